This is an optimization exercise on Yosys and OpenROAD, whose aim is small area and a short achievable clock period, not a production implementation.
RTL that was checked went through simulation tests only; none was proved equivalent to the original.
The runs stand in the order in which they began. Some may have run side by side, so a run need not build on the results above it, and the first need not be the original design.
Not every run is shown, and edits may drop behaviour that the tests do not exercise.
For runs 1, 6, 7, 14 and 15, only the layout was checked, not whether the RTL still works.
Power is estimated from default activity; no workload was simulated.

`design/flow/flow/run.sh`:
```
#!/bin/bash
# The standard layout (standard.sh), with one change: the port buffers
# that global placement inserts are plain sky130_fd_sc_hd__buf_1 cells
# instead of the delay cells buffer_ports picks by default.
# make's full output goes to standard.log; ORFS keeps each step's log
# under orfs/logs/.
set -euo pipefail
export BUFFER_PORTS_ARGS="-buffer_cell sky130_fd_sc_hd__buf_1"
bash standard.sh > standard.log 2>&1
```
`design/flow/standard.sh`:
```
#!/bin/bash
# synth_recipe.tcl (not shown) runs the flow's synth.tcl, then flattens the netlist and writes it again
# the make line also repeats each setting of config.mk as NAME=value (left out here)
make -C /OpenROAD-flow-scripts/flow DESIGN_CONFIG=/design/flow/config.mk WORK_HOME=/design/flow/orfs CLKGATE_MAP_FILE= SYNTH_SCRIPT=/design/flow/synth_recipe.tcl "${@:-finish}"
```
`design/flow/config.mk`:
```
export PLATFORM = sky130hd
export DESIGN_NAME = rob_top
export DESIGN_NICKNAME = rob_top
export VERILOG_FILES = /design/flow/design.v
export SDC_FILE = /design/flow/constraint.sdc
export NUM_CORES = 4
export LEC_CHECK = 0
export ABC_AREA = 1
export CAP_MARGIN = 20
export CORE_MARGIN = 2
export CORE_UTILIZATION = 40
export CTS_CLUSTER_DIAMETER = 80
export CTS_CLUSTER_SIZE = 30
export PLACE_DENSITY = 0.6
export SETUP_SLACK_MARGIN = 3.8
export SLEW_MARGIN = 20
```
`design/flow/constraint.sdc`:
```
create_clock -name core_clock -period 7.0 [get_ports {clk}]
set_input_delay 1.4000 -clock core_clock [delete_from_list [all_inputs] [get_ports {clk}]]
set_output_delay 1.4000 -clock core_clock [all_outputs]
set_load 0.01 [all_outputs]
```
`design/flow/design.v`:
```
`timescale 1ns/1ps
`default_nettype none
package rob_cfg_pkg;
    localparam int WAY = 2;
    localparam int ROB_DEPTH    = 16;
    localparam int ROB_ID_WIDTH = 4;
    localparam int ARCH_WIDTH = 5;
    localparam int PRF_WIDTH  = 6;
    localparam int CDB_CHANNELS = 3;
    localparam int FULL_THRESHOLD = 2 * WAY;
    typedef logic [ROB_ID_WIDTH-1:0] rob_id_t;
    typedef logic [ROB_ID_WIDTH:0]   rob_ptr_t;
endpackage
`default_nettype wire
`timescale 1ns/1ps
`default_nettype none
module rob_top (
    input  logic         clk,
    input  logic         rst_n,
    input  logic         alloc_en,
    input  logic [27:0]  alloc_lanes,
    output logic [7:0]   tail_ids,
    input  logic [116:0] cdb,
    output logic [23:0]  commit_lanes,
    output logic         flush,
    output logic [31:0]  redirect_pc,
    output logic         full,
    output logic [1:0]   status
);
    localparam int N    = rob_cfg_pkg::ROB_DEPTH;
    localparam int NP   = N / 2;
    localparam int NCDB = rob_cfg_pkg::CDB_CHANNELS;
    function automatic logic [3:0] inc4(input logic [3:0] x);
        inc4 = {x[3] ^ (x[2] & x[1] & x[0]), x[2] ^ (x[1] & x[0]), x[1] ^ x[0], !x[0]};
    endfunction
    function automatic logic [3:0] dec4(input logic [3:0] x);
        dec4 = {x[3] ^ !(x[2] | x[1] | x[0]), x[2] ^ !(x[1] | x[0]), x[1] ^ !x[0], !x[0]};
    endfunction
    function automatic logic [2:0] inc3(input logic [2:0] x);
        inc3 = {x[2] ^ (x[1] & x[0]), x[1] ^ x[0], !x[0]};
    endfunction
    function automatic logic lt4(input logic [3:0] a, input logic [3:0] b);
        logic [3:0] g, p;
        g = ~a & b;
        p = ~a | b;
        lt4 = g[3] || (p[3] && g[2]) || (p[3] && p[2] && g[1]) || (p[3] && p[2] && p[1] && g[0]);
    endfunction
    logic [N-1:0]  st_a, st_b;
    logic [10:0]   e_d [N];     
    logic [3:0]  head;
    logic [N-1:0] hoh;          
    logic [2:0]  tail3;         
    logic [3:0]  occ;           
    logic        full_r, empty_r;
    logic        c0_r, c1_r, flush_r;
    logic [10:0] l0_r, l1_r;
    logic        mp_v;          
    logic [3:0]  mp_id;         
    logic [31:0] mp_pc;
    assign tail_ids     = {tail3, 1'b1, tail3, 1'b0};
    assign full         = full_r;
    assign status       = {full_r, empty_r};
    assign flush        = flush_r;
    assign redirect_pc  = mp_pc;
    assign commit_lanes = {c1_r, l1_r, c0_r, l0_r};
    logic [NCDB-1:0]       cv, ctk;
    logic [NCDB-1:0][3:0]  cid;
    logic [NCDB-1:0][31:0] cpc;
    logic [1:0]            la, lb, ldai;
    logic [1:0][10:0]      ld;
    always_comb begin
        for (int c = 0; c < NCDB; c++) begin
            cv[c]  = cdb[c*39 + 38];
            cid[c] = cdb[c*39 + 34 +: 4];
            ctk[c] = cdb[c*39 + 32];
            cpc[c] = cdb[c*39 +: 32];
        end
        for (int l = 0; l < 2; l++) begin
            ld[l]   = alloc_lanes[l*14 + 3 +: 11];
            ldai[l] = alloc_lanes[l*14 + 2];
            la[l] = !alloc_lanes[l*14 + 2] && (!alloc_lanes[l*14 + 1] ||  alloc_lanes[l*14 + 0]);
            lb[l] = !alloc_lanes[l*14 + 2] && (!alloc_lanes[l*14 + 1] || !alloc_lanes[l*14 + 0]);
        end
    end
    logic         clr, acc;
    logic [N-1:0] hnoh;
    logic [3:0] hn, hn1, k, k_in;
    logic       k0, k1, kge2, kge11, kge13;
    assign clr  = !rst_n || flush_r;
    assign acc  = alloc_en && !full_r;
    assign hn   = c1_r ? inc4(inc4(head)) : c0_r ? inc4(head) : head;
    assign hn1  = inc4(hn);
    assign hnoh = c1_r ? {hoh[N-3:0], hoh[N-1:N-2]} : c0_r ? {hoh[N-2:0], hoh[N-1]} : hoh;
    assign k    = c1_r ? dec4(dec4(occ)) : c0_r ? dec4(occ) : occ;
    assign k0    = (k == 4'd0);
    assign k1    = (k == 4'd1);
    assign kge2  = k[3] || k[2] || k[1];
    assign kge11 = k[3] && (k[2] || (k[1] && k[0]));
    assign kge13 = k[3] && k[2] && (k[1] || k[0]);
    assign k_in  = {k[3] ^ (k[2] & k[1]), k[2] ^ k[1], !k[1], k[0]};    
    always_ff @(posedge clk) begin
        if (clr) begin
            head    <= '0;
            hoh     <= N'(1);
            tail3   <= '0;
            occ     <= '0;
            full_r  <= 1'b0;
            empty_r <= 1'b1;
        end else begin
            head    <= hn;
            hoh     <= hnoh;
            tail3   <= acc ? inc3(tail3) : tail3;
            occ     <= acc ? k_in : k;
            full_r  <= acc ? kge11 : kge13;
            empty_r <= !acc && k0;
        end
    end
    logic [NCDB-1:0][N-1:0] cdec;
    logic [N-1:0]           hit;
    always_comb begin
        for (int c = 0; c < NCDB; c++)
            for (int i = 0; i < N; i++)
                cdec[c][i] = cv[c] && (cid[c] == 4'(i));
        hit = cdec[0] | cdec[1] | cdec[2];
    end
    always_ff @(posedge clk) begin
        for (int i = 0; i < N; i++) begin
            if (tail3 == 3'(i / 2)) e_d[i] <= ld[i%2];
            if (hit[i]) begin
                st_a[i] <= 1'b0;
                st_b[i] <= 1'b0;
            end else if (tail3 == 3'(i / 2)) begin
                st_a[i] <= la[i%2];
                st_b[i] <= lb[i%2];
            end
        end
    end
    logic [10:0] dev, dod, ds0, ds1;
    logic        aev, bev, aod, bod, sa0, sb0, sa1, sb1;
    logic        hit0, hit1, cmis0, cmis1;
    logic        rdy0, rdy1, live0, live1, mis0, mis1, c0_n, c1_n;
    logic [NP-1:0] poh, peh;
    always_comb begin
        for (int p = 0; p < NP; p++) begin
            poh[p] = hnoh[2*p] | hnoh[2*p+1];
            peh[p] = hnoh[2*p] | hnoh[(2*p+N-1)%N];
        end
        dev = '0; dod = '0; aev = 1'b0; bev = 1'b0; aod = 1'b0; bod = 1'b0;
        for (int p = 0; p < NP; p++) begin
            dev = dev | (e_d[2*p]   & {11{peh[p]}});
            dod = dod | (e_d[2*p+1] & {11{poh[p]}});
            aev = aev | (st_a[2*p]   && peh[p]);
            bev = bev | (st_b[2*p]   && peh[p]);
            aod = aod | (st_a[2*p+1] && poh[p]);
            bod = bod | (st_b[2*p+1] && poh[p]);
        end
    end
    assign ds0 = hn[0] ? dod : dev;
    assign ds1 = hn[0] ? dev : dod;
    assign sa0 = hn[0] ? aod : aev;
    assign sb0 = hn[0] ? bod : bev;
    assign sa1 = hn[0] ? aev : aod;
    assign sb1 = hn[0] ? bev : bod;
    always_comb begin
        hit0 = 1'b0; hit1 = 1'b0; cmis0 = 1'b0; cmis1 = 1'b0;
        for (int c = 0; c < NCDB; c++) begin
            if (cv[c] && (cid[c] == hn)) begin
                hit0  = 1'b1;
                cmis0 = cmis0 || (ctk[c] ? (!sa0 && sb0) : (sa0 && !sb0));
            end
            if (cv[c] && (cid[c] == hn1)) begin
                hit1  = 1'b1;
                cmis1 = cmis1 || (ctk[c] ? (!sa1 && sb1) : (sa1 && !sb1));
            end
        end
    end
    assign live0 = !k0 || acc;
    assign live1 = kge2 || acc;
    assign rdy0  = !k0 ? ((!sa0 && !sb0) || hit0) : ldai[0];
    assign rdy1  = kge2 ? ((!sa1 && !sb1) || hit1) : k1 ? ldai[0] : ldai[1];
    assign mis0  = !k0 && ((mp_v && (mp_id == hn))  || cmis0);
    assign mis1  = kge2 && ((mp_v && (mp_id == hn1)) || cmis1);
    assign c0_n  = !clr && live0 && rdy0;
    assign c1_n  = c0_n && !mis0 && live1 && rdy1;
    always_ff @(posedge clk) begin
        c0_r    <= c0_n;
        c1_r    <= c1_n;
        flush_r <= c0_n && (mis0 || (live1 && rdy1 && mis1));
        l0_r    <= !k0 ? ds0 : ld[0];
        l1_r    <= kge2 ? ds1 : k1 ? ld[0] : ld[1];
    end
    logic [NCDB-1:0] cmis, cmist, cmisn, cwrap, cbeat, csel;
    logic [NCDB-1:0][NCDB-1:0] cold;    
    logic            hwrap;
    logic [NCDB-1:0] cltm;
    logic [3:0][3:0] cgt, cgn;
    assign hwrap = lt4(mp_id, head);
    always_comb begin
        for (int c = 0; c < NCDB; c++) begin
            for (int g = 0; g < 4; g++) begin
                cgt[g] = (~st_a[4*g +: 4]) >> cid[c][1:0];
                cgn[g] = (~st_b[4*g +: 4]) >> cid[c][1:0];
            end
            cmist[c] = cv[c] && cgt[cid[c][3:2]][0];
            cmisn[c] = cv[c] && cgn[cid[c][3:2]][0];
            cmis[c]  = ctk[c] ? cmist[c] : cmisn[c];
            cwrap[c] = lt4(cid[c], head);
            cltm[c]  = lt4(cid[c], mp_id);
            cbeat[c] = !mp_v || (cwrap[c] ? (hwrap && cltm[c]) : (hwrap || cltm[c]));
        end
        for (int c = 0; c < NCDB; c++)
            for (int d = 0; d < NCDB; d++)
                cold[c][d] = cwrap[c] ? (cwrap[d] && lt4(cid[c], cid[d])) : (cwrap[d] || lt4(cid[c], cid[d]));
        for (int c = 0; c < NCDB; c++) begin
            csel[c] = cmis[c] && cbeat[c];
            for (int d = 0; d < NCDB; d++)
                if (d != c) csel[c] = csel[c] && (!cmis[d] || cold[c][d]);
        end
    end
    always_ff @(posedge clk) begin
        if (clr) mp_v <= 1'b0;
        else     mp_v <= mp_v || (|cmis);
        if (|csel) begin
            mp_pc <= ({32{csel[0]}} & cpc[0]) | ({32{csel[1]}} & cpc[1]) | ({32{csel[2]}} & cpc[2]);
            mp_id <= ({4{csel[0]}} & cid[0]) | ({4{csel[1]}} & cid[1]) | ({4{csel[2]}} & cid[2]);
        end
    end
endmodule
`default_nettype wire
```
==> results_dict.tcl, run 1 <==
set metrics [dict create \
    outcome "timing/DRC/antenna clean" \
    fin_nets 2161 \
    period_minus_slack_ns 3.17 \
    syn_area_sq_um 15400 \
    path_depth 16 \
    synth.top_cell.area_share_pct 41.3 \
    synth_most_common_cell "nand2_1" \
    max-vdd-ir-drop_uv 266 \
    hold_path.class "reg2reg" \
    setup_viol_count_final 0 \
    worstPathRequired_ns 7.23 \
    numCtsBuffers 20 \
    combPwrFrac_pct 46.4 \
    tightest_slew_ns 0.780 \
    synth_seq_cells 299 \
    wl_per_cell_um 20.4 \
    die_w_um 200 \
    finalInstanceArea_sq_um 18300 \
    root_buffer "clkbuf_16" \
    wl_mm 51.7 \
    syn_inst 1798 \
    synth_edf_count 212 \
    critPathLaunchType "input port" \
    r2r_cells 16 \
    ys_seq_area_share_pct 52.6 \
    leakagePower_uw 0.00703 \
    fmax_mhz 316 \
    syn_nets 1958 \
    clock_latency_ns 0.56 \
    cts-hold-fix-buffers 0 \
    async_flop_share_pct 0 \
    viasPerCell 5.58 \
    power_switching_uw 3270 \
    ant_nets 0 \
    ys_warn_count 2 \
    die_height_um 200 \
    cts_tree "done" \
    netlist_top_cells_count "nand2_1 (508), edfxtp_1 (212), nor2_1 (146), nand3_1 (124), inv_1 (95)" \
    portBuffers 210 \
    swShare_pct 44.4 \
    rsz0062_at_grt "yes" \
    cts_max_path_buffers 3 \
    intPower_uw 4100 \
    drv_slew 0 \
    yosys-top-cells-area "edfxtp_1 (41%), nand2_1 (12%), dfxtp_1 (11%)" \
    p_seq_share_pct 36.0 \
    maxSlewHeadroom_pct 47.9 \
    worst-path-buf-inv 6 \
    place_congestion 0.961 \
    dp_hpwl_mm 33.9 \
    grt_antenna_before_repair 2 \
    ys.flop_type "edfxtp_1" \
    grt_pass1_vias 12918 \
    fin_crit_sh_pct 45.3 \
    critical_path.max_stage_delay_ns 0.29 \
    gr-total-overflow 0 \
    yosysUniqueCellTypes 56 \
    cp_slowest_cell "a21oi_4" \
    whs_path_depth 2 \
    power_density_nw_per_um2 403 \
    tns_ns 0 \
    crit_chain "buf_12, clkinvlp_4, nor2_2, inv_2, a21oi_1, o21ai_1, nand4_1, a21oi_4, nand2_2, nor2_2, nand2_2, a21oi_4, buf_12, nand3b_1, buf_6, clkbuf_16" \
    critPathKind "in2reg" \
    synth_top_area_cell "edfxtp_1" \
    hold_viol_final 0 \
    fin_total_pwr_uw 7380 \
    core-area_sq_um 37800 \
    dr.pass1.iters 8 \
    arrival_ns 3.40 \
    vias 14103 \
    h-tree-depth 1 \
    path_max_fanout 8 \
    clock-sinks 299 \
    drive_gt1_share_pct 12.1 \
    drtIter0Drc 1498 \
    grt_max_degree 39 \
    num_rows 71 \
    path_clk_slew_ns 0.11 \
    start_util_pct 40.8 \
    nFillCells 3571 \
    grt_usage_pct 24.8 \
    critPathCaptureType "flip-flop" \
    max-cap-violations 0 \
    dieArea_sq_um 40100 \
    skew_ns 0.0602 \
    pin_count 216 \
    crit_family "buffers and inverters" \
    syn_to_final_growth_pct 18.8 \
    p_clk_share_pct 17.6 \
    syn_avg_cell_area_sq_um 8.57 \
    route.detailed.drc 0 \
    grt_pass1_wl_mm 77.7 \
    post_dp_cell_area_sq_um 16500 \
]
-- cell type report --
cell class                      instances  area, sq um  share of cell area [%]
Multi-Input combinational cell       1296         6750                    36.9
Antenna cell                            3         7.51                  0.0410
Clock inverter                         10          154                   0.841
Tap cell                              511          639                    3.49
Timing Repair inverter                  1         5.00                  0.0273
Timing Repair Buffer                  266         1580                    8.66
Clock buffer                           26          554                    3.03
Sequential cell                       299         8110                    44.3
Inverter                              117          492                    2.69
-- state kept, by name, indices dropped and copies added (netlist names), 3 cells and up --
register,count
hoh,16
tail3,3
occ,4
mp_pc,32
st_a,16
head,4
l1_r,11
l0_r,11
e_d,176
mp_id,4
st_b,16
-- repair_timing --
action | in CTS | in global routing
setup buffers | 22 | 12
setup endpoints to repair | 96 | 79
cloned | 9 | 4
pin swaps | 15 | 24
gates resized for setup | 96 | 77
-- tightest hold or removal path, cell delays in order (launching register included) --
cell and delay (ns):
dfxtp_1 0.34, nand2_1 0.06, a21oi_1 0.05
-- cells in the final DEF (no fill, tap or decap), types with 25 or more instances in the layout --
master and count:
dfxtp_1 84, nand2_2 32, buf_1 196, buf_4 43, clkbuf_16 25, o21ai_1 40
inv_1 83, nand3_1 120, a21oi_1 88, nand2_1 487, nor2_1 131, nand4_1 88
edfxtp_1 212, o21ai_0 71
-- metrics by stage --
step	hold WS, ns	utilization [%]	worst slack (ns)	cells
floorplan	0.452	-	2.97	1798
global placement	0.471	43.7	1.68	2443
detailed placement	0.481	43.7	1.64	2443
CTS	0.496	47.3	3.81	2510
global route	0.515	48.5	3.72	2526
finish	0.496	48.5	3.83	2529
-- power groups by stage --
| stage | Clock (uW) | Combinational (uW) | Sequential (uW) |
|---|---|---|---|
| final | 1300 | 3430 | 2660 |
| after global routing | 1390 | 3770 | 2700 |
| after detailed placement | 0 | 3090 | 2680 |
| after floorplan | 0 | 2130 | 2670 |
| after global placement | 0 | 3060 | 2670 |
| after CTS | 1320 | 3310 | 2650 |
-- cell families (layout without fill, tap and decap cells) --
logic type	Yosys count	count (layout)	synth area share [%]
AOI/OAI and AO/OA	316	318	12.7
xor gates and xnor gates	17	17	0.967
DFF	299	299	52.6
buffers and inverters	207	420	5.94
adders and majority gates	13	13	1.04
other	2	5	0.0488
and+or+nand+nor	944	946	26.7
-- path summary, 6_finish.rpt --
check                          endpoint                   from  slack, ns
setup / recovery    mp_pc[23]$_DFFE_PP_                cdb[74]       3.83
hold / removal    st_a[10]$_SDFFE_PP0N_  st_a[10]$_SDFFE_PP0N_       0.50
setup reg to reg        flush_r$_DFF_P_           c1_r$_DFF_P_       4.17
hold reg to reg   st_a[10]$_SDFFE_PP0N_  st_a[10]$_SDFFE_PP0N_       0.50
-- metal layers --
metal	track usage (%)	wire [um]	up-vias
met5	0	0	-
met4	7.41	1640	0
met3	3.48	4260	120
met2	42.2	24700	647
met1	32.8	21100	6666
li1	-	-	6670
==> run 2, diff against run 1 <==
--- a/design/flow/design.v
+++ b/design/flow/design.v
@@ -46,8 +46,9 @@
         lt4 = g[3] || (p[3] && g[2]) || (p[3] && p[2] && g[1]) || (p[3] && p[2] && p[1] && g[0]);
     endfunction
-    logic [N-1:0]  st_a, st_b;
+    logic [N-1:0]  st_na, st_nb, st_a, st_b;
+    assign st_a = ~st_na;
+    assign st_b = ~st_nb;
     logic [10:0]   e_d [N];     
     logic [3:0]  head;
-    logic [N-1:0] hoh;          
     logic [2:0]  tail3;         
     logic [3:0]  occ;           
@@ -83,6 +84,5 @@
         end
     end
-    logic         clr, acc;
-    logic [N-1:0] hnoh;
+    logic       clr, acc;
     logic [3:0] hn, hn1, k, k_in;
     logic       k0, k1, kge2, kge11, kge13;
@@ -91,5 +91,4 @@
     assign hn   = c1_r ? inc4(inc4(head)) : c0_r ? inc4(head) : head;
     assign hn1  = inc4(hn);
-    assign hnoh = c1_r ? {hoh[N-3:0], hoh[N-1:N-2]} : c0_r ? {hoh[N-2:0], hoh[N-1]} : hoh;
     assign k    = c1_r ? dec4(dec4(occ)) : c0_r ? dec4(occ) : occ;
     assign k0    = (k == 4'd0);
@@ -102,5 +101,4 @@
         if (clr) begin
             head    <= '0;
-            hoh     <= N'(1);
             tail3   <= '0;
             occ     <= '0;
@@ -109,5 +107,4 @@
         end else begin
             head    <= hn;
-            hoh     <= hnoh;
             tail3   <= acc ? inc3(tail3) : tail3;
             occ     <= acc ? k_in : k;
@@ -128,30 +125,28 @@
             if (tail3 == 3'(i / 2)) e_d[i] <= ld[i%2];
             if (hit[i]) begin
-                st_a[i] <= 1'b0;
-                st_b[i] <= 1'b0;
+                st_na[i] <= 1'b1;
+                st_nb[i] <= 1'b1;
             end else if (tail3 == 3'(i / 2)) begin
-                st_a[i] <= la[i%2];
-                st_b[i] <= lb[i%2];
-            end
-        end
-    end
+                st_na[i] <= !la[i%2];
+                st_nb[i] <= !lb[i%2];
+            end
+        end
+    end
+    logic [2:0]  pe, po;
     logic [10:0] dev, dod, ds0, ds1;
     logic        aev, bev, aod, bod, sa0, sb0, sa1, sb1;
     logic        hit0, hit1, cmis0, cmis1;
     logic        rdy0, rdy1, live0, live1, mis0, mis1, c0_n, c1_n;
-    logic [NP-1:0] poh, peh;
-    always_comb begin
-        for (int p = 0; p < NP; p++) begin
-            poh[p] = hnoh[2*p] | hnoh[2*p+1];
-            peh[p] = hnoh[2*p] | hnoh[(2*p+N-1)%N];
-        end
+    assign po  = hn[3:1];
+    assign pe  = hn1[3:1];
+    always_comb begin
         dev = '0; dod = '0; aev = 1'b0; bev = 1'b0; aod = 1'b0; bod = 1'b0;
         for (int p = 0; p < NP; p++) begin
-            dev = dev | (e_d[2*p]   & {11{peh[p]}});
-            dod = dod | (e_d[2*p+1] & {11{poh[p]}});
-            aev = aev | (st_a[2*p]   && peh[p]);
-            bev = bev | (st_b[2*p]   && peh[p]);
-            aod = aod | (st_a[2*p+1] && poh[p]);
-            bod = bod | (st_b[2*p+1] && poh[p]);
+            dev = dev | (e_d[2*p]   & {11{pe == 3'(p)}});
+            dod = dod | (e_d[2*p+1] & {11{po == 3'(p)}});
+            aev = aev | (st_a[2*p]   && pe == 3'(p));
+            bev = bev | (st_b[2*p]   && pe == 3'(p));
+            aod = aod | (st_a[2*p+1] && po == 3'(p));
+            bod = bod | (st_b[2*p+1] && po == 3'(p));
         end
     end
@@ -199,6 +194,6 @@
         for (int c = 0; c < NCDB; c++) begin
             for (int g = 0; g < 4; g++) begin
-                cgt[g] = (~st_a[4*g +: 4]) >> cid[c][1:0];
-                cgn[g] = (~st_b[4*g +: 4]) >> cid[c][1:0];
+                cgt[g] = st_na[4*g +: 4] >> cid[c][1:0];
+                cgn[g] = st_nb[4*g +: 4] >> cid[c][1:0];
             end
             cmist[c] = cv[c] && cgt[cid[c][3:2]][0];
--- a/design/flow/config.mk
+++ b/design/flow/config.mk
@@ -13,4 +13,4 @@
 export CTS_CLUSTER_SIZE = 30
 export PLACE_DENSITY = 0.6
-export SETUP_SLACK_MARGIN = 3.8
+export SETUP_SLACK_MARGIN = 3.9
 export SLEW_MARGIN = 20
==> run 2 against run 1 <==
Sequential power fell by 3%. Utilization rose by 2.9 points. Synthesized cell count fell by 9.6%. Sequential share of layout area fell by 1.8 points. Maximum frequency fell by 1.5%. Total power rose by 17%. First-iteration DRC count fell by 28%. Clock power fell by 13%. Critical endpoint is now mp_pc[21]$_DFFE_PP_.
==> results_dict.tcl, run 2 <==
set metrics [dict create \
    outcome "timing/DRC/antenna clean" \
    power_density_nw_per_um2 471 \
    drv_slew 0 \
    gr-total-overflow 0 \
    period_minus_slack_ns 3.22 \
    ys_warn_count 2 \
    portBuffers 210 \
    reg.largest.list "e_d (176), mp_pc (32)" \
    fmax_mhz 311 \
    place_congestion 0.918 \
    yosysUniqueCellTypes 55 \
    yosys-top-cells-area "edfxtp_1 (44%), nand2_1 (10%), dfxtp_1 (9.8%)" \
    power_switching_uw 4030 \
    arrival_ns 3.56 \
    leakagePower_uw 0.00709 \
    h-tree-depth 1 \
    whs_ns 0.574 \
    netlist_top_cells_count "nand2_1 (391), edfxtp_1 (212), inv_1 (184), nor2_1 (114), o21ai_0 (102)" \
    place_ws_ns 1.56 \
    grt_antenna_before_repair 1 \
    mostFrequentLayoutCells "nand2_1 (354), edfxtp_1 (212), buf_1 (195)" \
    grt_pass1_wl_mm 72.9 \
    r2r_end "c1_r$_DFF_P_" \
    whs_path_depth 2 \
    cts_tree "done" \
    fin_ws_ns 3.78 \
    core-area_sq_um 35700 \
    syn_area_sq_um 14600 \
    nFillCells 3340 \
    combPwrFrac_pct 57.1 \
    clock_latency_ns 0.53 \
    skew_ns 0.0372 \
    clock-sinks 283 \
    grt_pass1_vias 12273 \
    path_clk_slew_ns 0.10 \
    setup_viol_count_final 0 \
    grt_usage_pct 25.2 \
    fin_crit_sh_pct 46.0 \
    hold_viol_final 0 \
    vias 13306 \
    intPower_uw 4620 \
    dp_hpwl_mm 31.7 \
    drive_gt1_share_pct 18.9 \
    critPathCaptureType "flip-flop" \
    crit_path_start "cdb[113]" \
    fin_nets 2065 \
    rsz0062_at_grt "yes" \
    synth_most_common_cell "nand2_1" \
    viasPerCell 5.60 \
    p_clk_share_pct 13.0 \
    grt_max_degree 34 \
    final_common_cell "nand2_1" \
    die_height_um 195 \
    critPathCapture "mp_pc[21]$_DFFE_PP_" \
    multi_input_area_sq_um 6400 \
    p_seq_share_pct 29.9 \
    diodes 0 \
    r2r_start "head[1]$_SDFF_PP0_" \
    largest_register_ff_count 176 \
    tns_ns 0 \
    tightest_slew_ns 1.02 \
    dr.pass1.iters 5 \
    swShare_pct 46.6 \
    synth_edf_count 212 \
    r2r_cells 18 \
    wl_per_cell_um 21.2 \
    ys.flop_type "edfxtp_1" \
    ant_nets 0 \
    hold_path.class "reg2reg" \
    cts_max_path_buffers 3 \
    synth.top_cell.area_share_pct 43.7 \
    cts-hold-fix-buffers 0 \
    root_buffer "clkbuf_16" \
    ff_latch_area_sq_um 7800 \
    critPathLaunchType "input port" \
    async_flop_share_pct 0 \
    rrSetupSlack_ns 4.04 \
    synth_seq_cells 283 \
    numCtsBuffers 17 \
    dieArea_sq_um 37900 \
    start_util_pct 40.7 \
    pin_count 216 \
    drtIter0Drc 1074 \
    num_rows 69 \
    syn_to_final_growth_pct 26.1 \
    maxSlewHeadroom_pct 32.1 \
    syn_inst 1625 \
    regMostFlops "e_d" \
    die_w_um 195 \
    syn_nets 1785 \
    max-cap-violations 0 \
    wl_mm 50.4 \
    worstPathRequired_ns 7.34 \
    path_max_fanout 9 \
    route.detailed.drc 0 \
    synth_top_area_cell "edfxtp_1" \
    syn_avg_cell_area_sq_um 8.96 \
    ys_seq_area_share_pct 53.5 \
    critPathKind "in2reg" \
    max-vdd-ir-drop_uv 267 \
]
run 2: cell types whose count changed after synthesis, moves of 20 or more:
cell / before / now
nand3_1: 124 / 85
o221ai_1: 3 / 40
o22ai_1: 9 / 33
a21oi_1: 92 / 56
inv_1: 95 / 184
buf_2: 46 / 18
nand2_1: 508 / 391
nand4_1: 88 / 23
o211ai_1: 13 / 67
nor2_1: 146 / 114
a22o_1: 20 / 0
run 2: worst min-delay path by stage:
stage	start	endpoint
after floorplan	st_nb[11]$_SDFFE_PP1N_	st_nb[11]$_SDFFE_PP1N_
after detailed placement	st_nb[4]$_SDFFE_PP1N_	st_nb[4]$_SDFFE_PP1N_
after CTS	st_nb[4]$_SDFFE_PP1N_	st_nb[4]$_SDFFE_PP1N_
after global placement	st_nb[4]$_SDFFE_PP1N_	st_nb[4]$_SDFFE_PP1N_
final	st_nb[4]$_SDFFE_PP1N_	st_nb[4]$_SDFFE_PP1N_
after global routing	st_na[7]$_SDFFE_PP1N_	st_na[7]$_SDFFE_PP1N_
run 2: power groups by stage:
stage / clock, uW / combinational, uW / sequential, uW
2_1_floorplan: 0 / 2640 / 2590
3_3_place_gp: 0 / 3860 / 2600
3_5_place_dp: 0 / 3880 / 2610
4_1_cts: 1150 / 4430 / 2580
5_1_grt: 1200 / 5370 / 2630
6_report: 1130 / 4940 / 2580
run 2: cell families after synthesis:
logic type / Yosys count / synth area share (%)
xor+xnor: 22 / 1.32
other cells: 2 / 0.0516
buf+inv: 280 / 7.90
simple gates: 669 / 20.1
compound gates: 356 / 16.1
fa+ha+maj: 13 / 1.10
flops: 283 / 53.5
run 2: metrics by stage:
stage | util [%] | power (uW) | area, sq um | instances
after floorplan | - | 5240 | 14700 | 1625
after global placement | 44.0 | 6460 | 15700 | 2238
after detailed placement | 44.1 | 6490 | 15700 | 2238
after CTS | 48.6 | 8160 | 17400 | 2326
after global routing | 51.3 | 9200 | 18300 | 2377
final | 51.3 | 8650 | 18300 | 2377
run 2: what timing repair did:
item / 4_1_cts / 5_1_grt
gates cloned: 7 / 6
setup buffers: 51 / 45
gates resized for setup: 150 / 123
endpoints found under the setup margin: 99 / 97
pin swaps: 29 / 38
run 2: cell type report:
cell class	count	share of cell area, %
inverters	208	4.90
clock buffers	22	2.48
clock inverters	8	0.641
flip-flops and latches	283	42.5
repair buffers	327	11.4
well taps	461	3.14
multi-input cells	1068	34.9
run 2: routing by layer:
metal	routed length (um)	global-route usage, %
met4	2080	10.1
met5	0	0
met1	20100	31.7
met2	24500	43.5
met3	3690	3.77
run 2: critical path, cell delays in order:
cell and delay [ns]:
buf_12 0.12, clkinvlp_4 0.10, buf_12 0.12, buf_4 0.12
o21ai_0 0.07, o22ai_1 0.13, a21oi_1 0.06, nor2_1 0.11
a21oi_1 0.06, maj3_2 0.34, a21oi_4 0.17, buf_4 0.17
nand3_2 0.29, o221ai_1 0.30
==> run 3, diff against run 2 <==
--- a/design/flow/config.mk
+++ b/design/flow/config.mk
@@ -13,4 +13,4 @@
 export CTS_CLUSTER_SIZE = 30
 export PLACE_DENSITY = 0.6
-export SETUP_SLACK_MARGIN = 3.9
+export SETUP_SLACK_MARGIN = 3.7
 export SLEW_MARGIN = 20
==> run 3 against run 2 <==
Still clean. Total power is 5.6% lower. Clock-buffer cell count shrank 1. Synthesized cell count did not move. Sequential cell count stayed put. Largest power group unchanged.
==> results_dict.tcl, run 3 <==
set metrics [dict create \
    outcome "timing/DRC/antenna clean" \
    r2r_start "head[0]$_SDFF_PP0_" \
    grt_pass1_vias 11892 \
    fmax_mhz 307 \
    synthSimpleGateAreaFrac_pct 20.1 \
    root_buffer "clkbuf_16" \
    intPower_uw 4320 \
    final_common_cell "nand2_1" \
    r2r_end "l0_r[6]$_DFF_P_" \
    crit_path_start "cdb[34]" \
    dr.pass1.iters 6 \
    worstPathRequired_ns 7.24 \
    power_switching_uw 3850 \
    synth.top_cell.area_share_pct 43.7 \
    critPathKind "in2reg" \
    syn_inst 1625 \
    viasPerCell 5.59 \
    rsz0062_at_grt "yes" \
    rrSetupSlack_ns 3.94 \
    leakagePower_uw 0.00668 \
    critPathCapture "mp_id[2]$_DFFE_PP_" \
    diodes 0 \
    drtIter0Drc 1050 \
    ys_warn_count 2 \
    fin_ws_ns 3.74 \
    yosysUniqueCellTypes 55 \
    wl_mm 48.2 \
    clock_latency_ns 0.55 \
    skew_ns 0.0329 \
    num_rows 69 \
    cts_tree "done" \
    syn_avg_cell_area_sq_um 8.96 \
    r2r_cells 19 \
    fin_nets 2006 \
    cts-hold-fix-buffers 0 \
    whs_ns 0.570 \
    max-cap-violations 0 \
    path_clk_slew_ns 0.07 \
    fin_crit_sh_pct 46.6 \
    period_minus_slack_ns 3.26 \
    route.detailed.drc 0 \
    h-tree-depth 1 \
    dp_hpwl_mm 31.8 \
    synth_compound_area_share_pct 16.1 \
    pin_count 216 \
    grt_antenna_before_repair 2 \
    synth_fa_ha_area_share_pct 1.10 \
    yosys-top-cells-area "edfxtp_1 (44%), nand2_1 (10%), dfxtp_1 (9.8%)" \
    mostFrequentLayoutCells "nand2_1 (381), edfxtp_1 (212), buf_1 (195)" \
    synth_top_area_cell "edfxtp_1" \
    hold_viol_final 0 \
    dieArea_sq_um 37900 \
    critPathCaptureType "flip-flop" \
    synth_most_common_cell "nand2_1" \
    swShare_pct 47.1 \
    start_util_pct 40.7 \
    wl_per_cell_um 20.8 \
    synth_comb_area_leader "simple AND/OR/NAND/NOR gates" \
    synth_seq_cells 283 \
    regMostFlops "e_d" \
    vias 12964 \
    hold_path.class "reg2reg" \
    p_clk_share_pct 14.9 \
    syn_nets 1785 \
    numCtsBuffers 19 \
    drv_slew 0 \
    ys.flop_type "edfxtp_1" \
    tns_ns 0 \
    place_congestion 0.917 \
    ys_seq_area_share_pct 53.5 \
    max-vdd-ir-drop_uv 252 \
    setup_viol_count_final 0 \
    synthMuxAreaShare_pct 0 \
    power_density_nw_per_um2 470 \
    reg.largest.list "e_d (176), mp_pc (32)" \
    arrival_ns 3.50 \
    synth-xor-area-share_pct 1.32 \
    grt_pass1_wl_mm 70.7 \
    path_max_fanout 8 \
    syn_area_sq_um 14600 \
    syn_to_final_growth_pct 19.3 \
    largest_register_ff_count 176 \
    clock-sinks 283 \
    critPathLaunchType "input port" \
    netlist_top_cells_count "nand2_1 (391), edfxtp_1 (212), inv_1 (184), nor2_1 (114), o21ai_0 (102)" \
    place_ws_ns 1.75 \
    maxSlewHeadroom_pct 37.1 \
    cts_max_path_buffers 3 \
    core-area_sq_um 35700 \
    async_flop_share_pct 0 \
    portBuffers 210 \
    grt_usage_pct 24.2 \
    tightest_slew_ns 0.940 \
    ant_nets 0 \
    gr-total-overflow 0 \
    combPwrFrac_pct 53.5 \
    grt_max_degree 37 \
    p_seq_share_pct 31.6 \
    die_w_um 195 \
    drive_gt1_share_pct 13.0 \
    synth_edf_count 212 \
    die_height_um 195 \
]
## run 3: changes by cell type in the layout (fill, tap and decap cells not counted), sizes merged
| cell | before | now |
|---|---|---|
| buf | 320 | 261 |
| inv | 192 | 195 |
| clkbuf | 29 | 26 |
| clkinvlp | 14 | 11 |
| clkinv | 9 | 14 |
| nand3 | 96 | 94 |
| bufbuf | 0 | 2 |
## run 3: metal layers
metal	up-vias	part of all wire, %	global-route usage, %
li1	6107	-	-
met1	6189	42	31.1
met2	565	48	41.9
met3	101	6.6	3.12
met4	2	3.8	9.02
met5	-	0.023	0
## run 3: worst min-delay path by stage
stage / depth (start not counted) / endpoint / slack, ns / startpoint
after floorplan: 2 / st_nb[11]$_SDFFE_PP1N_ / 0.48 / st_nb[11]$_SDFFE_PP1N_
after global placement: 2 / st_nb[13]$_SDFFE_PP1N_ / 0.55 / st_nb[13]$_SDFFE_PP1N_
after detailed placement: 2 / st_nb[14]$_SDFFE_PP1N_ / 0.55 / st_nb[14]$_SDFFE_PP1N_
after CTS: 2 / st_nb[14]$_SDFFE_PP1N_ / 0.57 / st_nb[14]$_SDFFE_PP1N_
after global routing: 2 / st_nb[13]$_SDFFE_PP1N_ / 0.59 / st_nb[13]$_SDFFE_PP1N_
final: 2 / st_nb[14]$_SDFFE_PP1N_ / 0.57 / st_nb[14]$_SDFFE_PP1N_
## run 3: kinds of logic after synthesis
| family | count (synthesis) |
|---|---|
| buffers and inverters | 280 |
| XOR/XNOR | 22 |
| flip-flops | 283 |
| other | 2 |
| AO/OA/AOI/OAI | 356 |
| AND/OR/NAND/NOR | 669 |
| adder cells (fa/ha/maj) | 13 |
## run 3: final cells by class
class                      instances  area (sq um)
clock buffer                      21           483
multi-input combinational       1066          5990
timing repair buffer             268          1470
clock inverter                    13           188
tap                              461           577
inverter                         208           857
sequential                       283          7800
fill                            3421         18400
## run 3: repair_timing
item | in CTS | in global routing
setup buffers | 16 | 21
resized for setup | 79 | 65
pin swaps | 8 | 26
cloned | 6 | 2
endpoints found under the setup margin | 99 | 97
## run 3: worst max-delay path, cell delays in order
cell and delay, ns:
buf_4 0.18, inv_2 0.14, nor2_4 0.20, o21ai_0 0.11, o221ai_1 0.19, nor2_1 0.11, o21ai_1 0.22, and2_4 0.22
o21a_4 0.17, nand3_4 0.10, nand3b_1 0.15, buf_6 0.15, clkbuf_16 0.15
## run 3: power by group through the flow
stage | sequential (uW) | clock (uW) | combinational (uW)
floorplan | 2590 | 0 | 2640
global placement | 2600 | 0 | 3830
detailed placement | 2610 | 0 | 3870
CTS | 2580 | 1240 | 4110
global route | 2620 | 1290 | 4790
finish | 2580 | 1220 | 4370
## run 3: metrics by stage
stage,area (sq um),power (uW),cells,utilization (%)
floorplan,14700,5240,1625,-
global placement,15800,6440,2241,44.1
detailed placement,15800,6480,2241,44.1
CTS,16900,7930,2297,47.3
global route,17400,8700,2320,48.6
finish,17400,8170,2320,48.6
==> run 4, diff against run 3 <==
--- a/design/flow/config.mk
+++ b/design/flow/config.mk
@@ -9,8 +9,8 @@
 export CAP_MARGIN = 20
 export CORE_MARGIN = 2
-export CORE_UTILIZATION = 40
+export CORE_UTILIZATION = 55
 export CTS_CLUSTER_DIAMETER = 80
 export CTS_CLUSTER_SIZE = 30
-export PLACE_DENSITY = 0.6
-export SETUP_SLACK_MARGIN = 3.7
+export PLACE_DENSITY = 0.7
+export SETUP_SLACK_MARGIN = 3.8
 export SLEW_MARGIN = 20
==> run 4 against run 3 <==
Clock-buffer cell count is 1 lower. Clock power fell by 24%. Die area is 27% lower. Highest routed layer is now met4. Cell area grew 2.1%. Still clean on timing, DRC and antenna.
==> results_dict.tcl, run 4 <==
set metrics [dict create \
    outcome "timing/DRC/antenna clean" \
    die_height_um 167 \
    drive_gt1_share_pct 15.8 \
    path_max_fanout 9 \
    cts-hold-fix-buffers 0 \
    dieArea_sq_um 27800 \
    yosysUniqueCellTypes 55 \
    critical_path.max_stage_delay_ns 0.27 \
    route.detailed.drc 0 \
    crit_chain "buf_12, buf_12, buf_12, nand2_2, o211ai_1, a41oi_2, nor3_2, o21ai_2, nand2_2, inv_2, o211ai_1, nand2_2, nor2_4, nand3b_1, buf_6, bufbuf_16" \
    final_core_util_pct 68.2 \
    gr-total-overflow 0 \
    rsz0062_at_grt "yes" \
    critPathKind "in2reg" \
    worst-path-buf-inv 6 \
    arrival_ns 3.59 \
    reg.largest.list "e_d (176), mp_pc (32)" \
    start_util_pct 56.0 \
    cts_tree "done" \
    path_clk_slew_ns 0.09 \
    largest_register_ff_count 176 \
    leakagePower_uw 0.00689 \
    root_buffer "clkbuf_16" \
    dp_hpwl_mm 29.9 \
    grt_usage_pct 31.6 \
    async_flop_share_pct 0 \
    final_common_cell "nand2_1" \
    nFillCells 2043 \
    hold_path.class "reg2reg" \
    synth_top_area_cell "edfxtp_1" \
    wl_mm 47.4 \
    clock_latency_ns 0.53 \
    ys.flop_type "edfxtp_1" \
    synth_seq_cells 283 \
    wl_per_cell_um 21.3 \
    syn_inst 1625 \
    die_w_um 167 \
    num_rows 59 \
    max-cap-violations 0 \
    ys_warn_count 2 \
    regMostFlops "e_d" \
    drv_slew 0 \
    critPathLaunchType "input port" \
    fmax_mhz 297 \
    grt_antenna_before_repair 1 \
    cts_max_path_buffers 3 \
    place_congestion 0.990 \
    maxSlewHeadroom_pct 29.3 \
    netlist_top_cells_count "nand2_1 (391), edfxtp_1 (212), inv_1 (184), nor2_1 (114), o21ai_0 (102)" \
    synth_edf_count 212 \
    power_density_nw_per_um2 467 \
    skew_ns 0.0438 \
    synth_most_common_cell "nand2_1" \
    drtIter0Drc 1687 \
    tns_ns 0 \
    clock-sinks 283 \
    yosys-top-cells-area "edfxtp_1 (44%), nand2_1 (10%), dfxtp_1 (9.8%)" \
    period_minus_slack_ns 3.36 \
    h-tree-depth 1 \
    whs_ns 0.587 \
    portBuffers 210 \
    hold_viol_final 0 \
    ant_nets 0 \
    fin_nets 2046 \
    grt_pass1_vias 12188 \
    syn_to_final_growth_pct 21.8 \
    synth.top_cell.area_share_pct 43.7 \
    crit_family "buffers and inverters" \
    cp_slowest_cell "bufbuf_16" \
    mostFrequentLayoutCells "nand2_1 (375), edfxtp_1 (212), buf_1 (195)" \
    numCtsBuffers 14 \
    setup_viol_count_final 0 \
    critPathCaptureType "flip-flop" \
    grt_pass1_wl_mm 68.9 \
    vias 13644 \
    worstPathRequired_ns 7.22 \
    syn_avg_cell_area_sq_um 8.96 \
    fin_crit_sh_pct 48.0 \
    dr.pass1.iters 6 \
    core-area_sq_um 26000 \
    tightest_slew_ns 1.06 \
    max-vdd-ir-drop_uv 290 \
    grt_max_degree 37 \
    syn_nets 1785 \
    ys_seq_area_share_pct 53.5 \
    syn_area_sq_um 14600 \
    viasPerCell 6.12 \
    pin_count 216 \
]
==> run 4: cell counts after synthesis <==
Identical to the previous run, type by type.
==> run 4: routing by layer <==
| metal | routed length (um) | up-vias | GRT usage, % |
|---|---|---|---|
| met5 | 0 | - | 0 |
| met4 | 2070 | 0 | 12.2 |
| met3 | 4100 | 152 | 4.40 |
| met2 | 22600 | 783 | 53.1 |
| met1 | 18700 | 6518 | 41.7 |
| li1 | - | 6191 | - |
==> run 4: repair_timing <==
| item | 4_1_cts | 5_1_grt |
|---|---|---|
| endpoints found under the setup margin | 99 | 97 |
| endpoints found under the hold margin | 0 | 0 |
| resized for setup | 130 | 66 |
| setup buffers | 33 | 43 |
| pin swaps | 23 | 20 |
| gates cloned | 10 | 6 |
==> run 4: report_power, final <==
| group | switching, uW | leakage (uW) | total, uW | internal, uW |
|---|---|---|---|---|
| logic | 3050 | 0.00412 | 4750 | 1700 |
| registers | 265 | 0.00257 | 2600 | 2330 |
| clock network | 529 | 0.000205 | 926 | 397 |
| total | 3850 | 0.00689 | 8270 | 4430 |
==> run 4: final timing paths <==
path / start / to / slack, ns / cells past startpoint
min reg2reg: tail3[1]$_SDFFE_PP0P_ / tail3[1]$_SDFFE_PP0P_ / 0.59 / 2
max reg2reg: head[1]$_SDFF_PP0_ / l1_r[9]$_DFF_P_ / 3.88 / 19
max: cdb[110] / mp_pc[5]$_DFFE_PP_ / 3.64 / 16
min: tail3[1]$_SDFFE_PP0P_ / tail3[1]$_SDFFE_PP0P_ / 0.59 / 2
==> run 4: worst reg2reg max path, stage by stage, from the launching register on <==
cell	delay, ns
dfxtp_4	0.40
ha_1	0.31
inv_1	0.08
nand2_1	0.05
nand3_1	0.13
nand2_4	0.09
ha_2	0.19
inv_1	0.07
nand3_1	0.09
nand2_2	0.15
buf_4	0.15
nor2_4	0.05
buf_4	0.17
nand2_1	0.11
clkinvlp_4	0.17
buf_4	0.18
a221oi_1	0.29
nand2_1	0.13
nor2_1	0.11
o211ai_1	0.12
==> run 4: area by class of cell <==
cell class | count | area (sq um) | share of cell area (%)
repair buffers | 312 | 2070 | 11.7
well taps | 335 | 419 | 2.36
clock inverters | 4 | 38.8 | 0.219
multi-input cells | 1067 | 6130 | 34.6
flip-flops and latches | 283 | 7800 | 44.0
diodes | 1 | 2.50 | 0.0141
inverters | 208 | 886 | 5.00
clock buffers | 20 | 383 | 2.16
==> run 4: through the flow <==
step                power (uW)  cells  cell area (sq um)  worst slack, ns
floorplan                 5240   1625              14700             2.84
CTS                       7700   2180              16900             3.78
finish                    8270   2230              17700             3.64
detailed placement        6380   2113              15600             2.14
global route              8750   2229              17700             3.62
global placement          6310   2113              15600             2.13
==> run 4: logic make-up after synthesis <==
kind of cell / Yosys count / synth area share (%)
flip-flops: 283 / 53.5
adder cells (fa/ha/maj): 13 / 1.10
AND/OR/NAND/NOR: 669 / 20.1
other: 2 / 0.0516
AO/OA/AOI/OAI: 356 / 16.1
buffers and inverters: 280 / 7.90
XOR/XNOR: 22 / 1.32
==> run 5, diff against run 4 <==
--- a/design/flow/config.mk
+++ b/design/flow/config.mk
@@ -9,8 +9,8 @@
 export CAP_MARGIN = 20
 export CORE_MARGIN = 2
-export CORE_UTILIZATION = 55
+export CORE_UTILIZATION = 40
 export CTS_CLUSTER_DIAMETER = 80
 export CTS_CLUSTER_SIZE = 30
-export PLACE_DENSITY = 0.7
+export PLACE_DENSITY = 0.6
 export SETUP_SLACK_MARGIN = 3.8
 export SLEW_MARGIN = 20
==> run 5 against run 4 <==
Maximum frequency rose by 6.3%. Utilization fell by 19 points. Sequential power barely moved. Global-route usage fell by 7.7 points. Non-clock buffer count fell by 21. Via count fell by 4.7%. Sequential share of layout area rose by 0.56 points. Still clean. Cell count rose by 5.0%.
==> results_dict.tcl, run 5 <==
set metrics [dict create \
    syn_nets 1785 \
    ant_nets 0 \
    fin_nets 2029 \
    path_max_fanout 18 \
    final_common_cell "nand2_1" \
    dp_hpwl_mm 31.4 \
    synth_most_common_cell "nand2_1" \
    dp_cells 2240 \
    yosysUniqueCellTypes 55 \
    die_w_um 195 \
    regMostFlops "e_d" \
    core-area_sq_um 35700 \
    drtIter0Drc 1003 \
    outcome "timing/DRC/antenna clean" \
    arrival_ns 3.38 \
    max-vdd-ir-drop_uv 269 \
    portBuffers 210 \
    vias 13003 \
    syn_to_final_growth_pct 20.3 \
    viasPerCell 5.55 \
    tightest_slew_ns 0.827 \
    hold_path.class "reg2reg" \
    maxSlewHeadroom_pct 44.5 \
    cts_max_path_buffers 3 \
    synth_top_area_cell "edfxtp_1" \
    fin_crit_sh_pct 45.2 \
    critPathLaunchType "input port" \
    drv_slew 0 \
    max-cap-violations 0 \
    reg.largest.list "e_d (176), mp_pc (32)" \
    skew_ns 0.0464 \
    largest_register_ff_count 176 \
    grt_usage_pct 23.9 \
    synth_seq_cells 283 \
    gr-total-overflow 0 \
    drive_gt1_share_pct 14.6 \
    critPathKind "in2reg" \
    grt_pass1_wl_mm 69.4 \
    num_rows 69 \
    worstPathRequired_ns 7.21 \
    grt_antenna_before_repair 0 \
    ys_warn_count 2 \
    wl_mm 47.9 \
    path_clk_slew_ns 0.09 \
    dr.pass1.iters 7 \
    root_buffer "clkbuf_16" \
    netlist_top_cells_count "nand2_1 (391), edfxtp_1 (212), inv_1 (184), nor2_1 (114), o21ai_0 (102)" \
    setup_viol_count_final 0 \
    start_util_pct 40.7 \
    syn_area_sq_um 14600 \
    synth_edf_count 212 \
    syn_avg_cell_area_sq_um 8.96 \
    grt_max_degree 34 \
    ys.flop_type "edfxtp_1" \
    numCtsBuffers 17 \
    critPathCaptureType "flip-flop" \
    leakagePower_uw 0.00672 \
    yosys-top-cells-area "edfxtp_1 (44%), nand2_1 (10%), dfxtp_1 (9.8%)" \
    pin_count 216 \
    wl_per_cell_um 20.5 \
    power_density_nw_per_um2 467 \
    route.detailed.drc 0 \
    async_flop_share_pct 0 \
    diodes 0 \
    clock_latency_ns 0.54 \
    fin_total_pwr_uw 8180 \
    post_dp_cell_area_sq_um 15800 \
    cts-hold-fix-buffers 0 \
    place_congestion 0.926 \
    clock-sinks 283 \
    h-tree-depth 1 \
    multi_input_area_sq_um 6040 \
    ff_latch_area_sq_um 7800 \
    synth.top_cell.area_share_pct 43.7 \
    rsz0062_at_grt "no" \
    hold_viol_final 0 \
    tns_ns 0 \
    grt_pass1_vias 11811 \
    die_height_um 195 \
    fmax_mhz 316 \
    mostFrequentLayoutCells "nand2_1 (374), edfxtp_1 (212), buf_1 (195)" \
    nFillCells 3338 \
    instances_no_fill 2341 \
    period_minus_slack_ns 3.16 \
    syn_inst 1625 \
    cts_tree "done" \
    dieArea_sq_um 37900 \
    finalInstanceArea_sq_um 17500 \
    ys_seq_area_share_pct 53.5 \
]
[run 5: area by class of cell]
type                       count  area share, %
clock buffer                  21           2.63
clock inverter                 9          0.693
inverter                     208           5.05
multi-input combinational   1066           34.5
sequential                   283           44.6
tap                          461           3.29
timing repair buffer         291           9.19
timing repair inverter         2         0.0858
[run 5: worst max-delay path: stages]
cell        delay [ns]
buf_12            0.12
clkinvlp_4        0.10
buf_4             0.11
buf_4             0.14
o21ai_0           0.09
o22ai_1           0.12
a21oi_1           0.06
nor2_1            0.11
a21oi_1           0.06
maj3_2            0.34
a21oi_4           0.24
nand3_4           0.10
nand3b_1          0.12
buf_4             0.13
buf_12            0.14
[run 5: report_power, final]
| group | switching, uW | internal [uW] |
|---|---|---|
| clock | 617 | 507 |
| sequential | 252 | 2330 |
| combinational | 3000 | 1470 |
| total | 3870 | 4310 |
[run 5: metrics by stage]
stage | hold slack (ns) | worst slack [ns] | util [%]
after floorplan | 0.484 | 2.84 | -
after global placement | 0.548 | 1.64 | 44.1
after detailed placement | 0.554 | 1.64 | 44.1
after CTS | 0.569 | 3.80 | 47.2
after global routing | 0.594 | 3.73 | 49.0
final | 0.576 | 3.84 | 49.0
[run 5: worst paths after layout]
check / start / to / slack, ns / cells after the start
max: cdb[112] / mp_pc[26]$_DFFE_PP_ / 3.84 / 15
min reg2reg: st_nb[4]$_SDFFE_PP1N_ / st_nb[4]$_SDFFE_PP1N_ / 0.58 / 2
min: st_nb[4]$_SDFFE_PP1N_ / st_nb[4]$_SDFFE_PP1N_ / 0.58 / 2
max reg2reg: head[1]$_SDFF_PP0_ / l1_r[3]$_DFF_P_ / 3.97 / 18
[run 5: timing repair]
| item | 4_1_cts | 5_1_grt |
|---|---|---|
| cloned | 5 | 3 |
| setup endpoints to repair | 99 | 97 |
| setup buffers | 21 | 42 |
| gates resized for setup | 97 | 80 |
| pin swaps | 10 | 25 |
[run 5: cell families (layout without fill, tap and decap cells)]
logic type,Yosys count,after routing,synth area share [%]
AO/OA/AOI/OAI,356,356,16.1
XOR/XNOR,22,22,1.32
adder cells (fa/ha/maj),13,13,1.10
buffers and inverters,280,531,7.90
flip-flops,283,283,53.5
other,2,2,0.0516
AND/OR/NAND/NOR,669,673,20.1
[run 5: layer usage]
metal  GRT usage, %  part of all wire [%]  vias to the layer above  wire [um]
met5              0                     0                        -          0
met3           3.78                   7.6                       96       3640
met2           41.2                    48                      614      22900
met4           9.22                   4.1                        0       1990
li1               -                     -                     6156          -
met1           30.0                    40                     6137      19400
==> run 6, diff against run 5 <==
--- a/design/flow/design.v
+++ b/design/flow/design.v
@@ -185,5 +185,5 @@
         l1_r    <= kge2 ? ds1 : k1 ? ld[0] : ld[1];
     end
-    logic [NCDB-1:0] cmis, cmist, cmisn, cwrap, cbeat, csel;
+    logic [NCDB-1:0] cmis, cmist, cmisn, cwrap, cbeat, cand, csel;
     logic [NCDB-1:0][NCDB-1:0] cold;    
     logic            hwrap;
@@ -208,5 +208,6 @@
                 cold[c][d] = cwrap[c] ? (cwrap[d] && lt4(cid[c], cid[d])) : (cwrap[d] || lt4(cid[c], cid[d]));
         for (int c = 0; c < NCDB; c++) begin
-            csel[c] = cmis[c] && cbeat[c];
+            cand[c] = cmis[c] && cbeat[c];
+            csel[c] = cand[c];
             for (int d = 0; d < NCDB; d++)
                 if (d != c) csel[c] = csel[c] && (!cmis[d] || cold[c][d]);
@@ -216,5 +217,5 @@
         if (clr) mp_v <= 1'b0;
         else     mp_v <= mp_v || (|cmis);
-        if (|csel) begin
+        if (|cand) begin
             mp_pc <= ({32{csel[0]}} & cpc[0]) | ({32{csel[1]}} & cpc[1]) | ({32{csel[2]}} & cpc[2]);
             mp_id <= ({4{csel[0]}} & cid[0]) | ({4{csel[1]}} & cid[1]) | ({4{csel[2]}} & cid[2]);
==> run 6 against run 5 <==
Still clean. Hold slack better by 0.0012 ns. Die area stayed put. Combinational power is 6.7% higher. Register-to-register slack better by 0.05 ns. Clock skew is 0.010 ns lower. Sequential cell count stayed put. Clock-buffer cell count is 2 higher. Critical path type unchanged.
==> results_dict.tcl, run 6 <==
set metrics [dict create \
    fin_crit_sh_pct 46.4 \
    hold_viol_final 0 \
    syn_to_final_growth_pct 26.3 \
    drive_gt1_share_pct 19.6 \
    period_minus_slack_ns 3.25 \
    route.detailed.drc 0 \
    crit_path_start "cdb[74]" \
    h-tree-depth 1 \
    path_clk_slew_ns 0.11 \
    grt.busiest_layer "met2" \
    die_w_um 195 \
    arrival_ns 3.61 \
    skew_ns 0.0360 \
    vias 13363 \
    fmax_mhz 308 \
    gr-total-overflow 0 \
    syn_inst 1634 \
    reg.largest.list "e_d (176), mp_pc (32)" \
    syn_area_sq_um 14600 \
    ys.flop_type "edfxtp_1" \
    synth_most_common_cell "nand2_1" \
    rsz0062_at_grt "yes" \
    num_rows 69 \
    grtUsageMet2_pct 42.5 \
    portBuffers 210 \
    die_height_um 195 \
    regMostFlops "e_d" \
    power_density_nw_per_um2 465 \
    path_max_fanout 6 \
    syn_nets 1794 \
    grt_pass1_wl_mm 71.8 \
    root_buffer "clkbuf_16" \
    cts_tree "done" \
    grt_usage_pct 24.4 \
    final_core_util_pct 51.4 \
    numCtsBuffers 19 \
    met3_usage_pct 3.23 \
    drv_slew 0 \
    async_flop_share_pct 0 \
    tightest_slew_ns 0.815 \
    hold_path.class "reg2reg" \
    cts_max_path_buffers 3 \
    synth_seq_cells 283 \
    start_util_pct 40.7 \
    core-area_sq_um 35700 \
    worstPathRequired_ns 7.37 \
    final_common_cell "nand2_1" \
    yosysUniqueCellTypes 63 \
    synth.top_cell.area_share_pct 43.7 \
    largest_register_ff_count 176 \
    ys_seq_area_share_pct 53.5 \
    dieArea_sq_um 37900 \
    grt_antenna_before_repair 2 \
    max-cap-violations 0 \
    r2r_start "occ[0]$_SDFF_PP0_" \
    mostFrequentLayoutCells "nand2_1 (418), edfxtp_1 (212), buf_1 (195)" \
    fin_nets 2071 \
    place_congestion 0.953 \
    leakagePower_uw 0.00699 \
    dp_hpwl_mm 31.4 \
    dr.pass1.iters 6 \
    clock-sinks 283 \
    maxSlewHeadroom_pct 45.6 \
    ant_nets 0 \
    gr-usage-met1_pct 31.3 \
    syn_avg_cell_area_sq_um 8.91 \
    pin_count 216 \
    critPathKind "in2reg" \
    rrSetupSlack_ns 4.02 \
    setup_viol_count_final 0 \
    critPathCaptureType "flip-flop" \
    grt_pass1_vias 12400 \
    ys_warn_count 2 \
    wl_mm 50.3 \
    tns_ns 0 \
    yosys-top-cells-area "edfxtp_1 (44%), nand2_1 (12%), dfxtp_1 (9.8%)" \
    grt_max_degree 32 \
    cts-hold-fix-buffers 0 \
    clock_latency_ns 0.54 \
    hp-start "st_nb[8]$_SDFFE_PP1N_" \
    critPathLaunchType "input port" \
    synth_edf_count 212 \
    max-vdd-ir-drop_uv 270 \
    viasPerCell 5.60 \
    synth_top_area_cell "edfxtp_1" \
    wl_per_cell_um 21.1 \
    drtIter0Drc 1139 \
    netlist_top_cells_count "nand2_1 (455), edfxtp_1 (212), inv_1 (128), nor2_1 (115), nand3_1 (109)" \
    outcome "timing/DRC/antenna clean" \
]
## run 6: changes by cell type after synthesis, moves of 17 or more
cell / delta
nand3_1: +24
inv_1: -56
o221ai_1: -37
a21oi_1: +17
nand2_1: +64
o21ai_0: -20
## run 6: cells by family (layout without fill, tap and decap cells)
family                   Yosys count  count (layout)  share of synthesized area [%]
adder cells (fa/ha/maj)           12              12                           1.03
other                              2               3                         0.0516
multiplexers                       1               1                         0.0688
XOR/XNOR                          18              18                           1.08
flip-flops                       283             283                           53.5
AO/OA/AOI/OAI                    326             329                           14.4
buffers and inverters            220             500                           6.57
AND/OR/NAND/NOR                  772             779                           23.3
## run 6: path summary, 6_finish.rpt
kind | endpoint | depth (start not counted)
setup / recovery | mp_pc[27]$_DFFE_PP_ | 15
hold / removal | st_nb[8]$_SDFFE_PP1N_ | 2
setup reg to reg | c1_r$_DFF_P_ | 16
hold reg to reg | st_nb[8]$_SDFFE_PP1N_ | 2
## run 6: what timing repair did
item | CTS | global route
pin swaps | 6 | 62
setup endpoints to repair | 98 | 97
gates cloned | 8 | 13
setup buffers | 40 | 46
gates resized for setup | 86 | 184
## run 6: critical path: stages
cell	delay [ns]
buf_6	0.10
buf_8	0.14
buf_6	0.12
nor2_4	0.14
o211ai_1	0.15
a41oi_2	0.26
nor3_2	0.05
o21ai_1	0.12
nand2_2	0.16
a21oi_4	0.23
nand2_4	0.10
a21oi_4	0.28
buf_6	0.19
nand2_1	0.05
nand3_1	0.12
## run 6: power by group
group	switching [uW]	leakage (uW)	total, uW	internal [uW]
Combinational	3090	0.00411	4770	1680
Clock	643	0.000308	1190	549
Sequential	255	0.00258	2580	2330
## run 6: layer usage
metal	up-vias	share of wire, %
met3	156	7.4
met1	6296	40
met4	2	4.9
met5	-	0.026
li1	6254	-
met2	655	47
## run 6: final cells by class
type / count / area [sq um]
multi-input combinational: 1141 / 6660
inverter: 145 / 646
antenna: 1 / 2.50
fill: 3307 / 17400
clock inverter: 11 / 125
tap: 461 / 577
clock buffer: 23 / 500
sequential: 283 / 7800
timing repair buffer: 321 / 2060
## run 6: stage by stage
stage                     cell area (sq um)  worst slack [ns]  hold slack [ns]  cells  total power, uW
after floorplan                       14700              3.77            0.493   1634             5250
after CTS                             17100              3.79            0.575   2326             8060
after detailed placement              15700              2.15            0.562   2244             6420
after global placement                15700              2.19            0.546   2244             6380
after global routing                  18400              3.71            0.608   2385             9070
final                                 18400              3.75            0.577   2386             8540
==> run 7, diff against run 6 <==
--- a/design/flow/config.mk
+++ b/design/flow/config.mk
@@ -13,4 +13,4 @@
 export CTS_CLUSTER_SIZE = 30
 export PLACE_DENSITY = 0.6
-export SETUP_SLACK_MARGIN = 3.8
+export SETUP_SLACK_MARGIN = 3.9
 export SLEW_MARGIN = 20
==> run 7 against run 6 <==
Total power grew 1.2%. Critical path depth is the same. Sequential share of layout area shrank 0.16 points. Maximum frequency is essentially flat. Utilization grew 0.20 points. Combinational power grew 5.5%. Sequential cell count is the same. Hold slack lost 0.0028 ns. Synthesized cell count is the same. Cell area grew 0.39%. Clock skew grew 0.0083 ns. Critical path type unchanged. Largest power group unchanged.
==> results_dict.tcl, run 7 <==
set metrics [dict create \
    outcome "timing/DRC/antenna clean" \
    setup_viol_count_final 0 \
    synth_seq_cells 283 \
    wl_per_cell_um 21.0 \
    hold_viol_final 0 \
    period_minus_slack_ns 3.24 \
    ys_warn_count 2 \
    vias 13530 \
    intPower_uw 4630 \
    worstPathRequired_ns 7.36 \
    syn_inst 1634 \
    synth.top_cell.area_share_pct 43.7 \
    min_to "st_nb[2]$_SDFFE_PP1N_" \
    p_seq_share_pct 29.7 \
    p_clk_share_pct 12.1 \
    start_util_pct 40.7 \
    yosys-top-cells-area "edfxtp_1 (44%), nand2_1 (12%), dfxtp_1 (9.8%)" \
    pin_count 216 \
    power_switching_uw 4010 \
    tns_ns 0 \
    max-vdd-ir-drop_uv 274 \
    skew_ns 0.0443 \
    max-cap-violations 0 \
    async_flop_share_pct 0 \
    dieArea_sq_um 37900 \
    ys.flop_type "edfxtp_1" \
    cts_tree "done" \
    combPwrFrac_pct 58.2 \
    clock_latency_ns 0.53 \
    leakagePower_uw 0.00703 \
    r2r_cells 21 \
    post_dp_cell_area_sq_um 15800 \
    critPathKind "in2reg" \
    cts-hold-fix-buffers 0 \
    final_common_cell "nand2_1" \
    syn_to_final_growth_pct 26.7 \
    arrival_ns 3.60 \
    die_w_um 195 \
    synth_top_area_cell "edfxtp_1" \
    yosysUniqueCellTypes 63 \
    ant_nets 0 \
    core-area_sq_um 35700 \
    maxSlewHeadroom_pct 36.8 \
    reg.largest.list "e_d (176), mp_pc (32)" \
    netlist_top_cells_count "nand2_1 (455), edfxtp_1 (212), inv_1 (128), nor2_1 (115), nand3_1 (109)" \
    clock-sinks 283 \
    grt_antenna_before_repair 2 \
    fmax_mhz 308 \
    fin_nets 2093 \
    numCtsBuffers 16 \
    hp-start "st_nb[2]$_SDFFE_PP1N_" \
    r2r_end "flush_r$_DFF_P_" \
    mostFrequentLayoutCells "nand2_1 (409), edfxtp_1 (212), buf_1 (196)" \
    drtIter0Drc 1095 \
    power_density_nw_per_um2 469 \
    whs_path_depth 2 \
    die_height_um 195 \
    dr.pass1.iters 8 \
    syn_avg_cell_area_sq_um 8.91 \
    grt_pass1_wl_mm 73.6 \
    h-tree-depth 1 \
    syn_area_sq_um 14600 \
    num_rows 69 \
    rrSetupSlack_ns 3.97 \
    critPathLaunchType "input port" \
    syn_nets 1794 \
    grt_max_degree 32 \
    drive_gt1_share_pct 20.7 \
    wl_mm 50.4 \
    r2r_start "head[1]$_SDFF_PP0_" \
    rsz0062_at_grt "yes" \
    largest_register_ff_count 176 \
    dp_hpwl_mm 31.4 \
    ys_seq_area_share_pct 53.5 \
    path_clk_slew_ns 0.10 \
    root_buffer "clkbuf_16" \
    gr-total-overflow 0 \
    grt_usage_pct 25.0 \
    grt_pass1_vias 12390 \
    route.detailed.drc 0 \
    cts_max_path_buffers 3 \
    path_max_fanout 8 \
    swShare_pct 46.4 \
    portBuffers 210 \
    synth_edf_count 212 \
    tightest_slew_ns 0.945 \
    viasPerCell 5.62 \
    synth_most_common_cell "nand2_1" \
    fin_crit_sh_pct 46.3 \
    regMostFlops "e_d" \
    hold_path.class "reg2reg" \
    drv_slew 0 \
    finalInstanceArea_sq_um 18400 \
    place_congestion 0.928 \
    critPathCaptureType "flip-flop" \
]
run 7: changes by cell type in the layout (fill, tap and decap cells not counted), sizes merged:
cell      change
buf          +31
clkbuf       -11
inv          -11
clkinv        +5
clkinvlp      +2
bufbuf        +1
bufinv        +1
diode         +1
or3           +1
run 7: worst max-delay path by stage:
stage	startpoint	to	slack, ns	cells after the start
floorplan	cdb[115]	mp_id[0]$_DFFE_PP_	3.81	8
global placement	cdb[110]	mp_pc[17]$_DFFE_PP_	2.22	11
detailed placement	cdb[35]	mp_pc[17]$_DFFE_PP_	2.17	13
CTS	cdb[113]	mp_pc[29]$_DFFE_PP_	3.87	16
global route	cdb[113]	mp_pc[0]$_DFFE_PP_	3.69	16
finish	cdb[113]	mp_pc[14]$_DFFE_PP_	3.76	15
run 7: worst max-delay path, stage by stage:
cell	delay, ns
buf_1	0.09
buf_6	0.17
nor2_4	0.08
o21ai_1	0.07
a21oi_1	0.06
nor4_2	0.43
o221ai_2	0.18
nand2_2	0.16
buf_6	0.14
clkinvlp_4	0.09
buf_6	0.14
a21oi_4	0.22
clkbuf_16	0.21
nand2_1	0.05
nand3_1	0.08
run 7: kinds of logic (layout without fill, tap and decap cells):
| group | count (synthesis) | count (layout) | synth area share, % |
|---|---|---|---|
| AND/OR/NAND/NOR | 772 | 780 | 23.3 |
| buffers and inverters | 220 | 518 | 6.57 |
| AO/OA/AOI/OAI | 326 | 329 | 14.4 |
| flip-flops | 283 | 283 | 53.5 |
| XOR/XNOR | 18 | 18 | 1.08 |
| other | 2 | 4 | 0.0516 |
| multiplexers | 1 | 1 | 0.0688 |
| adder cells (fa/ha/maj) | 12 | 12 | 1.03 |
run 7: power groups by stage:
stage,clock network (uW),registers (uW),logic (uW)
after floorplan,0,2590,2690
after global placement,0,2590,3790
after detailed placement,0,2590,3840
after CTS,1060,2560,4490
after global routing,1120,2610,5430
final,1050,2570,5030
run 7: repair_timing:
item | in CTS | in global routing
gates resized for setup | 141 | 129
pin swaps | 19 | 39
cloned | 12 | 4
setup buffers | 69 | 48
endpoints found under the setup margin | 99 | 97
run 7: through the flow:
step / power (uW) / hold WS (ns) / std cells / utilization, % / worst slack, ns
floorplan: 5280 / 0.493 / 1634 / - / 3.81
global placement: 6380 / 0.541 / 2243 / 44.1 / 2.22
detailed placement: 6430 / 0.551 / 2243 / 44.1 / 2.17
CTS: 8110 / 0.562 / 2352 / 49.1 / 3.87
global route: 9160 / 0.610 / 2404 / 51.6 / 3.69
finish: 8650 / 0.575 / 2406 / 51.6 / 3.76
run 7: layout make-up:
type                    count  area, sq um
repair buffers            345         2170
clock buffers              20          415
clock inverters             8          100
multi-input cells        1142         6700
fillers                  3293        17300
diodes                      2         5.00
flip-flops and latches    283         7800
well taps                 461          577
inverters                 145          668
run 7: routing by layer:
layer | share of wire, % | global-route usage (%) | up-vias
met1 | 41 | 32.5 | 6500
met4 | 3.4 | 8.11 | 2
met3 | 7.1 | 3.56 | 105
li1 | - | - | 6296
met2 | 48 | 43.2 | 627
met5 | 0.026 | 0 | -
==> run 8, diff against run 7 <==
--- a/design/flow/design.v
+++ b/design/flow/design.v
@@ -185,5 +185,5 @@
         l1_r    <= kge2 ? ds1 : k1 ? ld[0] : ld[1];
     end
-    logic [NCDB-1:0] cmis, cmist, cmisn, cwrap, cbeat, cand, csel;
+    logic [NCDB-1:0] cmis, cmist, cmisn, cwrap, cbeat, csel;
     logic [NCDB-1:0][NCDB-1:0] cold;    
     logic            hwrap;
@@ -208,6 +208,5 @@
                 cold[c][d] = cwrap[c] ? (cwrap[d] && lt4(cid[c], cid[d])) : (cwrap[d] || lt4(cid[c], cid[d]));
         for (int c = 0; c < NCDB; c++) begin
-            cand[c] = cmis[c] && cbeat[c];
-            csel[c] = cand[c];
+            csel[c] = cmis[c] && cbeat[c];
             for (int d = 0; d < NCDB; d++)
                 if (d != c) csel[c] = csel[c] && (!cmis[d] || cold[c][d]);
@@ -217,5 +216,5 @@
         if (clr) mp_v <= 1'b0;
         else     mp_v <= mp_v || (|cmis);
-        if (|cand) begin
+        if (|csel) begin
             mp_pc <= ({32{csel[0]}} & cpc[0]) | ({32{csel[1]}} & cpc[1]) | ({32{csel[2]}} & cpc[2]);
             mp_id <= ({4{csel[0]}} & cid[0]) | ({4{csel[1]}} & cid[1]) | ({4{csel[2]}} & cid[2]);
--- a/design/flow/config.mk
+++ b/design/flow/config.mk
@@ -12,5 +12,6 @@
 export CTS_CLUSTER_DIAMETER = 80
 export CTS_CLUSTER_SIZE = 30
+export GPL_ROUTABILITY_DRIVEN = 0
 export PLACE_DENSITY = 0.6
-export SETUP_SLACK_MARGIN = 3.9
+export SETUP_SLACK_MARGIN = 3.8
 export SLEW_MARGIN = 20
==> run 8 against run 7 <==
Clock skew shrank 0.0047 ns. First-iteration DRC count grew 37%. Register-to-register slack is essentially flat. Still clean.
==> results_dict.tcl, run 8 <==
set metrics [dict create \
    yosysUniqueCellTypes 55 \
    viasPerCell 5.63 \
    syn_nets 1785 \
    clock-sinks 283 \
    synth_top_area_cell "edfxtp_1" \
    cts_tree "done" \
    path_max_fanout 9 \
    outcome "timing/DRC/antenna clean" \
    clock_latency_ns 0.54 \
    syn_inst 1625 \
    reg.largest.list "e_d (176), mp_pc (32)" \
    power_density_nw_per_um2 469 \
    numCtsBuffers 17 \
    grt_usage_pct 24.3 \
    hold_path.class "reg2reg" \
    hold_viol_final 0 \
    root_buffer "clkbuf_16" \
    start_util_pct 40.7 \
    max-cap-violations 0 \
    period_minus_slack_ns 3.23 \
    syn_to_final_growth_pct 24.6 \
    final_common_cell "nand2_1" \
    critPathCaptureType "flip-flop" \
    grt_pass1_wl_mm 71.1 \
    critPathKind "in2reg" \
    gr-total-overflow 0 \
    dp_hpwl_mm 30.8 \
    tns_ns 0 \
    syn_area_sq_um 14600 \
    skew_ns 0.0396 \
    instances_no_fill 2364 \
    largest_register_ff_count 176 \
    mostFrequentLayoutCells "nand2_1 (375), edfxtp_1 (212), buf_1 (195)" \
    fmax_mhz 309 \
    crit_path_start "cdb[113]" \
    worstPathRequired_ns 7.28 \
    ys_warn_count 2 \
    ant_nets 0 \
    ys.flop_type "edfxtp_1" \
    r2r_start "head[1]$_SDFF_PP0_" \
    drtIter0Drc 1505 \
    max-vdd-ir-drop_uv 248 \
    arrival_ns 3.51 \
    synth_most_common_cell "nand2_1" \
    leakagePower_uw 0.00697 \
    maxSlewHeadroom_pct 38.0 \
    cts_max_path_buffers 3 \
    portBuffers 210 \
    combPwrFrac_pct 55.8 \
    async_flop_share_pct 0 \
    grt_max_degree 34 \
    drv_slew 0 \
    pin_count 216 \
    post_dp_cell_area_sq_um 15700 \
    netlist_top_cells_count "nand2_1 (391), edfxtp_1 (212), inv_1 (184), nor2_1 (114), o21ai_0 (102)" \
    tightest_slew_ns 0.926 \
    synth_edf_count 212 \
    diodes 0 \
    drive_gt1_share_pct 16.8 \
    vias 13306 \
    cts-hold-fix-buffers 0 \
    grt_antenna_before_repair 0 \
    core-area_sq_um 35700 \
    setup_viol_count_final 0 \
    synth.top_cell.area_share_pct 43.7 \
    yosys-top-cells-area "edfxtp_1 (44%), nand2_1 (10%), dfxtp_1 (9.8%)" \
    p_clk_share_pct 13.7 \
    fin_crit_sh_pct 46.2 \
    num_rows 69 \
    die_height_um 195 \
    route.detailed.drc 0 \
    wl_mm 48.5 \
    synth_seq_cells 283 \
    dp_cells 2237 \
    hp-start "st_nb[0]$_SDFFE_PP1N_" \
    finalInstanceArea_sq_um 18100 \
    swShare_pct 46.5 \
    power_switching_uw 3960 \
    intPower_uw 4550 \
    regMostFlops "e_d" \
    path_clk_slew_ns 0.07 \
    rsz0062_at_grt "yes" \
    h-tree-depth 1 \
    fin_nets 2052 \
    grt_pass1_vias 12047 \
    die_w_um 195 \
    dr.pass1.iters 6 \
    p_seq_share_pct 30.5 \
    syn_avg_cell_area_sq_um 8.96 \
    dieArea_sq_um 37900 \
    critPathLaunchType "input port" \
    ys_seq_area_share_pct 53.5 \
    wl_per_cell_um 20.5 \
]
==> run 8: final cells by class <==
| cell class | instances | area, sq um |
|---|---|---|
| fillers | 3292 | 17600 |
| flip-flops and latches | 283 | 7800 |
| multi-input cells | 1070 | 6290 |
| repair buffers | 311 | 1970 |
| inverters | 208 | 901 |
| well taps | 461 | 577 |
| clock buffers | 23 | 490 |
| clock inverters | 7 | 104 |
| repair inverters | 1 | 5.00 |
==> run 8: cell families (layout without fill, tap and decap cells) <==
kind of cell / count (synthesis) / count (layout) / share of synthesized area (%)
compound gates: 356 / 356 / 16.1
xor+xnor: 22 / 22 / 1.32
fa+ha+maj: 13 / 13 / 1.10
buf+inv: 280 / 550 / 7.90
flops: 283 / 283 / 53.5
other cells: 2 / 2 / 0.0516
simple gates: 669 / 677 / 20.1
==> run 8: worst paths after layout <==
kind	slack, ns	cells after the start	end
worst max-delay path	3.77	15	mp_pc[17]$_DFFE_PP_
worst min-delay path	0.58	2	st_nb[0]$_SDFFE_PP1N_
worst max register to register	3.97	16	l0_r[0]$_DFF_P_
worst min register to register	0.58	2	st_nb[0]$_SDFFE_PP1N_
==> run 8: power by group through the flow <==
| stage | Clock (uW) | Sequential (uW) | Combinational [uW] |
|---|---|---|---|
| after global routing | 1240 | 2630 | 5180 |
| after detailed placement | 0 | 2610 | 3830 |
| final | 1160 | 2600 | 4750 |
| after floorplan | 0 | 2590 | 2640 |
| after global placement | 0 | 2610 | 3770 |
| after CTS | 1180 | 2590 | 4270 |
==> run 8: stage by stage <==
stage	worst slack (ns)	utilization (%)	power, uW	hold slack (ns)
floorplan	2.84	-	5240	0.484
global placement	1.72	44.0	6380	0.542
detailed placement	1.73	44.0	6450	0.559
CTS	3.80	48.0	8040	0.574
global route	3.68	50.7	9050	0.595
finish	3.77	50.7	8510	0.579
==> run 8: per-layer routing <==
layer / up-vias / global-route usage (%) / wire (um)
li1: 6220 / - / -
met1: 6246 / 31.8 / 19500
met2: 730 / 40.9 / 22800
met3: 110 / 3.80 / 4280
met4: 0 / 8.76 / 1940
met5: - / 0 / 0
==> run 8: repair_timing <==
item | 4_1_cts | 5_1_grt
resized for setup | 122 | 98
endpoints found under the setup margin | 98 | 97
cloned | 10 | 7
setup buffers | 31 | 49
pin swaps | 15 | 30
==> run 8: critical path, stage by stage <==
cell and delay [ns]:
buf_12 0.12, nor2_2 0.26, o211ai_1 0.18, a41oi_2 0.28, nor3_2 0.08, o21ai_1 0.11, nand2_1 0.13, inv_2 0.12
o211ai_1 0.10, nand2_2 0.11, nor2_4 0.04, nand3b_1 0.16, buf_6 0.14, buf_12 0.13, buf_16 0.14
==> run 9, diff against run 8 <==
==> design/flow/flow/run.sh (replaced) <==
#!/bin/bash
# The standard layout (standard.sh), with two changes: the port buffers
# that global placement inserts are plain sky130_fd_sc_hd__buf_1 cells
# instead of the delay cells buffer_ports picks by default, and after the
# global-route timing repair, gates off the critical paths are downsized
# (ORFS's RECOVER_POWER step).
# make's full output goes to standard.log; ORFS keeps each step's log
# under orfs/logs/.
set -euo pipefail
export BUFFER_PORTS_ARGS="-buffer_cell sky130_fd_sc_hd__buf_1"
export RECOVER_POWER=100
bash standard.sh > standard.log 2>&1
--- a/design/flow/config.mk
+++ b/design/flow/config.mk
@@ -12,5 +12,4 @@
 export CTS_CLUSTER_DIAMETER = 80
 export CTS_CLUSTER_SIZE = 30
-export GPL_ROUTABILITY_DRIVEN = 0
 export PLACE_DENSITY = 0.6
 export SETUP_SLACK_MARGIN = 3.8
==> run 9 against run 8 <==
The layout now fails its checks (capacitance limit, slew limit). Critical path depth up 3. Non-clock buffer count down 20. Global-route usage down 0.45 points. Combinational power down 7.6%. Cell area down 4.3%. Synthesized area unchanged. Largest cell class unchanged.
==> results_dict.tcl, run 9 <==
set metrics [dict create \
    r2r_cells 18 \
    setup_viol_count_final 0 \
    ff_latch_area_sq_um 7800 \
    dp_hpwl_mm 31.4 \
    h-tree-depth 1 \
    synth_top_area_cell "edfxtp_1" \
    ys_seq_area_share_pct 53.5 \
    grt_pass1_vias 11811 \
    p_seq_share_pct 32.0 \
    wl_mm 47.9 \
    tns_ns 0 \
    clock_latency_ns 0.54 \
    numCtsBuffers 17 \
    ys.flop_type "edfxtp_1" \
    critPathKind "reg2reg" \
    syn_to_final_growth_pct 19.3 \
    wl_per_cell_um 20.5 \
    regMostFlops "e_d" \
    start_util_pct 40.7 \
    critPathCaptureType "flip-flop" \
    critPathLaunchType "flip-flop" \
    min_to "st_nb[0]$_SDFFE_PP1N_" \
    grt_usage_pct 23.9 \
    whs_path_depth 2 \
    syn_area_sq_um 14600 \
    power_switching_uw 3840 \
    root_buffer "clkbuf_16" \
    drtIter0Drc 1067 \
    drv_slew 228 \
    r2r_end "c1_r$_DFF_P_" \
    max-cap-violations 8 \
    maxSlewHeadroom_pct -55.7 \
    p_clk_share_pct 13.9 \
    intPower_uw 4270 \
    netlist_top_cells_count "nand2_1 (391), edfxtp_1 (212), inv_1 (184), nor2_1 (114), o21ai_0 (102)" \
    gr-total-overflow 0 \
    dr.pass1.iters 6 \
    dieArea_sq_um 37900 \
    so_faults "capacitance limit, slew limit" \
    multi_input_area_sq_um 6010 \
    synth_most_common_cell "nand2_1" \
    fin_total_pwr_uw 8110 \
    drive_gt1_share_pct 13.2 \
    num_rows 69 \
    core-area_sq_um 35700 \
    place_congestion 0.926 \
    die_height_um 195 \
    worstPathRequired_ns 7.45 \
    syn_inst 1625 \
    fin_nets 2029 \
    max-vdd-ir-drop_uv 264 \
    arrival_ns 4.96 \
    synth.top_cell.area_share_pct 43.7 \
    final_core_util_pct 48.6 \
    power_density_nw_per_um2 467 \
    hold_path.class "reg2reg" \
    cts_tree "done" \
    grt_antenna_before_repair 0 \
    fin_crit_sh_pct 64.4 \
    grt_max_degree 34 \
    rsz0062_at_grt "no" \
    rrSetupSlack_ns 2.49 \
    die_w_um 195 \
    syn_avg_cell_area_sq_um 8.96 \
    cts-hold-fix-buffers 0 \
    pin_count 216 \
    hold_viol_final 0 \
    period_minus_slack_ns 4.51 \
    outcome "complete, but fails checks" \
    yosysUniqueCellTypes 55 \
    grt_pass1_wl_mm 69.4 \
    skew_ns 0.0440 \
    reg.largest.list "e_d (176), mp_pc (32)" \
    largest_register_ff_count 176 \
    diodes 0 \
    crit_path_start "occ[0]$_SDFF_PP0_" \
    path_clk_slew_ns 0.10 \
    portBuffers 210 \
    synth_seq_cells 283 \
    synth_edf_count 212 \
    vias 12999 \
    mostFrequentLayoutCells "nand2_1 (375), edfxtp_1 (212), buf_1 (173)" \
    nFillCells 3376 \
    leakagePower_uw 0.00664 \
    r2r_start "occ[0]$_SDFF_PP0_" \
    final_common_cell "nand2_1" \
    ant_nets 0 \
    yosys-top-cells-area "edfxtp_1 (44%), nand2_1 (10%), dfxtp_1 (9.8%)" \
    cts_max_path_buffers 3 \
    route.detailed.drc 0 \
    clock-sinks 283 \
    async_flop_share_pct 0 \
    path_max_fanout 24 \
    ys_warn_count 2 \
    hp-start "st_nb[0]$_SDFFE_PP1N_" \
    swShare_pct 47.4 \
    fmax_mhz 222 \
    viasPerCell 5.55 \
    combPwrFrac_pct 54.2 \
    tightest_slew_ns 2.33 \
    syn_nets 1785 \
]
## run 9: timing repair
item / CTS / global route
setup buffers: 21 / 42
endpoints found under the setup margin: 99 / 97
hold endpoints to repair: 0 / 0
resized for setup: 97 / 80
cloned: 5 / 3
pin swaps: 10 / 25
## run 9: stage by stage
step,instances,setup slack [ns],area (sq um),hold slack [ns]
after detailed placement,2240,1.64,15800,0.554
after floorplan,1625,2.84,14700,0.484
after CTS,2296,3.80,16900,0.569
final,2341,2.49,17400,0.578
after global routing,2341,2.18,17400,0.594
after global placement,2240,1.64,15800,0.548
## run 9: worst max-delay path by stage
stage                              end  slack (ns)  cells past startpoint
finish                    c1_r$_DFF_P_        2.49                     18
floorplan           mp_id[0]$_DFFE_PP_        2.84                     12
global route              c1_r$_DFF_P_        2.18                     18
global placement    mp_id[2]$_DFFE_PP_        1.64                     12
detailed placement  mp_id[2]$_DFFE_PP_        1.64                     12
CTS                    flush_r$_DFF_P_        3.80                     20
## run 9: metal layers
metal / routed length, um / global-route usage (%) / part of all wire [%] / vias to the layer above
met5: 0 / 0 / 0 / -
met4: 2060 / 9.22 / 4.3 / 0
met3: 3580 / 3.78 / 7.5 / 107
met2: 22700 / 41.2 / 47 / 619
met1: 19500 / 30.0 / 41 / 6118
li1: - / - / - / 6155
## run 9: kinds of logic after synthesis
kind of cell	count (synthesis)	synth area share (%)
compound gates	356	16.1
xor+xnor	22	1.32
fa+ha+maj	13	1.10
buf+inv	280	7.90
flops	283	53.5
other cells	2	0.0516
simple gates	669	20.1
## run 9: critical path, stage by stage, from the launching register on
cell and delay, ns:
dfxtp_1 0.41, inv_1 0.11, ha_1 0.21, or2_1 0.20
nand2_1 0.05, inv_1 0.06, or2_0 0.19, nand3_1 0.06
and2_0 0.27, nand2_1 0.10, nor2_1 0.31, inv_4 0.16
nor2_1 0.12, clkbuf_1 1.00, clkinvlp_4 0.26, clkbuf_1 0.42
o21ai_0 0.31, nand2_1 0.08, nor2_1 0.10
## run 9: power groups by stage
stage          combinational, uW  sequential (uW)  clock (uW)
2_1_floorplan               2640             2590           0
3_3_place_gp                3840             2600           0
4_1_cts                     4160             2580        1140
5_1_grt                     4800             2630        1190
3_5_place_dp                3870             2610           0
6_report                    4390             2590        1120
## run 9: area by class of cell
type,instances,share of cell area [%]
Inverter,208,5.07
Clock buffer,21,2.65
Sequential cell,283,44.9
Timing Repair Buffer,291,8.69
Tap cell,461,3.32
Timing Repair inverter,2,0.0865
Clock inverter,9,0.699
Multi-Input combinational cell,1066,34.6
==> run 10, diff against run 9 <==
==> design/flow/flow/run.sh (replaced) <==
#!/bin/bash
# The standard layout (standard.sh), with one change: the port buffers
# that global placement inserts are plain sky130_fd_sc_hd__buf_1 cells
# instead of the delay cells buffer_ports picks by default.
# make's full output goes to standard.log; ORFS keeps each step's log
# under orfs/logs/.
set -euo pipefail
export BUFFER_PORTS_ARGS="-buffer_cell sky130_fd_sc_hd__buf_1"
bash standard.sh > standard.log 2>&1
--- a/design/flow/config.mk
+++ b/design/flow/config.mk
@@ -7,5 +7,5 @@
 export LEC_CHECK = 0
 export ABC_AREA = 1
-export CAP_MARGIN = 20
+export CAP_MARGIN = 5
 export CORE_MARGIN = 2
 export CORE_UTILIZATION = 40
@@ -14,3 +14,3 @@
 export PLACE_DENSITY = 0.6
 export SETUP_SLACK_MARGIN = 3.8
-export SLEW_MARGIN = 20
+export SLEW_MARGIN = 5
==> run 10 against run 9 <==
Now clean on timing, DRC and antenna. Non-clock buffer count did not move. Via count about the same. Combinational power is 2% higher. Clock-buffer cell count unchanged. First-iteration DRC count is 6.0% lower. Routed wire length hardly changed. Maximum frequency up 42%. Register-to-register slack gained 1.5 ns. Critical path type is now in2reg.
==> results_dict.tcl, run 10 <==
set metrics [dict create \
    max-cap-violations 0 \
    arrival_ns 3.38 \
    largest_register_ff_count 176 \
    wl_per_cell_um 20.5 \
    grt_antenna_before_repair 0 \
    syn_area_sq_um 14600 \
    reg.largest.list "e_d (176), mp_pc (32)" \
    synth-xor-area-share_pct 1.32 \
    skew_ns 0.0464 \
    period_minus_slack_ns 3.16 \
    synth_compound_area_share_pct 16.1 \
    nFillCells 3338 \
    power_switching_uw 3870 \
    die_height_um 195 \
    syn_nets 1785 \
    instances_no_fill 2341 \
    portBuffers 210 \
    async_flop_share_pct 0 \
    root_buffer "clkbuf_16" \
    diodes 0 \
    intPower_uw 4310 \
    drtIter0Drc 1003 \
    cts-hold-fix-buffers 0 \
    synth_fa_ha_area_share_pct 1.10 \
    grt_pass1_vias 11811 \
    netlist_top_cells_count "nand2_1 (391), edfxtp_1 (212), inv_1 (184), nor2_1 (114), o21ai_0 (102)" \
    worst-path-buf-inv 6 \
    grt_max_degree 34 \
    final_core_util_pct 49.0 \
    path_max_fanout 18 \
    swShare_pct 47.3 \
    final_common_cell "nand2_1" \
    post_dp_cell_area_sq_um 15800 \
    mostFrequentLayoutCells "nand2_1 (374), edfxtp_1 (212), buf_1 (195)" \
    multi_input_area_sq_um 6040 \
    ys_seq_area_share_pct 53.5 \
    finalInstanceArea_sq_um 17500 \
    core-area_sq_um 35700 \
    syn_inst 1625 \
    power_density_nw_per_um2 467 \
    numCtsBuffers 17 \
    cts_tree "done" \
    p_clk_share_pct 13.7 \
    crit_family "buffers and inverters" \
    die_w_um 195 \
    grt_usage_pct 23.9 \
    synthMuxAreaShare_pct 0 \
    synth_most_common_cell "nand2_1" \
    synth_edf_count 212 \
    max-vdd-ir-drop_uv 269 \
    cts_max_path_buffers 3 \
    fin_nets 2029 \
    combPwrFrac_pct 54.7 \
    vias 13003 \
    ys_warn_count 2 \
    fin_crit_sh_pct 45.2 \
    outcome "timing/DRC/antenna clean" \
    yosysUniqueCellTypes 55 \
    clock_latency_ns 0.54 \
    pin_count 216 \
    critPathKind "in2reg" \
    num_rows 69 \
    critPathCaptureType "flip-flop" \
    synthSimpleGateAreaFrac_pct 20.1 \
    setup_viol_count_final 0 \
    h-tree-depth 1 \
    syn_avg_cell_area_sq_um 8.96 \
    dieArea_sq_um 37900 \
    rsz0062_at_grt "no" \
    ys.flop_type "edfxtp_1" \
    critPathLaunchType "input port" \
    drive_gt1_share_pct 14.6 \
    synth_seq_cells 283 \
    synth_top_area_cell "edfxtp_1" \
    maxSlewHeadroom_pct 44.5 \
    worstPathRequired_ns 7.21 \
    cp_slowest_cell "maj3_2" \
    crit_top_cell "buf_4" \
    hold_viol_final 0 \
    yosys-top-cells-area "edfxtp_1 (44%), nand2_1 (10%), dfxtp_1 (9.8%)" \
    dp_cells 2240 \
    regMostFlops "e_d" \
    p_seq_share_pct 31.6 \
    viasPerCell 5.55 \
    fmax_mhz 316 \
    gr-total-overflow 0 \
    clock-sinks 283 \
    tightest_slew_ns 0.827 \
    place_congestion 0.926 \
    drv_slew 0 \
    fin_total_pwr_uw 8180 \
    syn_to_final_growth_pct 20.3 \
    synth.top_cell.area_share_pct 43.7 \
    start_util_pct 40.7 \
    ff_latch_area_sq_um 7800 \
    dr.pass1.iters 7 \
    hold_path.class "reg2reg" \
    path_clk_slew_ns 0.09 \
    ant_nets 0 \
    synth_comb_area_leader "simple AND/OR/NAND/NOR gates" \
    leakagePower_uw 0.00672 \
    route.detailed.drc 0 \
    grt_pass1_wl_mm 69.4 \
    dp_hpwl_mm 31.4 \
    crit_chain "buf_12, clkinvlp_4, buf_4, buf_4, o21ai_0, o22ai_1, a21oi_1, nor2_1, a21oi_1, maj3_2, a21oi_4, nand3_4, nand3b_1, buf_4, buf_12" \
    critical_path.max_stage_delay_ns 0.34 \
    wl_mm 47.9 \
    tns_ns 0 \
]
==> run 10: worst min-delay path: stages, from the launching register on <==
cell	delay, ns
dfxtp_1	0.35
inv_1	0.08
o211ai_1	0.09
==> run 10: layer usage <==
metal  vias to the layer above  part of all wire (%)  track usage (%)
met1                      6137                    40             30.0
met3                        96                   7.6             3.78
met4                         0                   4.1             9.22
met2                       614                    48             41.2
met5                         -                     0                0
li1                       6156                     -                -
==> run 10: cells by family (layout without fill, tap and decap cells) <==
family	count (synthesis)	after routing
flip-flops	283	283
other	2	2
AND/OR/NAND/NOR	669	673
XOR/XNOR	22	22
adder cells (fa/ha/maj)	13	13
buffers and inverters	280	531
AO/OA/AOI/OAI	356	356
==> run 10: final timing paths <==
path | slack (ns) | from | depth (start not counted) | to
worst max-delay path | 3.84 | cdb[112] | 15 | mp_pc[26]$_DFFE_PP_
worst min-delay path | 0.58 | st_nb[4]$_SDFFE_PP1N_ | 2 | st_nb[4]$_SDFFE_PP1N_
worst max register to register | 3.97 | head[1]$_SDFF_PP0_ | 18 | l1_r[3]$_DFF_P_
worst min register to register | 0.58 | st_nb[4]$_SDFFE_PP1N_ | 2 | st_nb[4]$_SDFFE_PP1N_
==> run 10: power groups by stage <==
stage / Clock [uW] / Sequential, uW / Combinational [uW]
after global routing: 1190 / 2620 / 4870
after CTS: 1140 / 2580 / 4160
after floorplan: 0 / 2590 / 2640
final: 1120 / 2580 / 4470
after global placement: 0 / 2600 / 3840
after detailed placement: 0 / 2610 / 3870
==> run 10: final cells by class <==
cell class | instances | share of cell area, %
Sequential cell | 283 | 44.6
Timing Repair inverter | 2 | 0.0858
Clock buffer | 21 | 2.63
Multi-Input combinational cell | 1066 | 34.5
Timing Repair Buffer | 291 | 9.19
Tap cell | 461 | 3.29
Inverter | 208 | 5.05
Clock inverter | 9 | 0.693
==> run 10: timing repair <==
item | CTS | global route
gates cloned | 5 | 3
pin swaps | 10 | 25
setup endpoints to repair | 99 | 97
gates resized for setup | 97 | 80
setup buffers | 21 | 42
==> run 10: stage by stage <==
| stage | worst slack (ns) | hold slack (ns) |
|---|---|---|
| global route | 3.73 | 0.594 |
| floorplan | 2.84 | 0.484 |
| detailed placement | 1.64 | 0.554 |
| CTS | 3.80 | 0.569 |
| global placement | 1.64 | 0.548 |
| finish | 3.84 | 0.576 |
==> run 11, diff against run 10 <==
--- a/design/flow/design.v
+++ b/design/flow/design.v
@@ -216,8 +216,8 @@
         if (clr) mp_v <= 1'b0;
         else     mp_v <= mp_v || (|cmis);
-        if (|csel) begin
-            mp_pc <= ({32{csel[0]}} & cpc[0]) | ({32{csel[1]}} & cpc[1]) | ({32{csel[2]}} & cpc[2]);
-            mp_id <= ({4{csel[0]}} & cid[0]) | ({4{csel[1]}} & cid[1]) | ({4{csel[2]}} & cid[2]);
-        end
+        mp_pc <= ({32{csel[0]}} & cpc[0]) | ({32{csel[1]}} & cpc[1]) | ({32{csel[2]}} & cpc[2])
+               | ({32{!(|csel)}} & mp_pc);
+        mp_id <= ({4{csel[0]}} & cid[0]) | ({4{csel[1]}} & cid[1]) | ({4{csel[2]}} & cid[2])
+               | ({4{!(|csel)}} & mp_id);
     end
 endmodule
--- a/design/flow/config.mk
+++ b/design/flow/config.mk
@@ -7,5 +7,5 @@
 export LEC_CHECK = 0
 export ABC_AREA = 1
-export CAP_MARGIN = 5
+export CAP_MARGIN = 20
 export CORE_MARGIN = 2
 export CORE_UTILIZATION = 40
@@ -14,3 +14,3 @@
 export PLACE_DENSITY = 0.6
 export SETUP_SLACK_MARGIN = 3.8
-export SLEW_MARGIN = 5
+export SLEW_MARGIN = 20
==> run 11 against run 10 <==
Still clean on timing, DRC and antenna. Sequential share of layout area fell by 0.74 points. Sequential cell count stayed put. Cell count is 0.77% lower. Clock power barely moved. Critical path depth is 1 lower. Largest power group unchanged. Highest routed layer unchanged.
==> results_dict.tcl, run 11 <==
set metrics [dict create \
    ys_warn_count 2 \
    pin_count 216 \
    start_util_pct 40.8 \
    syn_inst 1627 \
    syn_area_sq_um 14200 \
    fmax_mhz 316 \
    rsz0062_at_grt "no" \
    setup_viol_count_final 0 \
    wl_mm 47.0 \
    fin_crit_sh_pct 45.2 \
    cp_slowest_cell "a41oi_2" \
    route.detailed.drc 0 \
    hold_viol_final 0 \
    core-area_sq_um 34700 \
    leakagePower_uw 0.00636 \
    hold_path.class "reg2reg" \
    worstPathRequired_ns 7.39 \
    syn_avg_cell_area_sq_um 8.70 \
    maxSlewHeadroom_pct 28.7 \
    yosysUniqueCellTypes 55 \
    viasPerCell 5.59 \
    skew_ns 0.0396 \
    diodes 0 \
    synth_most_common_cell "nand2_1" \
    h-tree-depth 1 \
    synth_seq_cells 283 \
    regMostFlops "e_d" \
    grt_max_degree 38 \
    netlist_top_cells_count "nand2_1 (471), edfxtp_1 (176), nor2_1 (116), dfxtp_1 (107), inv_1 (100)" \
    path_max_fanout 35 \
    synth.top_cell.area_share_pct 37.3 \
    critPathCaptureType "flip-flop" \
    max-vdd-ir-drop_uv 276 \
    critical_path.max_stage_delay_ns 0.24 \
    portBuffers 210 \
    grt_usage_pct 24.2 \
    root_buffer "clkbuf_16" \
    ys_seq_area_share_pct 52.4 \
    reg.largest.list "e_d (176), mp_pc (32)" \
    ant_nets 0 \
    die_height_um 192 \
    syn_to_final_growth_pct 19.9 \
    max-cap-violations 0 \
    arrival_ns 3.55 \
    path_clk_slew_ns 0.08 \
    cts-hold-fix-buffers 0 \
    numCtsBuffers 17 \
    drv_slew 0 \
    synth_edf_count 176 \
    mostFrequentLayoutCells "nand2_1 (464), buf_1 (196), edfxtp_1 (176)" \
    dp_hpwl_mm 31.2 \
    grt_pass1_wl_mm 68.4 \
    vias 12984 \
    syn_nets 1787 \
    largest_register_ff_count 176 \
    grt_antenna_before_repair 0 \
    critPathLaunchType "input port" \
    tns_ns 0 \
    tightest_slew_ns 1.07 \
    clock_latency_ns 0.54 \
    grt_pass1_vias 11707 \
    yosys-top-cells-area "edfxtp_1 (37%), dfxtp_1 (15%), nand2_1 (12%)" \
    gr-total-overflow 0 \
    place_congestion 0.956 \
    cts_tree "done" \
    dr.pass1.iters 6 \
    wl_per_cell_um 20.2 \
    outcome "timing/DRC/antenna clean" \
    async_flop_share_pct 0 \
    drive_gt1_share_pct 13.4 \
    period_minus_slack_ns 3.17 \
    fin_total_pwr_uw 8330 \
    synth_top_area_cell "edfxtp_1" \
    power_density_nw_per_um2 490 \
    cts_max_path_buffers 3 \
    drtIter0Drc 1163 \
    crit_chain "buf_4, buf_6, clkinvlp_4, nor2_4, o211ai_1, a41oi_2, nor2_2, a21oi_2, buf_4, o211ai_1, nand3_2, inv_6, a21oi_1, o21ai_0" \
    fin_nets 2017 \
    critPathKind "in2reg" \
    die_w_um 192 \
    ys.flop_type "edfxtp_1" \
    final_common_cell "nand2_1" \
    num_rows 68 \
    clock-sinks 283 \
    dieArea_sq_um 36900 \
]
## run 11: cell count changes in the layout (fill, tap and decap cells not counted), moves of 19 or more
| cell | before | now |
|---|---|---|
| o21ai_0 | 89 | 59 |
| o221ai_1 | 39 | 1 |
| nand2_1 | 374 | 464 |
| nand3_1 | 78 | 59 |
| nand4_1 | 23 | 53 |
| inv_1 | 166 | 85 |
| a21oi_1 | 54 | 74 |
| dfxtp_1 | 65 | 102 |
| edfxtp_1 | 212 | 176 |
## run 11: critical path, delay by kind of cell
family | cells | cell delay [ns]
buf+inv | 5 | 0.63
compound gates | 6 | 1.06
simple gates | 3 | 0.45
## run 11: cell families after synthesis
kind of cell	after synthesis	synth area share (%)
compound gates	345	16.0
xor+xnor	15	0.928
fa+ha+maj	13	1.13
buf+inv	204	6.03
flops	283	52.4
mux	1	0.0707
other cells	2	0.0530
simple gates	764	23.4
## run 11: final timing paths
| kind | cells past startpoint | slack (ns) | start | to |
|---|---|---|---|---|
| max | 14 | 3.83 | cdb[74] | mp_id[1]$_DFF_P_ |
| min | 2 | 0.46 | mp_pc[31]$_DFF_P_ | mp_pc[31]$_DFF_P_ |
| max reg2reg | 13 | 4.03 | head[3]$_SDFF_PP0_ | l1_r[7]$_DFF_P_ |
| min reg2reg | 2 | 0.46 | mp_pc[31]$_DFF_P_ | mp_pc[31]$_DFF_P_ |
## run 11: repair_timing
action | 4_1_cts | 5_1_grt
setup buffers | 15 | 42
resized for setup | 65 | 95
setup endpoints to repair | 63 | 62
pin swaps | 5 | 27
cloned | 2 | 6
## run 11: cell type report
class	count	area [sq um]
repair inverters	4	46.3
well taps	455	569
clock inverters	7	90.1
inverters	129	576
clock buffers	23	458
repair buffers	281	1560
flip-flops and latches	283	7440
multi-input cells	1141	6250
fillers	3334	17700
## run 11: routing by layer
layer | share of wire [%] | routed length (um) | global-route usage (%)
met1 | 42 | 19700 | 32.2
met4 | 3.3 | 1540 | 6.81
met5 | 0 | 0 | 0
met2 | 47 | 22100 | 41.0
met3 | 7.7 | 3640 | 3.54
## run 11: power breakdown
group / internal (uW) / leakage (uW) / switching (uW)
combinational: 1580 / 0.00359 / 3090
sequential: 2290 / 0.00252 / 278
clock: 487 / 0.000258 / 599
## run 11: through the flow
stage	cell area [sq um]	std cells	worst slack (ns)	util, %	hold WS, ns
5_1_grt	17000	2323	3.75	48.9	0.485
3_5_place_dp	15300	2228	2.14	44.1	0.443
3_3_place_gp	15300	2227	2.22	44.0	0.442
2_1_floorplan	14200	1627	3.80	-	0.484
6_report	17000	2323	3.83	48.9	0.462
4_1_cts	16200	2275	3.81	46.7	0.464
==> run 12, diff against run 11 <==
--- a/design/flow/config.mk
+++ b/design/flow/config.mk
@@ -13,4 +13,4 @@
 export CTS_CLUSTER_SIZE = 30
 export PLACE_DENSITY = 0.6
-export SETUP_SLACK_MARGIN = 3.8
+export SETUP_SLACK_MARGIN = 3.95
 export SLEW_MARGIN = 20
==> run 12 against run 11 <==
First-iteration DRC count is 5.7% higher. Critical endpoint is now mp_pc[22]$_DFF_P_. Die area is the same. Global-route usage grew 0.49 points. Still clean. Cell count about the same. Synthesized area stayed put. Sequential power about the same. Non-clock buffer count rose by 2. Critical path type unchanged. Worst setup slack improved by 0.12 ns. Hold slack improved by 0.00090 ns. Sequential cell count did not move. Critical path depth increased by 1. Clock skew decreased by 0.0085 ns.
==> results_dict.tcl, run 12 <==
set metrics [dict create \
    outcome "timing/DRC/antenna clean" \
    worst-path-buf-inv 5 \
    min_to "mp_pc[9]$_DFF_P_" \
    wl_per_cell_um 20.5 \
    regMostFlops "e_d" \
    synth.top_cell.area_share_pct 37.3 \
    dp_hpwl_mm 31.7 \
    ant_nets 0 \
    worstPathRequired_ns 7.40 \
    grt_pass1_vias 11933 \
    tightest_slew_ns 1.02 \
    whs_path_depth 2 \
    drv_slew 0 \
    clock_latency_ns 0.54 \
    clock-sinks 283 \
    fmax_mhz 329 \
    grt_max_degree 36 \
    arrival_ns 3.44 \
    grt_antenna_before_repair 0 \
    nFillCells 3260 \
    syn_nets 1787 \
    tns_ns 0 \
    finalInstanceArea_sq_um 17200 \
    yosys-top-cells-area "edfxtp_1 (37%), dfxtp_1 (15%), nand2_1 (12%)" \
    period_minus_slack_ns 3.04 \
    leakagePower_uw 0.00642 \
    post_dp_cell_area_sq_um 15300 \
    yosysUniqueCellTypes 55 \
    vias 13108 \
    rsz0062_at_grt "yes" \
    syn_inst 1627 \
    critPathLaunchType "input port" \
    crit_chain "buf_6, buf_8, nor2_2, o211ai_1, a41oi_2, nor2_2, a21oi_4, inv_2, a21oi_4, nand3_4, nand3_4, buf_12, clkinv_8, nand2_2, nand4_1" \
    largest_register_ff_count 176 \
    r2r_end "c1_r$_DFF_P_" \
    critPathCaptureType "flip-flop" \
    syn_avg_cell_area_sq_um 8.70 \
    hold_viol_final 0 \
    setup_viol_count_final 0 \
    synth_edf_count 176 \
    r2r_cells 23 \
    async_flop_share_pct 0 \
    grt_usage_pct 24.7 \
    hold_path.class "reg2reg" \
    route.detailed.drc 0 \
    dp_cells 2229 \
    hp-start "mp_pc[9]$_DFF_P_" \
    syn_to_final_growth_pct 21.6 \
    fin_nets 2019 \
    grt_pass1_wl_mm 69.8 \
    num_rows 68 \
    cp_slowest_cell "a41oi_2" \
    fin_crit_sh_pct 43.5 \
    path_clk_slew_ns 0.08 \
    critical_path.max_stage_delay_ns 0.27 \
    path_max_fanout 8 \
    rrSetupSlack_ns 4.13 \
    synth_top_area_cell "edfxtp_1" \
    dr.pass1.iters 5 \
    crit_family "compound AO/OA/AOI/OAI gates" \
    ys_warn_count 2 \
    viasPerCell 5.64 \
    die_w_um 192 \
    pin_count 216 \
    skew_ns 0.0311 \
    cts_max_path_buffers 3 \
    gr-total-overflow 0 \
    portBuffers 210 \
    place_congestion 0.925 \
    ys.flop_type "edfxtp_1" \
    cts-hold-fix-buffers 0 \
    syn_area_sq_um 14200 \
    wl_mm 47.7 \
    reg.largest.list "e_d (176), mp_pc (32)" \
    maxSlewHeadroom_pct 31.9 \
    max-vdd-ir-drop_uv 319 \
    root_buffer "clkbuf_16" \
    h-tree-depth 1 \
    drive_gt1_share_pct 15.2 \
    final_common_cell "nand2_1" \
    dieArea_sq_um 36900 \
    core-area_sq_um 34700 \
    critPathKind "in2reg" \
    ys_seq_area_share_pct 52.4 \
    power_density_nw_per_um2 497 \
    max-cap-violations 0 \
    drtIter0Drc 1229 \
    synth_seq_cells 283 \
    cts_tree "done" \
    die_height_um 192 \
    instances_no_fill 2325 \
    netlist_top_cells_count "nand2_1 (471), edfxtp_1 (176), nor2_1 (116), dfxtp_1 (107), inv_1 (100)" \
    mostFrequentLayoutCells "nand2_1 (445), buf_1 (197), edfxtp_1 (176)" \
    start_util_pct 40.8 \
    numCtsBuffers 17 \
    synth_most_common_cell "nand2_1" \
    r2r_start "head[0]$_SDFF_PP0_" \
]
-- run 12: cell counts after synthesis --
No cell type changed its count.
-- run 12: kinds of logic after synthesis --
logic type / after synthesis / synth area share, %
and+or+nand+nor: 764 / 23.4
adders and majority gates: 13 / 1.13
buffers and inverters: 204 / 6.03
other: 2 / 0.0530
muxes: 1 / 0.0707
AOI/OAI and AO/OA: 345 / 16.0
DFF: 283 / 52.4
xor gates and xnor gates: 15 / 0.928
-- run 12: tightest hold or removal path, stage by stage (launching register included) --
cell	delay (ns)
dfxtp_1	0.33
nand2_1	0.05
nand4_1	0.06
-- run 12: worst max-delay path by stage --
stage                        from  slack [ns]  depth (start not counted)                 to
after floorplan           cdb[76]        3.82                         18  mp_pc[10]$_DFF_P_
after global placement    cdb[35]        2.51                         15  mp_pc[24]$_DFF_P_
after detailed placement  cdb[35]        2.46                         15  mp_pc[11]$_DFF_P_
after CTS                 cdb[32]        3.92                         15  mp_pc[19]$_DFF_P_
after global routing      cdb[74]        3.92                         16   mp_pc[2]$_DFF_P_
final                     cdb[74]        3.96                         15  mp_pc[22]$_DFF_P_
-- run 12: power by group --
| part | internal [uW] | total, uW | switching, uW | leakage (uW) |
|---|---|---|---|---|
| logic | 1710 | 4860 | 3150 | 0.00363 |
| clock network | 492 | 1100 | 609 | 0.000271 |
| registers | 2290 | 2590 | 303 | 0.00252 |
-- run 12: cell type report --
class                           count  area [sq um]  share of cell area (%)
Antenna cell                        1          2.50                  0.0145
Sequential cell                   283          7440                    43.2
Clock buffer                       21           450                    2.62
Multi-Input combinational cell   1142          6370                    37.0
Inverter                          129           586                    3.40
Timing Repair inverter              3          33.8                   0.196
Clock inverter                      8           105                   0.611
Tap cell                          455           569                    3.31
Timing Repair Buffer              283          1650                    9.58
-- run 12: timing repair --
action,in CTS,in global routing
pin swaps,8,39
gates resized for setup,86,109
cloned,3,4
setup buffers,20,37
setup endpoints to repair,63,61
-- run 12: per-layer routing --
layer	routed length [um]	GRT usage [%]
met5	0	0
met3	3600	3.51
met2	22900	41.7
met1	19800	32.6
met4	1410	8.04
-- run 12: per-stage QoR --
stage          util (%)  setup slack (ns)  hold slack, ns  total power (uW)
2_1_floorplan         -              3.82           0.484              5440
3_3_place_gp       44.1              2.51           0.440              6620
3_5_place_dp       44.2              2.46           0.445              6700
4_1_cts            47.2              3.92           0.467              8080
5_1_grt            49.6              3.92           0.484              9160
6_report           49.6              3.96           0.462              8560
==> run 13, diff against run 12 <==
--- a/design/flow/config.mk
+++ b/design/flow/config.mk
@@ -13,4 +13,4 @@
 export CTS_CLUSTER_SIZE = 30
 export PLACE_DENSITY = 0.6
-export SETUP_SLACK_MARGIN = 3.95
+export SETUP_SLACK_MARGIN = 4.1
 export SLEW_MARGIN = 20
==> run 13 against run 12 <==
Still clean. Clock skew increased by 0.011 ns. Utilization up 1.6 points. Cell count up 1.2%. Register-to-register slack improved by 0.03 ns. Synthesized area is the same. First-iteration DRC count is 13% lower. Non-clock buffer count is 31 higher. Total power rose by 4.9%. Worst setup slack got worse by 0.016 ns. Synthesized cell count unchanged. Combinational power increased by 9.5%. Clock power is 4% lower. Critical path type unchanged. Critical endpoint is now mp_pc[10]$_DFF_P_. Highest routed layer is now met5.
==> results_dict.tcl, run 13 <==
set metrics [dict create \
    whs_path_depth 2 \
    path_max_fanout 16 \
    drive_gt1_share_pct 18.7 \
    place_ws_ns 2.39 \
    fin_crit_sh_pct 43.7 \
    cp_slowest_cell "inv_2" \
    place_congestion 0.952 \
    syn_nets 1787 \
    ant_nets 0 \
    r2r_cells 13 \
    synth_most_common_cell "nand2_1" \
    synth_seq_cells 283 \
    fmax_mhz 327 \
    period_minus_slack_ns 3.06 \
    start_util_pct 40.8 \
    syn_inst 1627 \
    critPathCaptureType "flip-flop" \
    critPathKind "in2reg" \
    grt_antenna_before_repair 2 \
    post_dp_cell_area_sq_um 15300 \
    leakagePower_uw 0.00666 \
    grt_usage_pct 25.2 \
    ys.flop_type "edfxtp_1" \
    mostFrequentLayoutCells "nand2_1 (426), buf_1 (196), edfxtp_1 (176)" \
    max-vdd-ir-drop_uv 311 \
    drv_slew 0 \
    syn_avg_cell_area_sq_um 8.70 \
    wl_mm 49.3 \
    hold_viol_final 0 \
    h-tree-depth 1 \
    crit_top_cell "nand2_1" \
    grt_pass1_vias 12572 \
    root_buffer "clkbuf_16" \
    pin_count 216 \
    path_depth 14 \
    die_height_um 192 \
    cts_tree "done" \
    wl_per_cell_um 21.0 \
    grt_pass1_wl_mm 71.2 \
    clock_latency_ns 0.54 \
    gr-total-overflow 0 \
    largest_register_ff_count 176 \
    clock-sinks 283 \
    syn_area_sq_um 14200 \
    num_rows 68 \
    dp_cells 2228 \
    synth_edf_count 176 \
    ys_warn_count 2 \
    critical_path.max_stage_delay_ns 0.25 \
    die_w_um 192 \
    hold_path.class "reg2reg" \
    grt_max_degree 36 \
    dieArea_sq_um 36900 \
    cts_max_path_buffers 3 \
    vias 13403 \
    ys_seq_area_share_pct 52.4 \
    max-cap-violations 0 \
    crit_chain "buf_2, inv_2, nand2_1, a41oi_1, nor2_1, nand2_1, nand2_2, a21oi_4, nand3_4, nand3_4, buf_12, inv_16, nand2_1, nand4_1" \
    maxSlewHeadroom_pct 29.6 \
    dp_hpwl_mm 31.7 \
    fin_nets 2048 \
    drtIter0Drc 1064 \
    syn_to_final_growth_pct 25.4 \
    power_density_nw_per_um2 505 \
    path_clk_slew_ns 0.08 \
    reg.largest.list "e_d (176), mp_pc (32)" \
    portBuffers 210 \
    netlist_top_cells_count "nand2_1 (471), edfxtp_1 (176), nor2_1 (116), dfxtp_1 (107), inv_1 (100)" \
    diodes 0 \
    crit_family "simple AND/OR/NAND/NOR gates" \
    worst-path-buf-inv 4 \
    arrival_ns 3.44 \
    setup_viol_count_final 0 \
    core-area_sq_um 34700 \
    synth_top_area_cell "edfxtp_1" \
    tightest_slew_ns 1.05 \
    async_flop_share_pct 0 \
    worstPathRequired_ns 7.38 \
    route.detailed.drc 0 \
    final_common_cell "nand2_1" \
    outcome "timing/DRC/antenna clean" \
    tns_ns 0 \
    nFillCells 3243 \
    instances_no_fill 2353 \
    dr.pass1.iters 5 \
    cts-hold-fix-buffers 0 \
    viasPerCell 5.70 \
    rsz0062_at_grt "yes" \
    critPathLaunchType "input port" \
    fin_ws_ns 3.94 \
    skew_ns 0.0425 \
    numCtsBuffers 16 \
    regMostFlops "e_d" \
    synth.top_cell.area_share_pct 37.3 \
    yosysUniqueCellTypes 55 \
    yosys-top-cells-area "edfxtp_1 (37%), dfxtp_1 (15%), nand2_1 (12%)" \
    finalInstanceArea_sq_um 17800 \
]
-- run 13: worst paths after layout --
path                     startpoint                end  slack [ns]
hold / removal    mp_pc[14]$_DFF_P_  mp_pc[14]$_DFF_P_        0.47
hold reg to reg   mp_pc[14]$_DFF_P_  mp_pc[14]$_DFF_P_        0.47
setup / recovery            cdb[36]  mp_pc[10]$_DFF_P_        3.94
setup reg to reg   mp_id[2]$_DFF_P_  mp_pc[10]$_DFF_P_        4.16
-- run 13: metrics by stage --
step / power [uW] / hold slack (ns) / utilization, %
finish: 8970 / 0.467 / 51.1
global route: 9580 / 0.487 / 51.1
CTS: 8280 / 0.471 / 48.1
detailed placement: 6700 / 0.449 / 44.1
global placement: 6630 / 0.441 / 44.1
floorplan: 5450 / 0.484 / -
-- run 13: area by class of cell --
cell class / instances / area [sq um] / area share, %
Timing Repair inverter: 1 / 20.0 / 0.113
Tap cell: 455 / 569 / 3.21
Clock buffer: 20 / 415 / 2.34
Timing Repair Buffer: 314 / 1980 / 11.2
Sequential cell: 283 / 7450 / 41.9
Inverter: 129 / 612 / 3.45
Multi-Input combinational cell: 1143 / 6600 / 37.2
Clock inverter: 8 / 104 / 0.585
-- run 13: metal layers --
layer | part of all wire [%] | track usage, %
met1 | 41 | 32.7
met2 | 47 | 42.1
met3 | 8.0 | 3.75
met4 | 4.2 | 10.2
met5 | 0.045 | 0
-- run 13: report_power, final --
part	internal [uW]	switching, uW
registers	2290	303
clock network	457	604
logic	1960	3360
-- run 13: kinds of logic after synthesis --
| group | count (synthesis) | share of synthesized area, % |
|---|---|---|
| AO/OA/AOI/OAI | 345 | 16.0 |
| XOR/XNOR | 15 | 0.928 |
| adder cells (fa/ha/maj) | 13 | 1.13 |
| buffers and inverters | 204 | 6.03 |
| flip-flops | 283 | 52.4 |
| multiplexers | 1 | 0.0707 |
| other | 2 | 0.0530 |
| AND/OR/NAND/NOR | 764 | 23.4 |
-- run 13: what timing repair did --
action,CTS,global route
gates cloned,4,3
setup endpoints to repair,63,61
gates resized for setup,118,162
setup buffers,43,46
pin swaps,20,56
-- run 13: worst reg2reg max path, cell delays in order (launching register included) --
cell	delay [ns]
dfxtp_1	0.52
inv_1	0.22
o21ai_1	0.20
nor3_1	0.08
a211oi_1	0.63
nand2_1	0.15
a21oi_2	0.22
a21oi_4	0.09
nand3_4	0.14
nand3_4	0.13
buf_12	0.16
inv_16	0.09
nand2_1	0.08
nand4_1	0.08
==> run 14, diff against run 13 <==
--- a/design/flow/design.v
+++ b/design/flow/design.v
@@ -52,4 +52,5 @@
     logic [3:0]  head;
     logic [2:0]  tail3;         
+    logic [2:0]  tail3_o;       
     logic [3:0]  occ;           
     logic        full_r, empty_r;
@@ -59,5 +60,5 @@
     logic [3:0]  mp_id;         
     logic [31:0] mp_pc;
-    assign tail_ids     = {tail3, 1'b1, tail3, 1'b0};
+    assign tail_ids     = {tail3_o, 1'b1, tail3_o, 1'b0};
     assign full         = full_r;
     assign status       = {full_r, empty_r};
@@ -102,4 +103,5 @@
             head    <= '0;
             tail3   <= '0;
+            tail3_o <= '0;
             occ     <= '0;
             full_r  <= 1'b0;
@@ -108,4 +110,5 @@
             head    <= hn;
             tail3   <= acc ? inc3(tail3) : tail3;
+            tail3_o <= acc ? inc3(tail3_o) : tail3_o;
             occ     <= acc ? k_in : k;
             full_r  <= acc ? kge11 : kge13;
--- a/design/flow/config.mk
+++ b/design/flow/config.mk
@@ -13,4 +13,4 @@
 export CTS_CLUSTER_SIZE = 30
 export PLACE_DENSITY = 0.6
-export SETUP_SLACK_MARGIN = 4.1
+export SETUP_SLACK_MARGIN = 3.95
 export SLEW_MARGIN = 20
==> run 14 against run 13 <==
Still clean. Global-route usage decreased by 0.10 points. Clock skew increased by 0.0088 ns. Cell area increased by 1.0%. Register-to-register slack got worse by 0.14 ns. Sequential power decreased by 2%. Maximum frequency decreased by 2.5%. Worst setup slack got worse by 0.078 ns. Synthesized area increased by 0.44%. Sequential share of layout area decreased by 0.11 points. Clock power increased by about 10%. Cell count increased by 1.3%. Non-clock buffer count increased by 8. Highest routed layer unchanged.
==> results_dict.tcl, run 14 <==
set metrics [dict create \
    outcome "timing/DRC/antenna clean" \
    place_ws_ns 2.15 \
    grt_antenna_before_repair 1 \
    path_max_fanout 17 \
    maxSlewHeadroom_pct 26.8 \
    wl_per_cell_um 20.5 \
    r2r_end "c1_r$_DFF_P_" \
    period_minus_slack_ns 3.14 \
    hold_path.class "reg2reg" \
    tightest_slew_ns 1.10 \
    gr-total-overflow 0 \
    reg.largest.list "e_d (176), mp_pc (32)" \
    ys_seq_area_share_pct 52.6 \
    syn_to_final_growth_pct 26.1 \
    synth_fa_ha_area_share_pct 1.14 \
    async_flop_share_pct 0 \
    power_density_nw_per_um2 475 \
    synth_compound_area_share_pct 16.4 \
    die_w_um 193 \
    whs_path_depth 2 \
    dp_hpwl_mm 30.9 \
    mostFrequentLayoutCells "nand2_1 (406), buf_1 (197), edfxtp_1 (176)" \
    num_rows 69 \
    fin_ws_ns 3.86 \
    diodes 0 \
    worstPathRequired_ns 7.39 \
    yosysUniqueCellTypes 56 \
    dieArea_sq_um 37100 \
    synth-xor-area-share_pct 0.985 \
    route.detailed.drc 0 \
    path_clk_slew_ns 0.07 \
    fin_crit_sh_pct 44.8 \
    ant_nets 0 \
    largest_register_ff_count 176 \
    max-vdd-ir-drop_uv 269 \
    skew_ns 0.0513 \
    synthMuxAreaShare_pct 0.0704 \
    die_height_um 193 \
    tns_ns 0 \
    portBuffers 210 \
    cts_max_path_buffers 3 \
    critPathCaptureType "flip-flop" \
    ys_warn_count 2 \
    rsz0062_at_grt "yes" \
    viasPerCell 5.73 \
    clock_latency_ns 0.55 \
    min_to "mp_pc[23]$_DFF_P_" \
    synth.top_cell.area_share_pct 37.2 \
    r2r_cells 21 \
    numCtsBuffers 18 \
    start_util_pct 40.3 \
    h-tree-depth 1 \
    dr.pass1.iters 5 \
    critPathKind "in2reg" \
    synth_seq_cells 286 \
    pin_count 216 \
    synthSimpleGateAreaFrac_pct 22.3 \
    fmax_mhz 319 \
    final_core_util_pct 50.8 \
    synth_comb_area_leader "simple AND/OR/NAND/NOR gates" \
    critPathLaunchType "input port" \
    r2r_start "head[0]$_SDFF_PP0_" \
    syn_area_sq_um 14200 \
    grt_usage_pct 25.1 \
    ys.flop_type "edfxtp_1" \
    synth_most_common_cell "nand2_1" \
    hold_viol_final 0 \
    wl_mm 48.8 \
    grt_pass1_wl_mm 71.2 \
    fin_nets 2072 \
    synth_top_area_cell "edfxtp_1" \
    max-cap-violations 0 \
    grt_max_degree 41 \
    nFillCells 3276 \
    rrSetupSlack_ns 4.02 \
    synth_edf_count 176 \
    regMostFlops "e_d" \
    vias 13650 \
    drive_gt1_share_pct 18.2 \
    drtIter0Drc 1270 \
    clock-sinks 286 \
    leakagePower_uw 0.00681 \
    netlist_top_cells_count "nand2_1 (456), edfxtp_1 (176), inv_1 (124), nor2_1 (116), dfxtp_1 (110)" \
    hp-start "mp_pc[23]$_DFF_P_" \
    setup_viol_count_final 0 \
    syn_avg_cell_area_sq_um 8.65 \
    yosys-top-cells-area "edfxtp_1 (37%), dfxtp_1 (15%), nand2_1 (12%)" \
    arrival_ns 3.52 \
    final_common_cell "nand2_1" \
    cts_tree "done" \
    core-area_sq_um 35300 \
    ff_latch_area_sq_um 7500 \
    drv_slew 0 \
    multi_input_area_sq_um 6530 \
    syn_inst 1644 \
    place_congestion 0.952 \
    root_buffer "clkbuf_16" \
    grt_pass1_vias 12296 \
    syn_nets 1805 \
]
-- run 14: cell types whose count changed in the layout (fill, tap and decap cells not counted), sizes merged, moves of 7 or more --
cell      previous run  this run
nand3               72        82
nand2              486       462
clkinvlp             9        17
a21oi               78        66
a22o                 4        15
o21ai               86        93
-- run 14: cell type report --
type,count,share of cell area [%]
well taps,461,3.22
inverters,142,3.80
repair inverters,4,0.258
clock buffers,22,2.60
clock inverters,9,0.788
repair buffers,322,11.1
flip-flops and latches,286,41.8
multi-input cells,1137,36.4
-- run 14: cells by family (layout without fill, tap and decap cells) --
| group | after synthesis | after routing |
|---|---|---|
| compound gates | 354 | 354 |
| flops | 286 | 286 |
| other cells | 2 | 2 |
| buf+inv | 222 | 499 |
| xor+xnor | 16 | 16 |
| mux | 1 | 1 |
| fa+ha+maj | 13 | 13 |
| simple gates | 750 | 751 |
-- run 14: metrics by stage --
| step | std cells | area [sq um] | hold slack (ns) | power [uW] |
|---|---|---|---|---|
| after floorplan | 1644 | 14500 | 0.485 | 5050 |
| after global placement | 2248 | 15400 | 0.440 | 6130 |
| after detailed placement | 2248 | 15400 | 0.443 | 6180 |
| after CTS | 2337 | 17000 | 0.463 | 7900 |
| after global routing | 2383 | 17900 | 0.492 | 9040 |
| final | 2383 | 17900 | 0.460 | 8520 |
-- run 14: worst max-delay path, cell delays in order --
cell	delay [ns]
buf_2	0.28
clkinvlp_4	0.30
nand2_2	0.25
a41oi_1	0.07
nor2_1	0.13
nand2_1	0.09
nand2_2	0.12
inv_2	0.06
o211ai_1	0.11
nand3_2	0.18
nand3_4	0.19
buf_12	0.14
inv_16	0.05
nand2_1	0.05
nand4_1	0.09
-- run 14: per-layer routing --
layer	wire length, um	global-route usage, %	part of all wire [%]	vias up
li1	-	-	-	6302
met1	19900	32.8	41	6530
met2	23100	42.0	47	681
met3	3780	3.44	7.7	135
met4	2020	10.1	4.1	2
met5	11	0	0.023	-
-- run 14: what timing repair did --
| item | CTS | global route |
|---|---|---|
| pin swaps | 26 | 83 |
| setup buffers | 53 | 43 |
| gates resized for setup | 122 | 144 |
| hold buffers | 0 | 0 |
| endpoints found under the setup margin | 63 | 62 |
| gates cloned | 5 | 3 |
-- run 14: how the worst max path moves through the flow --
stage	start	slack, ns	cells past startpoint	to
after floorplan	cdb[32]	3.95	15	mp_pc[10]$_DFF_P_
after global placement	cdb[113]	2.14	16	mp_id[2]$_DFF_P_
after detailed placement	cdb[113]	2.15	16	mp_id[0]$_DFF_P_
after CTS	cdb[35]	3.92	16	mp_pc[16]$_DFF_P_
after global routing	cdb[35]	3.78	16	mp_pc[3]$_DFF_P_
final	cdb[114]	3.86	15	mp_pc[3]$_DFF_P_
-- run 14: where the power goes --
part	leakage (uW)	switching, uW	internal [uW]
Combinational	0.00398	3000	1800
Sequential	0.00254	263	2280
Clock	0.000295	651	521
==> run 15, diff against run 14 <==
--- a/design/flow/config.mk
+++ b/design/flow/config.mk
@@ -13,4 +13,4 @@
 export CTS_CLUSTER_SIZE = 30
 export PLACE_DENSITY = 0.6
-export SETUP_SLACK_MARGIN = 3.95
+export SETUP_SLACK_MARGIN = 4.1
 export SLEW_MARGIN = 20
==> run 15 against run 14 <==
Cell area up 5.5%. Worst setup slack better by 0.13 ns. Routed wire length rose by 4.0%. Non-clock buffer count increased by 30. Synthesized cell count is the same. Sequential cell count unchanged. Critical path type unchanged.
==> results_dict.tcl, run 15 <==
set metrics [dict create \
    ys_seq_area_share_pct 52.6 \
    pin_count 216 \
    r2r_start "head[0]$_SDFF_PP0_" \
    final_common_cell "nand2_1" \
    ff_latch_area_sq_um 7510 \
    power_density_nw_per_um2 485 \
    hold_path.class "reg2reg" \
    critPathKind "in2reg" \
    netlist_top_cells_count "nand2_1 (456), edfxtp_1 (176), inv_1 (124), nor2_1 (116), dfxtp_1 (110)" \
    place_congestion 0.912 \
    syn_area_sq_um 14200 \
    num_rows 69 \
    fin_nets 2107 \
    crit_chain "buf_4, clkinvlp_4, nand2_2, a41oi_1, nor2_1, nand2_1, nand2_2, inv_2, o211ai_1, nand3_4, nand3_4, buf_12, inv_8, a21oi_2, o21ai_1" \
    yosys-top-cells-area "edfxtp_1 (37%), dfxtp_1 (15%), nand2_1 (12%)" \
    route.detailed.drc 0 \
    grt_pass1_wl_mm 73.1 \
    grt_antenna_before_repair 1 \
    gr-total-overflow 0 \
    outcome "timing/DRC/antenna clean" \
    arrival_ns 3.39 \
    dieArea_sq_um 37100 \
    dp_hpwl_mm 30.7 \
    synth_edf_count 176 \
    syn_nets 1805 \
    max-cap-violations 0 \
    critPathCaptureType "flip-flop" \
    largest_register_ff_count 176 \
    regMostFlops "e_d" \
    path_clk_slew_ns 0.07 \
    tightest_slew_ns 1.09 \
    fmax_mhz 333 \
    synth_seq_cells 286 \
    viasPerCell 5.71 \
    min_to "mp_pc[23]$_DFF_P_" \
    core-area_sq_um 35300 \
    worstPathRequired_ns 7.39 \
    vias 13811 \
    r2r_cells 23 \
    hold_viol_final 0 \
    max-vdd-ir-drop_uv 271 \
    fin_crit_sh_pct 42.9 \
    synth_most_common_cell "nand2_1" \
    drtIter0Drc 1257 \
    setup_viol_count_final 0 \
    die_w_um 193 \
    clock_latency_ns 0.55 \
    syn_avg_cell_area_sq_um 8.65 \
    h-tree-depth 1 \
    path_depth 15 \
    ys.flop_type "edfxtp_1" \
    cts_max_path_buffers 3 \
    tns_ns 0 \
    wl_mm 50.8 \
    fin_total_pwr_uw 9180 \
    wl_per_cell_um 21.0 \
    final_core_util_pct 53.6 \
    cp_slowest_cell "clkinvlp_4" \
    synth_top_area_cell "edfxtp_1" \
    clock-sinks 286 \
    diodes 0 \
    period_minus_slack_ns 3.01 \
    portBuffers 210 \
    drive_gt1_share_pct 24.2 \
    hp-start "mp_pc[23]$_DFF_P_" \
    die_height_um 193 \
    nFillCells 3164 \
    mostFrequentLayoutCells "nand2_1 (374), buf_1 (195), edfxtp_1 (176)" \
    grt_max_degree 32 \
    multi_input_area_sq_um 6930 \
    skew_ns 0.0512 \
    whs_ns 0.462 \
    critPathLaunchType "input port" \
    leakagePower_uw 0.00717 \
    cts_tree "done" \
    numCtsBuffers 18 \
    ys_warn_count 2 \
    grt_pass1_vias 12560 \
    root_buffer "clkbuf_16" \
    whs_path_depth 2 \
    async_flop_share_pct 0 \
    worst-path-buf-inv 5 \
    path_max_fanout 10 \
    reg.largest.list "e_d (176), mp_pc (32)" \
    rsz0062_at_grt "yes" \
    ant_nets 0 \
    critical_path.max_stage_delay_ns 0.23 \
    drv_slew 0 \
    grt_usage_pct 25.8 \
    maxSlewHeadroom_pct 27.5 \
    synth.top_cell.area_share_pct 37.2 \
    syn_inst 1644 \
    r2r_end "c1_r$_DFF_P_" \
    start_util_pct 40.3 \
    syn_to_final_growth_pct 33.1 \
    rrSetupSlack_ns 4.01 \
    yosysUniqueCellTypes 56 \
    dr.pass1.iters 8 \
    crit_family "simple AND/OR/NAND/NOR gates" \
]
-- run 15: cell counts after synthesis --
Identical to the previous run, type by type.
-- run 15: report_power, final --
| part | internal, uW | total [uW] | switching (uW) |
|---|---|---|---|
| clock | 513 | 1150 | 638 |
| sequential | 2280 | 2560 | 278 |
| combinational | 2160 | 5470 | 3310 |
-- run 15: cell type report --
| class | count | area share (%) |
|---|---|---|
| Timing Repair Buffer | 352 | 13.2 |
| Inverter | 142 | 3.72 |
| Clock buffer | 21 | 2.44 |
| Timing Repair inverter | 8 | 0.562 |
| Sequential cell | 286 | 39.7 |
| Clock inverter | 11 | 0.721 |
| Multi-Input combinational cell | 1138 | 36.6 |
| Tap cell | 461 | 3.05 |
-- run 15: worst max path at each step --
stage                     slack, ns           endpoint               start
after detailed placement       2.25   mp_id[0]$_DFF_P_            cdb[113]
after global routing           3.85       c1_r$_DFF_P_  head[0]$_SDFF_PP0_
final                          3.99   mp_id[3]$_DFF_P_            cdb[114]
after CTS                      4.03   mp_id[1]$_DFF_P_            cdb[110]
after floorplan                3.97  mp_pc[10]$_DFF_P_             cdb[37]
after global placement         2.34   mp_id[0]$_DFF_P_            cdb[113]
-- run 15: metal layers --
metal / track usage, % / routed length [um] / up-vias
met2: 44.6 / 24700 / 680
met4: 9.13 / 1860 / 2
li1: - / - / 6393
met5: 0 / 12 / -
met3: 3.38 / 3770 / 130
met1: 33.2 / 20500 / 6606
-- run 15: cells by family after synthesis --
| logic type | after synthesis | share of synthesized area, % |
|---|---|---|
| fa+ha+maj | 13 | 1.14 |
| other cells | 2 | 0.0528 |
| flops | 286 | 52.6 |
| compound gates | 354 | 16.4 |
| xor+xnor | 16 | 0.985 |
| buf+inv | 222 | 6.40 |
| mux | 1 | 0.0704 |
| simple gates | 750 | 22.3 |
-- run 15: worst register-to-register path: stages (launching register included) --
cell	delay, ns
dfxtp_4	0.37
ha_4	0.25
inv_2	0.05
nand2_2	0.05
nand2_2	0.06
nand2_2	0.06
nand2_4	0.09
clkinvlp_4	0.15
ha_4	0.28
buf_12	0.13
nor2_4	0.30
nand4_1	0.20
nand2_2	0.14
nor2_4	0.06
nand2_2	0.08
nand2_2	0.05
nand2_2	0.08
nand2_4	0.07
nand2_2	0.06
nand3_2	0.06
nand2_2	0.10
o21ai_2	0.07
nand2_1	0.08
nor2_1	0.04
-- run 15: per-stage QoR --
stage	worst slack (ns)	area [sq um]	cells
floorplan	3.97	14600	1644
finish	3.99	18900	2419
CTS	4.03	18000	2379
global route	3.85	18900	2419
detailed placement	2.25	15400	2245
global placement	2.34	15400	2245
-- run 15: repair_timing --
action                     CTS  global route
hold buffers                 0             0
hold endpoints to repair     0             0
setup buffers               86            38
setup endpoints to repair   63            61
resized for setup          256           173
cloned                      16             1
pin swaps                   72           115

static timing again, ports no longer ideal:
In the flow no input, the clock included, has a driving cell. The finished layouts below were timed again as built, in two steps. Step 1 (the two cells are an assumption about what drives the block):
set clk [get_ports {clk}]
set_driving_cell -lib_cell sky130_fd_sc_hd__clkbuf_16 $clk
set_driving_cell -lib_cell sky130_fd_sc_hd__buf_2 [delete_from_list [all_inputs] $clk]
Step 2 moves the port delays by t, midway between the first and last clock arrival at a register: inputs arrive t later, outputs are due t later. That takes back most of the time a late clock gives input paths. a / b / c = ideal ports / drivers / drivers and shift; a / b = the first two.
run	t, ns	slack for setup (ns)	latest minus earliest clock arrival (ns)	worst register clock-pin slew, ns	cell pins on the clock port's net
run 1	0.589	3.832 / 3.732 / 3.144	0.069 / 0.069	0.11 / 0.11	1
run 2	0.568	3.782 / 3.740 / 3.172	0.042 / 0.041	0.11 / 0.11	1
run 3	0.586	3.740 / 3.739 / 3.153	0.042 / 0.042	0.11 / 0.11	1
run 4	0.558	3.638 / 3.616 / 3.058	0.044 / 0.044	0.11 / 0.11	1
run 5	0.571	3.836 / 3.834 / 3.264	0.049 / 0.049	0.11 / 0.11	1
run 6	0.578	3.753 / 3.758 / 3.180	0.041 / 0.042	0.11 / 0.11	1
run 7	0.557	3.756 / 3.772 / 3.215	0.058 / 0.058	0.11 / 0.11	1
run 8	0.571	3.769 / 3.757 / 3.186	0.040 / 0.040	0.12 / 0.12	1
run 9	0.572	2.495 / 2.495 / 2.061	0.047 / 0.047	0.11 / 0.11	1
run 10	0.571	3.836 / 3.834 / 3.264	0.049 / 0.049	0.11 / 0.11	1
run 11	0.571	3.834 / 3.840 / 3.269	0.042 / 0.042	0.11 / 0.11	1
run 12	0.575	3.958 / 3.979 / 3.404	0.037 / 0.036	0.11 / 0.11	1
run 13	0.575	3.942 / 3.939 / 3.365	0.045 / 0.045	0.11 / 0.11	1
run 14	0.577	3.864 / 3.890 / 3.314	0.052 / 0.053	0.11 / 0.11	1
run 15	0.577	3.994 / 3.992 / 3.415	0.052 / 0.052	0.11 / 0.11	1
The setup slack of run 1, which loses most, moves by -0.100 ns with the drivers and by -0.688 ns with both steps.
